From an optimization exercise on the open Yosys and OpenROAD flow, aimed at small area; shortcuts taken in it are not production practice.
Where RTL was checked, it was by simulation tests only, not by an equivalence proof against the original.
Runs are listed by start time; runs that overlapped did not see each other's results, and the first one shown may already differ from the original design.
Not every run is shown, and edits may drop behaviour that the tests do not exercise.
The RTL of run 4 was laid out without a check of its function.
Power and IR drop assume default switching activity.

==> config.mk <==
export PLATFORM = sky130hd
export DESIGN_NAME = br_predictor_btb
export DESIGN_NICKNAME = br_predictor_btb
export VERILOG_FILES = /design/flow/design.v
export SDC_FILE = /design/flow/constraint.sdc
export NUM_CORES = 4
export LEC_CHECK = 0
export CAP_MARGIN = 20
export CORE_MARGIN = 2
export CORE_UTILIZATION = 40
export SETUP_SLACK_MARGIN = 0.3
export SLEW_MARGIN = 20
==> constraint.sdc <==
create_clock -name core_clock -period 7.0 [get_ports {CLK}]
set_input_delay 1.4000 -clock core_clock [delete_from_list [all_inputs] [get_ports {CLK}]]
set_output_delay 1.4000 -clock core_clock [all_outputs]
set_load 0.01 [all_outputs]
==> design.v <==
package bp_pkg;
   typedef enum logic [1:0] {
      STRONG_NT = 2'b00,
      WEAK_NT   = 2'b01,
      WEAK_T    = 2'b10,
      STRONG_T  = 2'b11
   } counter_t;
   localparam logic [31:0] STAT_MAX = 32'hFFFF_FFFF;
   function automatic counter_t sat_next(counter_t c, logic taken);
      counter_t n;
      n = c;
      case (c)
         bp_pkg::STRONG_NT: n = taken ? bp_pkg::WEAK_NT  : bp_pkg::STRONG_NT;
         bp_pkg::WEAK_NT:   n = taken ? bp_pkg::WEAK_T   : bp_pkg::STRONG_NT;
         bp_pkg::WEAK_T:    n = taken ? bp_pkg::STRONG_T : bp_pkg::WEAK_NT;
         bp_pkg::STRONG_T:  n = taken ? bp_pkg::STRONG_T : bp_pkg::WEAK_T;
         default:   n = bp_pkg::STRONG_NT;
      endcase
      sat_next = n;
   endfunction
endpackage
module bp_counter_table
#(
   parameter  int ENTRIES = 16,
   localparam int IDX_W   = $clog2(ENTRIES)
) (
   input  logic             CLK,
   input  logic             nRST,
   input  logic [IDX_W-1:0] rd_idx,
   output bp_pkg::counter_t rd_ctr,
   input  logic             wr_en,
   input  logic [IDX_W-1:0] wr_idx,
   input  logic             wr_taken,
   input  logic             wr_alloc
);
   bp_pkg::counter_t ctr [ENTRIES];
   assign rd_ctr = ctr[rd_idx];
   always_ff @(posedge CLK or negedge nRST) begin
      if (!nRST) begin
         for (int i = 0; i < ENTRIES; i++) ctr[i] <= bp_pkg::STRONG_NT;
      end else if (wr_en) begin
         if (wr_alloc) ctr[wr_idx] <= wr_taken ? bp_pkg::WEAK_T : bp_pkg::WEAK_NT;
         else          ctr[wr_idx] <= bp_pkg::sat_next(ctr[wr_idx], wr_taken);
      end
   end
endmodule
module br_predictor_btb
#(
   parameter  int ENTRIES = 16,
   parameter  int HIST_W  = 4,
   localparam int IDX_W   = $clog2(ENTRIES)
) (
   input  logic              CLK,
   input  logic              nRST,
   input  logic [31:0]       lookup_pc,
   output logic              hit,
   output logic              predict,
   output logic [31:0]       pred_target,
   output logic [HIST_W-1:0] pred_hist,
   input  logic              pc_en,
   input  logic              upd_valid,
   input  logic [31:0]       upd_pc,
   input  logic              upd_taken,
   input  logic [31:0]       upd_target,
   input  logic              upd_pred,
   input  logic [HIST_W-1:0] upd_hist,
   output logic [31:0]       br_count,
   output logic [31:0]       mispred_count
);
   localparam int TAG_W = 32 - IDX_W - 2;
   logic             valid   [ENTRIES];
   logic [TAG_W-1:0] tags    [ENTRIES];
   logic [31:0]      targets [ENTRIES];
   logic [IDX_W-1:0] l_idx, u_idx, ctr_rd_idx, ctr_wr_idx;
   logic [TAG_W-1:0] l_tag, u_tag;
   logic             upd, upd_hit, ctr_alloc;
   bp_pkg::counter_t         ctr_rd;
   assign l_idx = lookup_pc[IDX_W+1:2];
   assign l_tag = lookup_pc[31:IDX_W+2];
   assign u_idx = upd_pc[IDX_W+1:2];
   assign u_tag = upd_pc[31:IDX_W+2];
   assign upd     = upd_valid & pc_en;
   assign upd_hit = valid[u_idx] && (tags[u_idx] == u_tag);
   assign hit         = valid[l_idx] && (tags[l_idx] == l_tag);
   assign predict     = hit && ((ctr_rd == bp_pkg::WEAK_T) || (ctr_rd == bp_pkg::STRONG_T));
   assign pred_target = hit ? targets[l_idx] : 32'h0;
   logic unused_bits;
   assign ctr_rd_idx  = l_idx;
   assign ctr_wr_idx  = u_idx;
   assign ctr_alloc   = ~upd_hit;
   assign pred_hist   = '0;
   assign unused_bits = ^{lookup_pc[1:0], upd_pc[1:0], upd_hist};
   bp_counter_table #(.ENTRIES(ENTRIES)) u_ctr (
      .CLK      (CLK),
      .nRST     (nRST),
      .rd_idx   (ctr_rd_idx),
      .rd_ctr   (ctr_rd),
      .wr_en    (upd),
      .wr_idx   (ctr_wr_idx),
      .wr_taken (upd_taken),
      .wr_alloc (ctr_alloc)
   );
   always_ff @(posedge CLK or negedge nRST) begin
      if (!nRST) begin
         for (int i = 0; i < ENTRIES; i++) begin
            valid[i]   <= 1'b0;
            tags[i]    <= '0;
            targets[i] <= '0;
         end
      end else if (upd) begin
         if (upd_hit) begin
            if (upd_taken) targets[u_idx] <= upd_target;
         end else begin
            valid[u_idx]   <= 1'b1;
            tags[u_idx]    <= u_tag;
            targets[u_idx] <= upd_target;
         end
      end
   end
   always_ff @(posedge CLK or negedge nRST) begin
      if (!nRST) begin
         br_count      <= '0;
         mispred_count <= '0;
      end else if (upd) begin
         if (br_count != bp_pkg::STAT_MAX) br_count <= br_count + 32'd1;
         if ((upd_pred != upd_taken) && (mispred_count != bp_pkg::STAT_MAX))
            mispred_count <= mispred_count + 32'd1;
      end
   end
endmodule
==> run.sh <==
#!/bin/bash
# synth_recipe.tcl (not shown) runs the flow's synth.tcl, then flattens the netlist and writes it again
# the make line also repeats each setting of config.mk as NAME=value (left out here)
make -C /OpenROAD-flow-scripts/flow DESIGN_CONFIG=/design/flow/config.mk WORK_HOME=/design/flow/orfs CLKGATE_MAP_FILE= SYNTH_SCRIPT=/design/flow/synth_recipe.tcl finish
==> flow_metrics.py, run 1 <==
metrics = {
    "status": {
        "outcome": "finished clean",
    },
    "power_and_ir_drop": {
        "ir_drop_uv": 209,
        "p_sw_share_pct": 28.0,
        "total_leakage_power_nw": 27.2,
        "p_seq_share_pct": 45.8,
        "p_clk_share_pct": 38.3,
        "power_density_mw_per_mm2": 284,
        "power.net_switching_mw": 4.90,
        "combPwrFrac_pct": 15.9,
        "p_int_mw": 12.6,
    },
    "critical_path": {
        "endpoint_kind": "output port",
        "r2r_start": "tags[8][5]$_DFFE_PN0P_",
        "r2r-end": "tags[3][18]$_DFFE_PN0P_",
        "crit_required_ps": 5600,
        "crit_fanout": 34,
        "cp_slowest_stage_delay_ps": 580,
        "path_class": "primary input to output port",
        "ff2ff_path_depth": 14,
        "worst_path_max_delay_cell": "nor2_1",
        "arrival_ps": 5260,
        "critPathLaunchType": "primary input",
        "rrSetupSlack_ps": 2480,
        "cp_cell_sequence": "buf_6 -> buf_12 -> nor2_1 -> buf_4 -> a21oi_1 -> o311ai_0 -> a221oi_1 -> a21oi_1 -> xor2_1 -> nor4_1 -> nand3_1 -> or3_4 -> buf_12 -> nor2_1 -> clkdlybuf4s50_1",
    },
    "floorplan": {
        "core_mm2": 0.127,
        "die_y_um": 362,
        "fp.dieArea_mm2": 0.131,
        "initial_core_util_pct": 40.2,
        "rows": 131,
        "die_w_um": 362,
        "io_pins": 208,
    },
    "synthesis": {
        "netlist_instances": 4136,
        "synth_compound_area_share_pct": 13.6,
        "yosysWarningCount": 6,
        "synth_ff_type": "dfrtp_1",
        "synthArstFlopShare_pct": 100,
        "synth-adder-area-share_pct": 0.0489,
        "synthMuxAreaShare_pct": 23.4,
        "netlist_area_mm2": 0.0511,
        "synth_edf_count": 0,
        "synth_largest_area_cell": "dfrtp_1",
        "ys_seq_elements": 1040,
        "synth.most_common_cell": "dfrtp_1",
        "ys_seq_area_share_pct": 50.9,
        "synth-simple-area-share_pct": 6.40,
        "synth.distinct_cells": 89,
        "synth_area_leaders": "dfrtp_1 51%, mux2_2 19%, mux2_1 3.4%, a22oi_1 3.2%, a221oi_1 2.0%",
        "synth_comb_area_leader": "multiplexers",
        "yosys-top-cells-count": "1040 x dfrtp_1, 840 x mux2_2, 215 x a22oi_1",
        "synth_top_cell_area_share_pct": 50.9,
        "synth_xor_area_share_pct": 1.66,
        "syn_area_per_cell_um2": 12.4,
    },
    "sta": {
        "setup_tns_ps": 0,
        "rsz0062_at_grt": "false",
        "skew_ps": 69.6,
        "max_freq_mhz": 150,
        "final.period_utilization_pct": 95.2,
        "finalSetupViolCount": 0,
        "timing_hold_violations_final": 0,
        "maxSlewViolCount": 0,
        "period_minus_slack_ps": 6660,
        "tightest_slew_ps": 1200,
        "holdWs_ps": 484,
        "slew_headroom_pct": 19.8,
    },
    "run": {
        "max_cap_violations": 0,
    },
    "cells_and_area": {
        "drive_gt1_share_pct": 33.4,
        "final_nets": 4532,
        "post-route-util_pct": 48.4,
        "final_cells": 6192,
        "area_growth_pct": 20.5,
    },
    "hold_path": {
        "hold_path_class": "flip-flop to flip-flop",
        "hold_start": "br_count[7]$_DFFE_PN0P_",
        "hold_end": "br_count[7]$_DFFE_PN0P_",
        "holdPathStages": 1,
    },
    "clock_tree": {
        "clkTransAtPathRegs_ps": 60,
        "cts_tree": "done",
        "cts_made_buffers": 114,
        "cts.path.max_buffers": 3,
        "cts_root_buf": "clkbuf_16",
        "htreeDepth": 3,
        "clock_latency_ps": 790,
        "clock-sinks": 1040,
    },
    "global_routing": {
        "grt-ovfl-total": 0,
        "grt_pass1_wl_mm": 288,
        "grt_pass1_vias": 39361,
        "grt_start_max_net_pins": 185,
        "grt_usage_pct": 30.3,
        "antenna_found_initial": 18,
    },
    "routing": {
        "drt-wirelength-per-cell_um": 32.6,
        "dr.first_iter.drc_count": 5263,
        "antenna_left": 0,
        "drc_errors": 0,
        "routed_wl_mm": 202,
        "vias": 39993,
        "routed_via_density": 6.46,
        "dr.pass1.iters": 8,
    },
    "placement": {
        "io_buffers": 195,
        "gp_congestion": 1.02,
        "dpl.hpwl_mm": 130,
        "dp_cells": 5964,
    },
}
[flip-flops by register name, summed over array words and instances (netlist names)]
name / cells
targets: 512
u_ctr.ctr: 32
mispred_count: 32
valid: 16
tags: 416
br_count: 32
[metrics by stage]
stage                     instance area, um^2  setup slack [ps]  total power [mW]
after global routing                    61600               333              18.1
after CTS                               61300               302              17.5
after global placement                  57000              -108              10.7
after detailed placement                57000             -84.7              10.8
final                                   61600               335              17.5
after floorplan                         51100              1120              9.51
[timing repair]
| action | CTS | global route |
|---|---|---|
| hold buffers | 0 | 0 |
| resized for setup | 24 | 45 |
| gates cloned | 0 | 2 |
| setup endpoints to repair | 34 | 34 |
| pin swaps | 1 | 9 |
| setup buffers | 4 | 0 |
[layout by cell type, fill, tap and decap left out, drive strengths merged, types with 27 or more instances in the layout]
cell type / instances
xnor2: 54
nand2b: 38
mux2i: 73
inv: 29
clkdlybuf4s50: 183
a221oi: 114
and3: 27
a32oi: 39
xor2: 43
nand3: 123
o21ai: 70
dfrtp: 1040
nand2: 107
mux2: 994
a22oi: 215
a21oi: 112
a22o: 106
nor2b: 28
nor2: 127
clkbuf: 153
clkinv: 32
o22ai: 63
buf: 364
[power groups by stage]
stage / clock network (mW) / logic (mW) / registers, mW
3_3_place_gp: 0 / 2.64 / 8.03
4_1_cts: 6.80 / 2.72 / 7.97
5_1_grt: 7.04 / 2.95 / 8.12
2_1_floorplan: 0 / 1.74 / 7.77
3_5_place_dp: 0 / 2.70 / 8.07
6_report: 6.71 / 2.78 / 8.01
[worst max path at each step]
stage / start / depth (start not counted) / to
floorplan: lookup_pc[3] / 15 / pred_target[10]
global placement: lookup_pc[3] / 16 / pred_target[9]
detailed placement: lookup_pc[3] / 16 / pred_target[30]
CTS: lookup_pc[3] / 16 / pred_target[21]
global route: lookup_pc[5] / 16 / pred_target[28]
finish: lookup_pc[3] / 15 / pred_target[18]
[final cells by class]
class,count,area [um^2]
Tap cell,1662,2080
Timing Repair Buffer,550,5640
Clock inverter,62,1000
Antenna cell,8,20.0
Inverter,29,113
Sequential cell,1040,26000
Multi-Input combinational cell,2689,23500
Fill cell,11404,65600
Clock buffer,152,3220
[cell families after synthesis]
logic type | count (synthesis)
muxes | 1069
DFF | 1040
AOI/OAI and AO/OA | 908
and+or+nand+nor | 608
buffers and inverters | 411
xor gates and xnor gates | 97
adders and majority gates | 2
other | 1
[critical path, delay by kind of cell]
family	cells	cell delay [ps]
buf+inv	5	1390
compound gates	4	620
xor+xnor	1	150
simple gates	5	1610
[per-layer routing]
| layer | up-vias | share of wire, % | global-route usage, % |
|---|---|---|---|
| met5 | - | 0.067 | 0 |
| met4 | 20 | 6.1 | 15.8 |
| met3 | 696 | 9.9 | 7.72 |
| met2 | 2335 | 44 | 45.7 |
| met1 | 20685 | 40 | 40.2 |
| li1 | 16257 | - | - |
==> inputs of run 2 (changes only) <==
==> design.v (replaced) <==
package bp_pkg;
   typedef enum logic [1:0] {
      STRONG_NT = 2'b00,
      WEAK_NT   = 2'b01,
      WEAK_T    = 2'b10,
      STRONG_T  = 2'b11
   } counter_t;
   localparam logic [31:0] STAT_MAX = 32'hFFFF_FFFF;
   function automatic counter_t sat_next(counter_t c, logic taken);
      counter_t n;
      n = c;
      case (c)
         bp_pkg::STRONG_NT: n = taken ? bp_pkg::WEAK_NT  : bp_pkg::STRONG_NT;
         bp_pkg::WEAK_NT:   n = taken ? bp_pkg::WEAK_T   : bp_pkg::STRONG_NT;
         bp_pkg::WEAK_T:    n = taken ? bp_pkg::STRONG_T : bp_pkg::WEAK_NT;
         bp_pkg::STRONG_T:  n = taken ? bp_pkg::STRONG_T : bp_pkg::WEAK_T;
         default:   n = bp_pkg::STRONG_NT;
      endcase
      sat_next = n;
   endfunction
endpackage
module bp_counter_table (
   input  logic [1:0] ctr,
   input  logic       hit,
   input  logic       taken,
   output logic [1:0] ctr_next
);
   always_comb begin
      if (hit) ctr_next = bp_pkg::sat_next(bp_pkg::counter_t'(ctr), taken);
      else     ctr_next = taken ? bp_pkg::WEAK_T : bp_pkg::WEAK_NT;
   end
endmodule
module br_predictor_btb
#(
   parameter  int ENTRIES = 16,
   parameter  int HIST_W  = 4,
   localparam int IDX_W   = $clog2(ENTRIES)
) (
   input  logic              CLK,
   input  logic              nRST,
   input  logic [31:0]       lookup_pc,
   output logic              hit,
   output logic              predict,
   output logic [31:0]       pred_target,
   output logic [HIST_W-1:0] pred_hist,
   input  logic              pc_en,
   input  logic              upd_valid,
   input  logic [31:0]       upd_pc,
   input  logic              upd_taken,
   input  logic [31:0]       upd_target,
   input  logic              upd_pred,
   input  logic [HIST_W-1:0] upd_hist,
   output logic [31:0]       br_count,
   output logic [31:0]       mispred_count
);
   localparam int TAG_W = 32 - IDX_W - 2;
   logic [ENTRIES-1:0] valid;
   logic [TAG_W-1:0]   tags    [ENTRIES];
   logic [31:0]        targets [ENTRIES];
   logic [1:0]         ctrs    [ENTRIES];
   logic [IDX_W-1:0]   l_idx, u_idx;
   logic [TAG_W-1:0]   l_tag, u_tag;
   logic [ENTRIES-1:0] l_sel, u_sel;
   logic               upd, upd_hit;
   assign l_idx = lookup_pc[IDX_W+1:2];
   assign l_tag = lookup_pc[31:IDX_W+2];
   assign u_idx = upd_pc[IDX_W+1:2];
   assign u_tag = upd_pc[31:IDX_W+2];
   assign upd   = upd_valid & pc_en;
   always_comb begin
      for (int i = 0; i < ENTRIES; i++) begin
         l_sel[i] = (l_idx == IDX_W'(i));
         u_sel[i] = (u_idx == IDX_W'(i));
      end
   end
   logic             l_valid, l_ctr;
   logic [TAG_W-1:0] l_rtag;
   logic [31:0]      l_rtgt;
   always_comb begin
      l_valid = 1'b0;
      l_ctr   = 1'b0;
      l_rtag  = '0;
      l_rtgt  = '0;
      for (int i = 0; i < ENTRIES; i++) begin
         l_valid = l_valid | (l_sel[i] & valid[i]);
         l_ctr   = l_ctr   | (l_sel[i] & ctrs[i][1]);
         l_rtag  = l_rtag  | ({TAG_W{l_sel[i]}} & tags[i]);
         l_rtgt  = l_rtgt  | ({32{l_sel[i]}} & targets[i]);
      end
   end
   assign hit         = l_valid & (l_rtag == l_tag);
   assign predict     = hit & l_ctr;
   assign pred_target = {32{hit}} & l_rtgt;
   assign pred_hist   = '0;
   logic             u_valid;
   logic [1:0]       u_ctr, u_ctr_next;
   logic [TAG_W-1:0] u_rtag;
   always_comb begin
      u_valid = 1'b0;
      u_ctr   = '0;
      u_rtag  = '0;
      for (int i = 0; i < ENTRIES; i++) begin
         u_valid = u_valid | (u_sel[i] & valid[i]);
         u_ctr   = u_ctr   | ({2{u_sel[i]}} & ctrs[i]);
         u_rtag  = u_rtag  | ({TAG_W{u_sel[i]}} & tags[i]);
      end
   end
   assign upd_hit = u_valid & (u_rtag == u_tag);
   bp_counter_table u_ctr_step (
      .ctr      (u_ctr),
      .hit      (upd_hit),
      .taken    (upd_taken),
      .ctr_next (u_ctr_next)
   );
   logic wr_tgt;
   assign wr_tgt = ~upd_hit | upd_taken;
   always_ff @(posedge CLK) begin
      for (int i = 0; i < ENTRIES; i++) begin
         if (upd && u_sel[i]) begin
            tags[i] <= u_tag;
            ctrs[i] <= u_ctr_next;
            if (wr_tgt) targets[i] <= upd_target;
         end
      end
   end
   always_ff @(posedge CLK or negedge nRST) begin
      if (!nRST)    valid <= '0;
      else if (upd) valid <= valid | u_sel;
   end
   always_ff @(posedge CLK or negedge nRST) begin
      if (!nRST) begin
         br_count      <= '0;
         mispred_count <= '0;
      end else if (upd) begin
         if (br_count != bp_pkg::STAT_MAX) br_count <= br_count + 32'd1;
         if ((upd_pred != upd_taken) && (mispred_count != bp_pkg::STAT_MAX))
            mispred_count <= mispred_count + 32'd1;
      end
   end
endmodule
==> run 2 against run 1 <==
- still clean
- non-clock buffer count shrank 122
- critical path depth up 2
- global-route usage up 0.21 points
- combinational power fell by 55%
- maximum frequency decreased by 1.3%
- power shrank 19%
- sequential power shrank 13%
- sequential share of layout area increased by 16 points
- clock-buffer cell count decreased by 25
- routed wire length decreased by 14%
- clock skew is 10 ps lower
- largest cell class unchanged
==> flow_metrics.py, run 2 <==
metrics = {
    "placement": {
        "dpl.hpwl_mm": 106,
        "io_buffers": 195,
        "gp_congestion": 1.01,
        "post-place-ws_ps": -417,
    },
    "sta": {
        "finalSetupViolCount": 0,
        "skew_ps": 59.3,
        "maxSlewViolCount": 0,
        "worst_slack_ps": 249,
        "max_freq_mhz": 148,
        "period_minus_slack_ps": 6750,
        "slew_headroom_pct": 11.6,
        "tightest_slew_ps": 1320,
        "holdWs_ps": 489,
        "rsz0062_at_grt": "false",
        "timing_hold_violations_final": 0,
        "final.period_utilization_pct": 96.4,
    },
    "synthesis": {
        "netlist_area_mm2": 0.0438,
        "yosys-top-cells-count": "960 x edfxtp_1, 194 x a22oi_1, 148 x a221oi_1",
        "ys_seq_area_share_pct": 70.4,
        "yosysWarningCount": 5,
        "synth.most_common_cell": "edfxtp_1",
        "synth_edf_count": 960,
        "synth_area_leaders": "edfxtp_1 66%, dfrtp_1 4.6%, a22oi_1 3.3%, a221oi_1 3.0%, a22o_1 2.7%",
        "synthArstFlopShare_pct": 7.69,
        "ys_seq_elements": 1040,
        "syn_area_per_cell_um2": 15.4,
        "synth_ff_type": "edfxtp_1",
        "netlist_instances": 2841,
        "synth_largest_area_cell": "edfxtp_1",
        "synth_top_cell_area_share_pct": 65.8,
        "synth.distinct_cells": 80,
    },
    "critical_path": {
        "arrival_ps": 5350,
        "r2r_start": "tags[10][21]$_DFFE_PP_",
        "crit_required_ps": 5600,
        "critPathLaunchType": "primary input",
        "crit_fanout": 17,
        "endpoint_kind": "output port",
        "startpoint": "lookup_pc[4]",
        "path_class": "primary input to output port",
        "rrSetupSlack_ps": 2950,
    },
    "power_and_ir_drop": {
        "p_int_mw": 10.8,
        "p_seq_share_pct": 49.4,
        "total_leakage_power_nw": 17.7,
        "total_power_mw": 14.2,
        "ir_drop_uv": 221,
        "p_sw_share_pct": 24.1,
        "combPwrFrac_pct": 8.8,
        "power_density_mw_per_mm2": 267,
        "power.net_switching_mw": 3.42,
        "p_clk_share_pct": 41.8,
    },
    "global_routing": {
        "grt_start_max_net_pins": 81,
        "antenna_found_initial": 15,
        "grt_usage_pct": 30.5,
        "grt-ovfl-total": 0,
        "grt_pass1_wl_mm": 241,
        "grt_pass1_vias": 30920,
    },
    "status": {
        "outcome": "finished clean",
    },
    "cells_and_area": {
        "top_regs": "targets x512, tags x416",
        "drive_gt1_share_pct": 18.3,
        "layout_commonest_cell": "edfxtp_1",
        "nFillCells": 9178,
        "largest_reg_flops": 512,
        "final_cell_mix": "960 x edfxtp_1, 197 x buf_4, 194 x a22oi_1",
        "final_nets": 3291,
        "largest_register": "targets",
        "area_growth_pct": 21.3,
        "post-route-util_pct": 48.9,
    },
    "clock_tree": {
        "cts_root_buf": "clkbuf_16",
        "cts_made_buffers": 111,
        "clkTransAtPathRegs_ps": 60,
        "cts_tree": "done",
        "cts.path.max_buffers": 3,
        "clock-sinks": 1040,
        "htreeDepth": 3,
        "clock_latency_ps": 740,
        "cts_hold_buf": 0,
    },
    "floorplan": {
        "die_w_um": 335,
        "initial_core_util_pct": 40.3,
        "core_mm2": 0.109,
        "rows": 121,
        "io_pins": 208,
        "fp.dieArea_mm2": 0.112,
        "die_y_um": 335,
    },
    "routing": {
        "dr.pass1.iters": 7,
        "drc_errors": 0,
        "dr.first_iter.drc_count": 5447,
        "drt-wirelength-per-cell_um": 37.2,
        "vias": 31967,
        "routed_wl_mm": 175,
        "routed_via_density": 6.81,
        "antenna_left": 0,
    },
    "hold_path": {
        "hold_start": "br_count[22]$_DFFE_PN0P_",
        "hold_path_class": "flip-flop to flip-flop",
    },
    "run": {
        "max_cap_violations": 0,
    },
}
[run 2: cell types whose count changed after synthesis, sizes merged, moves of 62 or more]
cell | before | now
dfrtp | 1040 | 80
edfxtp | 0 | 960
a21oi | 112 | 28
buf | 183 | 80
mux2 | 994 | 68
clkbuf | 199 | 122
nor2 | 127 | 65
[run 2: power groups by stage]
stage / registers, mW / logic, mW / clock network (mW)
3_5_place_dp: 7.13 / 1.17 / 0
2_1_floorplan: 7.11 / 0.521 / 0
6_report: 7.00 / 1.25 / 5.93
3_3_place_gp: 7.12 / 1.16 / 0
5_1_grt: 7.01 / 1.27 / 6.25
4_1_cts: 7.00 / 1.20 / 5.99
[run 2: per-layer routing]
layer  share of wire [%]  up-vias  GRT usage (%)
li1                    -    12550              -
met1                  37    16195           39.6
met2                  44     2602           46.8
met3                  12      600           8.10
met4                 6.4       20           16.4
met5               0.072        -              0
[run 2: cell type report]
cell class	count	area, um^2	share of cell area, %
timing repair buffer	428	4240	7.98
antenna	6	15.0	0.0283
tap	1414	1770	3.33
multi-input combinational	1587	12500	23.6
clock inverter	79	811	1.53
clock buffer	127	2880	5.42
inverter	15	56.3	0.106
sequential	1040	30800	58.0
[run 2: logic make-up (layout without fill, tap and decap cells)]
group / after synthesis / count (layout) / synth area share [%]
and+or+nand+nor: 529 / 529 / 6.85
AOI/OAI and AO/OA: 795 / 795 / 14.5
adders and majority gates: 2 / 2 / 0.0571
xor gates and xnor gates: 106 / 106 / 2.12
buffers and inverters: 217 / 649 / 2.21
DFF: 1040 / 1040 / 70.4
muxes: 151 / 151 / 3.84
other: 1 / 10 / 0.00856
[run 2: timing repair]
item                                    CTS  global route
cloned                                    3             0
pin swaps                                 2             4
setup buffers                             5             0
endpoints found under the setup margin   34            19
resized for setup                        64            22
hold endpoints to repair                  0             0
[run 2: per-stage QoR]
stage | setup TNS, ps | instances | area [um^2]
2_1_floorplan | 0 | 2844 | 43800
6_report | 0 | 4696 | 53100
3_3_place_gp | -9080 | 4476 | 49100
3_5_place_dp | -10040 | 4476 | 49100
5_1_grt | 0 | 4691 | 53100
4_1_cts | 0 | 4690 | 53000
[run 2: worst max-delay path, stage by stage]
cell,delay [ps]
buf_4,160
buf_16,180
buf_4,220
nor3b_1,570
buf_4,280
a32oi_1,70
o221ai_1,170
nand4b_1,210
xnor2_1,150
nand4_1,170
nor4_4,430
buf_4,180
nand4_1,100
buf_6,190
bufbuf_16,320
a31oi_1,210
dlygate4sd2_1,310
[run 2: worst paths after layout]
| path | end | depth (start not counted) |
|---|---|---|
| max | pred_target[7] | 17 |
| min | br_count[22]$_DFFE_PN0P_ | 1 |
| max reg2reg | ctrs[13][0]$_DFFE_PP_ | 8 |
| min reg2reg | br_count[22]$_DFFE_PN0P_ | 1 |
| max in group asynchronous | valid[0]$_DFFE_PN0P_ | 1 |
| min in group asynchronous | mispred_count[27]$_DFFE_PN0P_ | 1 |
==> inputs of run 3 (changes only) <==
--- a/config.mk
+++ b/config.mk
@@ -9,4 +9,6 @@
 export CORE_MARGIN = 2
 export CORE_UTILIZATION = 40
+export CTS_CLUSTER_DIAMETER = 80
+export CTS_CLUSTER_SIZE = 22
 export SETUP_SLACK_MARGIN = 0.3
 export SLEW_MARGIN = 20
==> run 3 against run 2 <==
- clock power shrank 34%
- maximum frequency shrank 1.1%
- highest routed layer unchanged
- worst setup slack lost 77 ps
- sequential share of layout area grew 2.0 points
- utilization shrank 1.6 points
- critical path type unchanged
- sequential cell count is the same
==> flow_metrics.py, run 3 <==
metrics = {
    "floorplan": {
        "die_w_um": 335,
        "rows": 121,
        "die_y_um": 335,
        "io_pins": 208,
        "initial_core_util_pct": 40.3,
        "fp.dieArea_mm2": 0.112,
        "core_mm2": 0.109,
    },
    "critical_path": {
        "endpoint_kind": "output port",
        "crit_fanout": 17,
        "rrSetupSlack_ps": 3030,
        "cp_cell_sequence": "buf_4 -> buf_16 -> buf_4 -> or3b_2 -> o211ai_1 -> a2111oi_2 -> buf_4 -> xor2_1 -> o2111ai_2 -> nor4_4 -> buf_4 -> nand4_1 -> buf_6 -> buf_12 -> a31oi_2 -> clkdlybuf4s50_1",
        "critPathLaunchType": "primary input",
        "worst_path_max_delay_cell": "clkdlybuf4s50_1",
        "critPathTopFamily": "buffers and inverters",
        "cp_slowest_stage_delay_ps": 580,
        "arrival_ps": 5430,
        "path_class": "primary input to output port",
        "path_common_cell": "buf_4",
        "crit_buf_inv": 8,
        "crit_required_ps": 5600,
    },
    "synthesis": {
        "synth_largest_area_cell": "edfxtp_1",
        "synth_area_leaders": "edfxtp_1 66%, dfrtp_1 4.6%, a22oi_1 3.3%, a221oi_1 3.0%, a22o_1 2.7%",
        "synth.distinct_cells": 80,
        "ys_seq_elements": 1040,
        "synth_edf_count": 960,
        "synthArstFlopShare_pct": 7.69,
        "yosysWarningCount": 5,
        "netlist_instances": 2841,
        "netlist_area_mm2": 0.0438,
        "syn_area_per_cell_um2": 15.4,
        "synth.most_common_cell": "edfxtp_1",
        "ys_seq_area_share_pct": 70.4,
        "synth_ff_type": "edfxtp_1",
        "synth_top_cell_area_share_pct": 65.8,
        "yosys-top-cells-count": "960 x edfxtp_1, 194 x a22oi_1, 148 x a221oi_1",
    },
    "sta": {
        "finalSetupViolCount": 0,
        "holdWs_ps": 493,
        "slew_headroom_pct": 11.1,
        "timing_hold_violations_final": 0,
        "maxSlewViolCount": 0,
        "period_minus_slack_ps": 6830,
        "rsz0062_at_grt": "true",
        "tightest_slew_ps": 1330,
        "skew_ps": 93.5,
        "max_freq_mhz": 146,
        "worst_slack_ps": 172,
        "final.period_utilization_pct": 97.5,
    },
    "clock_tree": {
        "cts_made_buffers": 59,
        "clkTransAtPathRegs_ps": 80,
        "clock_latency_ps": 760,
        "cts_root_buf": "clkbuf_16",
        "cts_tree": "done",
        "clock-sinks": 1040,
        "htreeDepth": 2,
        "cts.path.max_buffers": 3,
        "cts_hold_buf": 0,
    },
    "run": {
        "max_cap_violations": 0,
    },
    "routing": {
        "vias": 31699,
        "dr.first_iter.drc_count": 5331,
        "routed_via_density": 6.90,
        "routed_wl_mm": 174,
        "dr.pass1.iters": 9,
        "drc_errors": 0,
        "drt-wirelength-per-cell_um": 37.9,
        "antenna_left": 0,
    },
    "cells_and_area": {
        "regArea_mm2": 0.0308,
        "nFillCells": 9359,
        "layout_commonest_cell": "edfxtp_1",
        "final_nets": 3242,
        "multi_input_area_mm2": 0.0125,
        "largest_reg_flops": 512,
        "final_cell_mix": "960 x edfxtp_1, 199 x buf_4, 194 x a22oi_1",
        "largest_register": "targets",
        "design_area_mm2": 0.0514,
        "area_growth_pct": 17.3,
        "top_regs": "targets x512, tags x416",
        "drive_gt1_share_pct": 16.3,
    },
    "power_and_ir_drop": {
        "total_leakage_power_nw": 16.7,
        "ir_drop_uv": 217,
        "total_power_mw": 12.1,
        "power_density_mw_per_mm2": 236,
    },
    "hold_path": {
        "hold_path_class": "flip-flop to flip-flop",
    },
    "status": {
        "outcome": "finished clean",
    },
    "global_routing": {
        "grt_usage_pct": 30.2,
        "grt_pass1_wl_mm": 238,
        "grt_pass1_vias": 30342,
        "grt_start_max_net_pins": 81,
        "grt-ovfl-total": 0,
        "antenna_found_initial": 11,
    },
    "placement": {
        "gp_congestion": 1.01,
        "dpl.hpwl_mm": 106,
        "place_area_mm2": 0.0491,
        "io_buffers": 195,
        "post-place-ws_ps": -417,
    },
}
run 3: per-layer routing:
metal | track usage [%] | wire (um) | vias to the layer above
li1 | - | - | 12384
met1 | 39.7 | 64600 | 16177
met2 | 46.6 | 78600 | 2590
met3 | 7.40 | 20800 | 534
met4 | 15.6 | 9950 | 14
met5 | 0 | 87 | -
run 3: layout make-up:
cell class	instances	share of cell area (%)
Clock buffer	72	3.01
Antenna cell	9	0.0438
Inverter	15	0.110
Tap cell	1414	3.44
Sequential cell	1040	60.0
Clock inverter	24	0.662
Timing Repair Buffer	431	8.30
Multi-Input combinational cell	1587	24.4
run 3: worst register-to-register path: stages, from the launching register on:
cell	delay (ps)
edfxtp_1	430
a221oi_1	310
o2111ai_1	170
a21oi_1	220
xnor2_1	210
or4_1	690
or4_4	560
nor4_4	390
buf_12	240
nor3_2	90
buf_12	190
run 3: stage by stage:
stage,utilization (%),std cells,TNS (ps)
after global placement,45.1,4476,-9080
after global routing,47.2,4584,0
after floorplan,-,2844,0
final,47.3,4592,0
after detailed placement,45.1,4476,-10040
after CTS,47.1,4580,0
run 3: path summary, 6_finish.rpt:
path                                          start  cells past startpoint                      endpoint
max                                    lookup_pc[4]                     16               pred_target[29]
min in group asynchronous                      nRST                      1  mispred_count[5]$_DFFE_PN0P_
min                        br_count[22]$_DFFE_PN0P_                      1      br_count[22]$_DFFE_PN0P_
min reg2reg                br_count[22]$_DFFE_PN0P_                      1      br_count[22]$_DFFE_PN0P_
max reg2reg                   tags[6][21]$_DFFE_PP_                     10      targets[11][4]$_DFFE_PP_
max in group asynchronous                      nRST                      1          valid[1]$_DFFE_PN0P_
run 3: timing repair:
action                                  4_1_cts  5_1_grt
resized for setup                            62       22
pin swaps                                     2        7
endpoints found under the hold margin         0        0
setup buffers                                 5        3
cloned                                        3        0
endpoints found under the setup margin       34       30
run 3: power by group:
| group | internal [mW] | switching, mW | total (mW) |
|---|---|---|---|
| Sequential | 6.90 | 0.0892 | 6.99 |
| Clock | 1.73 | 2.16 | 3.89 |
| Combinational | 0.446 | 0.801 | 1.25 |
run 3: logic make-up (layout without fill, tap and decap cells):
kind of cell / after synthesis / after routing / share of synthesized area [%]
AND/OR/NAND/NOR: 529 / 529 / 6.85
AO/OA/AOI/OAI: 795 / 795 / 14.5
XOR/XNOR: 106 / 106 / 2.12
flip-flops: 1040 / 1040 / 70.4
multiplexers: 151 / 151 / 3.84
adder cells (fa/ha/maj): 2 / 2 / 0.0571
other: 1 / 13 / 0.00856
buffers and inverters: 217 / 542 / 2.21
==> inputs of run 4 (changes only) <==
--- a/design.v
+++ b/design.v
@@ -31,4 +31,15 @@
    end
 endmodule
+module bp_store #(
+   parameter int W = 32
+) (
+   input  logic         CLK,
+   input  logic         we,
+   input  logic         keep,
+   input  logic [W-1:0] d,
+   output logic [W-1:0] q
+);
+   always_ff @(posedge CLK) q <= (q & {W{keep}}) | (d & {W{we}});
+endmodule
 module br_predictor_btb
 #(
@@ -56,7 +67,7 @@
    localparam int TAG_W = 32 - IDX_W - 2;
    logic [ENTRIES-1:0] valid;
-   logic [TAG_W-1:0]   tags    [ENTRIES];
-   logic [31:0]        targets [ENTRIES];
-   logic [1:0]         ctrs    [ENTRIES];
+   logic [ENTRIES-1:0][TAG_W-1:0] tags;
+   logic [ENTRIES-1:0][31:0]      targets;
+   logic [ENTRIES-1:0][1:0]       ctrs;
    logic [IDX_W-1:0]   l_idx, u_idx;
    logic [TAG_W-1:0]   l_tag, u_tag;
@@ -115,12 +126,29 @@
    logic wr_tgt;
    assign wr_tgt = ~upd_hit | upd_taken;
-   always_ff @(posedge CLK) begin
-      for (int i = 0; i < ENTRIES; i++) begin
-         if (upd && u_sel[i]) begin
-            tags[i] <= u_tag;
-            ctrs[i] <= u_ctr_next;
-            if (wr_tgt) targets[i] <= upd_target;
-         end
-      end
+   logic [ENTRIES-1:0] we_tag, we_tgt;
+   assign we_tag = {ENTRIES{upd}} & u_sel;
+   assign we_tgt = {ENTRIES{upd & wr_tgt}} & u_sel;
+   for (genvar i = 0; i < ENTRIES; i++) begin : g_entry
+      bp_store #(.W(TAG_W)) u_tags (
+         .CLK  (CLK),
+         .we   (we_tag[i]),
+         .keep (~we_tag[i]),
+         .d    (u_tag),
+         .q    (tags[i])
+      );
+      bp_store #(.W(2)) u_ctrs (
+         .CLK  (CLK),
+         .we   (we_tag[i]),
+         .keep (~we_tag[i]),
+         .d    (u_ctr_next),
+         .q    (ctrs[i])
+      );
+      bp_store #(.W(32)) u_target (
+         .CLK  (CLK),
+         .we   (we_tgt[i]),
+         .keep (~we_tgt[i]),
+         .d    (upd_target),
+         .q    (targets[i])
+      );
    end
    always_ff @(posedge CLK or negedge nRST) begin
==> flow/run.sh (new file) <==
#!/bin/bash
# Standard layout with the port buffers made of the smallest buffer and
# a clock tree of larger sink clusters without dummy loads.
export BUFFER_PORTS_ARGS="-buffer_cell sky130_fd_sc_hd__buf_1"
export CTS_ARGS="-sink_clustering_enable -repair_clock_nets -sink_clustering_size 22 -sink_clustering_max_diameter 80 -dont_use_dummy_load"
bash standard.sh > standard.log 2>&1
==> standard.sh (new file) <==
#!/bin/bash
# synth_recipe.tcl (not shown) runs the flow's synth.tcl, then flattens the netlist and writes it again
# the make line also repeats each setting of config.mk as NAME=value (left out here)
make -C /OpenROAD-flow-scripts/flow DESIGN_CONFIG=/design/flow/config.mk WORK_HOME=/design/flow/orfs CLKGATE_MAP_FILE= SYNTH_SCRIPT=/design/flow/synth_recipe.tcl "${@:-finish}"
==> config.mk (replaced) <==
export PLATFORM = sky130hd
export DESIGN_NAME = br_predictor_btb
export DESIGN_NICKNAME = br_predictor_btb
export VERILOG_FILES = /design/flow/design.v
export SDC_FILE = /design/flow/constraint.sdc
export NUM_CORES = 4
export LEC_CHECK = 0
export CAP_MARGIN = 10
export CORE_MARGIN = 2
export CORE_UTILIZATION = 60
export SETUP_SLACK_MARGIN = 0.3
export SLEW_MARGIN = 10
export SYNTH_HIERARCHICAL = 1
removed: run.sh
==> run 4 against run 3 <==
- critical path depth fell by 3
- critical endpoint is now predict
- highest routed layer unchanged
- synthesized cell count rose by 42%
- die area is 31% lower
- maximum frequency up 0.28%
==> flow_metrics.py, run 4 <==
metrics = {
    "status": {
        "outcome": "finished clean",
    },
    "routing": {
        "antenna_left": 0,
        "drc_errors": 0,
        "routed_wl_mm": 208,
        "routed_via_density": 8.35,
        "dr.pass1.iters": 13,
        "drt-wirelength-per-cell_um": 40.3,
        "dr.first_iter.drc_count": 9275,
        "vias": 43137,
    },
    "power_and_ir_drop": {
        "p_int_mw": 9.84,
        "p_clk_share_pct": 24.0,
        "combPwrFrac_pct": 18.9,
        "total_leakage_power_nw": 18.5,
        "power_density_mw_per_mm2": 288,
        "ir_drop_uv": 221,
        "p_sw_share_pct": 29.3,
        "power.net_switching_mw": 4.09,
        "p_seq_share_pct": 57.1,
    },
    "placement": {
        "gp_congestion": 1.10,
        "io_buffers": 195,
        "post-place-ws_ps": 162,
        "dpl.hpwl_mm": 126,
    },
    "sta": {
        "final.period_utilization_pct": 97.3,
        "slew_headroom_pct": 5.50,
        "max_freq_mhz": 147,
        "tightest_slew_ps": 1420,
        "skew_ps": 58.6,
        "setup_tns_ps": 0,
        "rsz0062_at_grt": "false",
        "finalSetupViolCount": 0,
        "period_minus_slack_ps": 6810,
        "worst_slack_ps": 191,
        "maxSlewViolCount": 0,
        "timing_hold_violations_final": 0,
    },
    "clock_tree": {
        "cts_root_buf": "clkbuf_16",
        "clkTransAtPathRegs_ps": 90,
        "cts_tree": "done",
        "cts.path.max_buffers": 3,
        "clock_latency_ps": 680,
        "cts_made_buffers": 54,
        "htreeDepth": 2,
        "clock-sinks": 1040,
    },
    "global_routing": {
        "gr-usage-met1_pct": 65.6,
        "grt_pass1_vias": 40510,
        "grt-ovfl-total": 0,
        "grt_pass1_wl_mm": 290,
        "top_usage_layer": "met2",
        "grt_usage_pct": 51.4,
        "use_met2_pct": 67.7,
        "grt_start_max_net_pins": 81,
        "use_met3_pct": 26.2,
        "antenna_found_initial": 18,
    },
    "synthesis": {
        "netlist_instances": 4034,
        "synth_area_leaders": "dfxtp_1 43%, a22o_1 19%, buf_6 5.1%, dfrtp_1 4.4%, a22oi_1 3.9%",
        "synth_largest_area_cell": "dfxtp_1",
        "ys_seq_area_share_pct": 47.1,
        "ys_seq_elements": 1040,
        "yosys-top-cells-count": "977 x a22o_1, 960 x dfxtp_1, 233 x a22oi_1",
        "synth_top_cell_area_share_pct": 42.6,
        "syn_area_per_cell_um2": 11.2,
        "synthArstFlopShare_pct": 7.69,
        "netlist_area_mm2": 0.0451,
        "yosysWarningCount": 11,
        "synth.distinct_cells": 87,
        "synth_edf_count": 0,
        "synth.most_common_cell": "a22o_1",
        "synth_ff_type": "dfxtp_1",
    },
    "floorplan": {
        "initial_core_util_pct": 60.6,
        "rows": 100,
        "core_mm2": 0.0744,
        "die_y_um": 278,
        "fp.dieArea_mm2": 0.0773,
        "die_w_um": 278,
        "io_pins": 208,
    },
    "critical_path": {
        "crit_required_ps": 5600,
        "arrival_ps": 5410,
        "path_class": "primary input to output port",
        "worst_path_max_delay_cell": "clkbuf_4",
        "cp_cell_sequence": "clkbuf_4 -> buf_12 -> nand2b_1 -> nor2_1 -> a221o_1 -> a211oi_1 -> xnor2_1 -> nor4_2 -> nand4_1 -> buf_12 -> a311oi_2 -> buf_4 -> buf_1",
        "critPathLaunchType": "primary input",
        "path_common_cell": "buf_12",
        "cp_slowest_stage_delay_ps": 440,
        "startpoint": "lookup_pc[4]",
        "endpoint_kind": "output port",
        "crit_fanout": 36,
        "r2r_start": "g_entry[12].u_tags.q[14]$_DFF_P_",
    },
    "cells_and_area": {
        "final_cell_mix": "977 x a22o_1, 960 x dfxtp_1, 233 x a22oi_1, 233 x buf_4, 186 x buf_1",
        "layout_commonest_cell": "a22o_1",
        "largest_register": "g_entry.u_target.q",
        "final_nets": 4275,
        "largest_reg_flops": 512,
        "top_regs": "g_entry.u_target.q x512, g_entry.u_tags.q x416",
        "drive_gt1_share_pct": 14.7,
        "area_growth_pct": 7.15,
    },
    "hold_path": {
        "hold_path_class": "flip-flop to flip-flop",
        "hold_start": "g_entry[8].u_target.q[28]$_DFF_P_",
    },
    "run": {
        "max_cap_violations": 0,
    },
}
run 4: cell types whose count changed after synthesis, moves of 23 or more:
cell	delta
a22o_2	+112
clkbuf_1	-38
a22o_1	+844
nand2b_1	+24
dfxtp_1	+960
buf_6	+197
edfxtp_1	-960
mux2_2	-23
buf_2	+31
a221oi_1	-40
a22oi_1	+39
run 4: power groups by stage:
stage | Clock (mW) | Sequential, mW | Combinational [mW]
4_1_cts | 3.31 | 7.87 | 2.50
5_1_grt | 3.50 | 8.02 | 2.71
6_report | 3.34 | 7.95 | 2.63
3_3_place_gp | 0 | 7.93 | 2.42
2_1_floorplan | 0 | 7.74 | 1.78
3_5_place_dp | 0 | 8.00 | 2.49
run 4: Yosys stat by module (local to each module, per instance), a selection:
module / area, um^2 / flip-flops and latches
br_predictor_btb: 15100 / 80
bp_counter_table: 45.0 / 0
run 4: stage by stage:
stage / cell area [um^2] / hold WS [ps] / cells / power [mW] / utilization, %
2_1_floorplan: 45100 / 450 / 4037 / 9.52 / -
3_3_place_gp: 46800 / 465 / 5076 / 10.3 / 62.8
3_5_place_dp: 46800 / 470 / 5077 / 10.5 / 62.9
4_1_cts: 48200 / 492 / 5131 / 13.7 / 64.7
5_1_grt: 48300 / 500 / 5147 / 14.2 / 64.8
6_report: 48300 / 494 / 5165 / 13.9 / 64.9
run 4: cell families (layout without fill, tap and decap cells):
kind of cell	Yosys count	in the layout	share of synthesized area [%]
compound gates	1753	1753	32.9
xor+xnor	103	103	2.00
fa+ha+maj	2	2	0.0555
buf+inv	425	553	7.31
flops	1040	1040	47.1
mux	150	150	3.65
other cells	1	35	0.00832
simple gates	560	560	6.99
run 4: cell type report:
cell class | count | area [um^2]
Fill cell | 5946 | 26100
Sequential cell | 1040 | 21200
Multi-Input combinational cell | 2572 | 21000
Timing Repair Buffer | 469 | 3370
Clock buffer | 54 | 1350
Tap cell | 969 | 1210
Inverter | 30 | 113
Antenna cell | 31 | 77.6
run 4: repair_timing:
| item | in CTS | in global routing |
|---|---|---|
| setup endpoints to repair | 1 | 13 |
| gates resized for setup | 2 | 9 |
| pin swaps | 0 | 3 |
| setup buffers | 0 | 3 |
| hold buffers | 0 | 0 |
run 4: worst paths after layout:
path | endpoint | slack [ps] | depth (start not counted)
worst max register to register | g_entry[8].u_target.q[12]$_DFF_P_ | 2730 | 13
worst min-delay path | g_entry[8].u_target.q[28]$_DFF_P_ | 490 | 1
max in group asynchronous | mispred_count[15]$_DFFE_PN0P_ | 5350 | 1
worst min register to register | g_entry[8].u_target.q[28]$_DFF_P_ | 490 | 1
min in group asynchronous | br_count[17]$_DFFE_PN0P_ | 920 | 1
worst max-delay path | predict | 190 | 13
run 4: routing by layer:
metal,vias up,wire (um)
met3,1297,37600
met2,4708,79500
met1,20790,74600
li1,16336,-
met4,6,16200
met5,-,144
run 4: critical path, delay by kind of cell:
kind	cells	cell delay [ps]
compound gates	3	1220
xor+xnor	1	240
buf+inv	5	1370
simple gates	4	1110
==> inputs of run 5 (changes only) <==
--- a/design.v
+++ b/design.v
@@ -31,15 +31,4 @@
    end
 endmodule
-module bp_store #(
-   parameter int W = 32
-) (
-   input  logic         CLK,
-   input  logic         we,
-   input  logic         keep,
-   input  logic [W-1:0] d,
-   output logic [W-1:0] q
-);
-   always_ff @(posedge CLK) q <= (q & {W{keep}}) | (d & {W{we}});
-endmodule
 module br_predictor_btb
 #(
@@ -67,7 +56,7 @@
    localparam int TAG_W = 32 - IDX_W - 2;
    logic [ENTRIES-1:0] valid;
-   logic [ENTRIES-1:0][TAG_W-1:0] tags;
-   logic [ENTRIES-1:0][31:0]      targets;
-   logic [ENTRIES-1:0][1:0]       ctrs;
+   logic [TAG_W-1:0]   tags    [ENTRIES];
+   logic [31:0]        targets [ENTRIES];
+   logic [1:0]         ctrs    [ENTRIES];
    logic [IDX_W-1:0]   l_idx, u_idx;
    logic [TAG_W-1:0]   l_tag, u_tag;
@@ -126,29 +115,12 @@
    logic wr_tgt;
    assign wr_tgt = ~upd_hit | upd_taken;
-   logic [ENTRIES-1:0] we_tag, we_tgt;
-   assign we_tag = {ENTRIES{upd}} & u_sel;
-   assign we_tgt = {ENTRIES{upd & wr_tgt}} & u_sel;
-   for (genvar i = 0; i < ENTRIES; i++) begin : g_entry
-      bp_store #(.W(TAG_W)) u_tags (
-         .CLK  (CLK),
-         .we   (we_tag[i]),
-         .keep (~we_tag[i]),
-         .d    (u_tag),
-         .q    (tags[i])
-      );
-      bp_store #(.W(2)) u_ctrs (
-         .CLK  (CLK),
-         .we   (we_tag[i]),
-         .keep (~we_tag[i]),
-         .d    (u_ctr_next),
-         .q    (ctrs[i])
-      );
-      bp_store #(.W(32)) u_target (
-         .CLK  (CLK),
-         .we   (we_tgt[i]),
-         .keep (~we_tgt[i]),
-         .d    (upd_target),
-         .q    (targets[i])
-      );
+   always_ff @(posedge CLK) begin
+      for (int i = 0; i < ENTRIES; i++) begin
+         if (upd && u_sel[i]) begin
+            tags[i] <= u_tag;
+            ctrs[i] <= u_ctr_next;
+            if (wr_tgt) targets[i] <= upd_target;
+         end
+      end
    end
    always_ff @(posedge CLK or negedge nRST) begin
--- a/config.mk
+++ b/config.mk
@@ -11,3 +11,2 @@
 export SETUP_SLACK_MARGIN = 0.3
 export SLEW_MARGIN = 10
-export SYNTH_HIERARCHICAL = 1
==> run 5 against run 4 <==
- still clean
- routed wire length is 22% lower
- final cell count is 20% lower
- sequential share of layout area is 19 points higher
- via count is 26% lower
- sequential cell count stayed put
- clock power is 3% lower
- synthesized cell count is 30% lower
- first-iteration DRC count is 36% lower
- critical path type unchanged
- largest cell class unchanged
- largest power group unchanged
- highest routed layer unchanged
==> flow_metrics.py, run 5 <==
metrics = {
    "sta": {
        "finalSetupViolCount": 0,
        "timing_hold_violations_final": 0,
        "max_freq_mhz": 149,
        "period_minus_slack_ps": 6710,
        "maxSlewViolCount": 0,
        "rsz0062_at_grt": "false",
        "setup_tns_ps": 0,
        "final.period_utilization_pct": 95.9,
        "tightest_slew_ps": 1270,
        "skew_ps": 75.1,
        "slew_headroom_pct": 15.4,
    },
    "synthesis": {
        "syn_area_per_cell_um2": 15.4,
        "synth.most_common_cell": "edfxtp_1",
        "synth_ff_type": "edfxtp_1",
        "netlist_instances": 2841,
        "synthMuxAreaShare_pct": 3.84,
        "netlist_area_mm2": 0.0438,
        "synth_edf_count": 960,
        "ys_seq_area_share_pct": 70.4,
        "synthArstFlopShare_pct": 7.69,
        "synth_comb_area_leader": "compound AO/OA/AOI/OAI gates",
        "ys_seq_elements": 1040,
        "yosysWarningCount": 5,
        "synth_xor_area_share_pct": 2.12,
        "synth_area_leaders": "edfxtp_1 66%, dfrtp_1 4.6%, a22oi_1 3.3%, a221oi_1 3.0%, a22o_1 2.7%",
        "synth_largest_area_cell": "edfxtp_1",
        "synth-adder-area-share_pct": 0.0571,
        "synth_top_cell_area_share_pct": 65.8,
        "synth_compound_area_share_pct": 14.5,
        "synth-simple-area-share_pct": 6.85,
        "yosys-top-cells-count": "960 x edfxtp_1, 194 x a22oi_1, 148 x a221oi_1",
        "synth.distinct_cells": 80,
    },
    "critical_path": {
        "cp_cell_sequence": "clkbuf_4 -> inv_1 -> buf_12 -> nand2_1 -> o22ai_1 -> nor4_1 -> xnor2_1 -> nor4_1 -> buf_4 -> and4_1 -> nand4_1 -> buf_12 -> a31oi_1 -> buf_1",
        "cp_slowest_stage_delay_ps": 470,
        "critPathLaunchType": "primary input",
        "crit_required_ps": 5600,
        "arrival_ps": 5310,
        "crit_fanout": 32,
        "endpoint_kind": "output port",
        "path_class": "primary input to output port",
        "crit_buf_inv": 6,
        "critPathTopFamily": "simple AND/OR/NAND/NOR gates",
        "worst_path_max_delay_cell": "nand2_1",
    },
    "routing": {
        "vias": 31727,
        "dr.pass1.iters": 9,
        "routed_via_density": 7.72,
        "drt-wirelength-per-cell_um": 39.2,
        "routed_wl_mm": 161,
        "antenna_left": 0,
        "dr.first_iter.drc_count": 5929,
        "drc_errors": 0,
    },
    "global_routing": {
        "grt_pass1_wl_mm": 223,
        "grt_start_max_net_pins": 81,
        "grt_pass1_vias": 30047,
        "grt-ovfl-total": 0,
        "grt_usage_pct": 42.6,
        "antenna_found_initial": 18,
    },
    "clock_tree": {
        "htreeDepth": 2,
        "cts_made_buffers": 55,
        "cts_tree": "done",
        "cts_root_buf": "clkbuf_16",
        "postCtsSetupBuffers": 0,
        "clkTransAtPathRegs_ps": 90,
        "clock-sinks": 1040,
        "clock_latency_ps": 680,
        "cts_hold_buf": 0,
        "cts.path.max_buffers": 3,
    },
    "placement": {
        "dpl.hpwl_mm": 100,
        "gp_congestion": 1.06,
        "io_buffers": 195,
        "dp_cells": 4048,
    },
    "floorplan": {
        "io_pins": 208,
        "die_w_um": 274,
        "core_mm2": 0.0726,
        "initial_core_util_pct": 60.3,
        "rows": 99,
        "fp.dieArea_mm2": 0.0752,
        "die_y_um": 274,
    },
    "power_and_ir_drop": {
        "total_leakage_power_nw": 15.8,
        "power_density_mw_per_mm2": 232,
        "total_power_mw": 11.4,
        "ir_drop_uv": 293,
    },
    "hold_path": {
        "hold_path_class": "flip-flop to flip-flop",
    },
    "cells_and_area": {
        "drive_gt1_share_pct": 15.1,
        "final_nets": 3254,
        "largest_reg_flops": 512,
        "layout_commonest_cell": "edfxtp_1",
        "largest_register": "targets",
        "top_regs": "targets x512, tags x416",
        "final_cell_mix": "960 x edfxtp_1, 216 x buf_4, 194 x a22oi_1",
        "final_cells": 4110,
        "area_growth_pct": 11.8,
    },
    "status": {
        "outcome": "finished clean",
    },
    "run": {
        "max_cap_violations": 0,
    },
}
-- run 5: cell types whose count changed after synthesis, moves of 38 or more --
cell and delta:
edfxtp_1 +960, a22o_2 -112, buf_6 -197, a22o_1 -844, dfxtp_1 -960, clkbuf_1 +38
a22oi_1 -39, a221oi_1 +40
-- run 5: area by class of cell --
class,instances,area (um^2)
Sequential cell,1040,30800
Fill cell,5080,23600
Multi-Input combinational cell,1587,12400
Timing Repair Buffer,447,3110
Clock buffer,55,1380
Tap cell,959,1200
Inverter,15,57.6
Antenna cell,7,17.5
-- run 5: path summary, 6_finish.rpt --
| kind | from | end | slack [ps] | cells past startpoint |
|---|---|---|---|---|
| worst max-delay path | lookup_pc[2] | pred_target[2] | 290 | 14 |
| worst min-delay path | br_count[28]$_DFFE_PN0P_ | br_count[28]$_DFFE_PN0P_ | 490 | 1 |
| worst max register to register | tags[13][22]$_DFFE_PP_ | ctrs[8][0]$_DFFE_PP_ | 3020 | 9 |
| worst min register to register | br_count[28]$_DFFE_PN0P_ | br_count[28]$_DFFE_PN0P_ | 490 | 1 |
| max in group asynchronous | nRST | br_count[1]$_DFFE_PN0P_ | 5320 | 1 |
| min in group asynchronous | nRST | mispred_count[6]$_DFFE_PN0P_ | 990 | 1 |
-- run 5: per-stage QoR --
step | hold slack, ps | utilization (%) | worst slack (ps) | instance area [um^2]
floorplan | 452 | - | 473 | 43800
finish | 495 | 67.4 | 287 | 49000
global placement | 472 | 65.5 | 143 | 47500
global route | 519 | 67.4 | 302 | 48900
detailed placement | 479 | 65.5 | 174 | 47500
CTS | 490 | 67.4 | 363 | 48900
-- run 5: layer usage --
layer | vias to the layer above | routed length (um) | global-route usage (%) | share of wire (%)
met5 | - | 214 | 0 | 0.13
met4 | 18 | 11400 | 25.6 | 7.1
met3 | 677 | 22200 | 11.7 | 14
met2 | 2894 | 71700 | 64.0 | 44
met1 | 15769 | 55800 | 55.8 | 35
li1 | 12369 | - | - | -
-- run 5: worst register-to-register path: stages (launching register included) --
cell,delay [ps]
edfxtp_1,440
mux2_2,280
a22oi_1,190
o211a_1,170
nand4_1,120
xor2_1,220
or4_1,680
or4_4,530
o31a_1,300
nor2_1,670
-- run 5: cells by family after synthesis --
| family | after synthesis |
|---|---|
| DFF | 1040 |
| AOI/OAI and AO/OA | 795 |
| and+or+nand+nor | 529 |
| buffers and inverters | 217 |
| muxes | 151 |
| xor gates and xnor gates | 106 |
| adders and majority gates | 2 |
| other | 1 |
-- run 5: timing repair --
action	in CTS	in global routing
setup endpoints to repair	32	30
hold endpoints to repair	0	0
pin swaps	0	0
resized for setup	2	4
-- run 5: power breakdown --
part / total, mW / switching, mW / internal, mW
Combinational: 1.14 / 0.768 / 0.371
Clock: 3.24 / 1.85 / 1.39
Sequential: 6.99 / 0.0903 / 6.90
==> inputs of run 6 (changes only) <==
==> flow/run.sh (replaced) <==
#!/bin/bash
# Standard layout with the port buffers made of the smallest buffer and
# a clock tree of larger sink clusters without dummy loads.
export BUFFER_PORTS_ARGS="-buffer_cell sky130_fd_sc_hd__buf_1"
export CTS_ARGS="-sink_clustering_enable -repair_clock_nets -sink_clustering_size 28 -sink_clustering_max_diameter 80 -dont_use_dummy_load"
bash standard.sh > standard.log 2>&1
--- a/config.mk
+++ b/config.mk
@@ -6,7 +6,7 @@
 export NUM_CORES = 4
 export LEC_CHECK = 0
-export CAP_MARGIN = 10
+export CAP_MARGIN = 0
 export CORE_MARGIN = 2
 export CORE_UTILIZATION = 60
-export SETUP_SLACK_MARGIN = 0.3
-export SLEW_MARGIN = 10
+export SETUP_SLACK_MARGIN = 0.15
+export SLEW_MARGIN = 0
==> run 6 against run 5 <==
- utilization fell by 0.22 points
- combinational power barely moved
- non-clock buffer count rose by 1
- first-iteration DRC count fell by 1.4%
- largest power group unchanged
- critical path depth rose by 1
- sequential power barely moved
- cell area fell by 0.33%
- clock power fell by 6%
- clock skew fell by 29 ps
==> flow_metrics.py, run 6 <==
metrics = {
    "routing": {
        "vias": 31784,
        "routed_wl_mm": 162,
        "drc_errors": 0,
        "routed_via_density": 7.74,
        "dr.first_iter.drc_count": 5848,
        "antenna_left": 0,
        "dr.pass1.iters": 14,
        "drt-wirelength-per-cell_um": 39.5,
    },
    "critical_path": {
        "r2r-end": "ctrs[15][0]$_DFFE_PP_",
        "path_class": "primary input to output port",
        "critPathLaunchType": "primary input",
        "r2r_start": "tags[13][22]$_DFFE_PP_",
        "arrival_ps": 5400,
        "endpoint_kind": "output port",
        "rrSetupSlack_ps": 3030,
        "crit_fanout": 32,
        "crit_required_ps": 5600,
        "ff2ff_path_depth": 9,
    },
    "synthesis": {
        "synth_edf_count": 960,
        "synth.most_common_cell": "edfxtp_1",
        "ys_seq_area_share_pct": 70.4,
        "yosysWarningCount": 5,
        "synth.distinct_cells": 80,
        "synth_top_cell_area_share_pct": 65.8,
        "ys_seq_elements": 1040,
        "synth_ff_type": "edfxtp_1",
        "synth_area_leaders": "edfxtp_1 66%, dfrtp_1 4.6%, a22oi_1 3.3%, a221oi_1 3.0%, a22o_1 2.7%",
        "synth_largest_area_cell": "edfxtp_1",
        "netlist_area_mm2": 0.0438,
        "synthArstFlopShare_pct": 7.69,
        "syn_area_per_cell_um2": 15.4,
        "netlist_instances": 2841,
        "yosys-top-cells-count": "960 x edfxtp_1, 194 x a22oi_1, 148 x a221oi_1",
    },
    "cells_and_area": {
        "final_cell_mix": "960 x edfxtp_1, 216 x buf_4, 194 x a22oi_1",
        "top_regs": "targets x512, tags x416",
        "layout_commonest_cell": "edfxtp_1",
        "nFillCells": 5110,
        "largest_register": "targets",
        "final_nets": 3248,
        "largest_reg_flops": 512,
        "area_growth_pct": 11.4,
        "drive_gt1_share_pct": 14.9,
    },
    "placement": {
        "dpl.hpwl_mm": 100,
        "gp_congestion": 1.06,
        "io_buffers": 195,
    },
    "clock_tree": {
        "clock-sinks": 1040,
        "cts_made_buffers": 48,
        "cts_tree": "done",
        "htreeDepth": 2,
        "cts.path.max_buffers": 3,
        "postCtsSetupBuffers": 0,
        "cts_hold_buf": 0,
        "clock_latency_ps": 660,
        "cts_root_buf": "clkbuf_16",
        "clkTransAtPathRegs_ps": 90,
    },
    "floorplan": {
        "rows": 99,
        "fp.dieArea_mm2": 0.0752,
        "die_y_um": 274,
        "initial_core_util_pct": 60.3,
        "die_w_um": 274,
        "core_mm2": 0.0726,
        "io_pins": 208,
    },
    "global_routing": {
        "grt_pass1_vias": 30103,
        "grt_pass1_wl_mm": 224,
        "antenna_found_initial": 19,
        "grt_start_max_net_pins": 81,
        "grt_usage_pct": 42.6,
        "grt-ovfl-total": 0,
    },
    "sta": {
        "slew_headroom_pct": 8.04,
        "timing_hold_violations_final": 0,
        "max_freq_mhz": 147,
        "finalSetupViolCount": 0,
        "rsz0062_at_grt": "false",
        "final.period_utilization_pct": 97.2,
        "maxSlewViolCount": 0,
        "skew_ps": 45.8,
        "tightest_slew_ps": 1380,
        "period_minus_slack_ps": 6800,
        "setup_tns_ps": 0,
    },
    "power_and_ir_drop": {
        "total_power_mw": 11.2,
        "total_leakage_power_nw": 15.7,
        "ir_drop_uv": 224,
        "power_density_mw_per_mm2": 229,
    },
    "status": {
        "outcome": "finished clean",
    },
    "hold_path": {
        "hold_end": "br_count[28]$_DFFE_PN0P_",
        "hold_start": "br_count[28]$_DFFE_PN0P_",
        "holdPathStages": 1,
        "hold_path_class": "flip-flop to flip-flop",
    },
    "run": {
        "max_cap_violations": 0,
    },
}
run 6: cell counts after synthesis:
No cell type changed its count.
run 6: worst max-delay path: stages:
cell and delay [ps]:
clkbuf_4 440, buf_12 280, nor2b_1 100, buf_4 270, a222oi_1 360, nor4b_2 510, buf_4 200, xnor2_1 80
nor4_1 320, buf_4 180, and4_1 260, nand4_1 170, buf_12 230, a31oi_1 340, buf_1 210
run 6: how the worst max path moves through the flow:
| stage | start | to | slack, ps | cells after the start |
|---|---|---|---|---|
| 4_1_cts | lookup_pc[5] | pred_target[2] | 290 | 16 |
| 3_5_place_dp | lookup_pc[2] | pred_target[2] | 150 | 15 |
| 5_1_grt | lookup_pc[2] | pred_target[3] | 180 | 16 |
| 3_3_place_gp | lookup_pc[2] | pred_target[2] | 140 | 15 |
| 2_1_floorplan | upd_pc[5] | targets[0][0]$_DFFE_PP_ | 470 | 14 |
| 6_report | lookup_pc[2] | pred_target[2] | 200 | 15 |
run 6: routing by layer:
metal  vias to the layer above  track usage [%]  routed length [um]
li1                      12328                -                   -
met1                     15797             56.2               56700
met2                      2968             64.0               71800
met3                       667             11.4               22100
met4                        24             25.5               11300
met5                         -                0                 179
run 6: layout make-up:
cell class | count | area [um^2] | area share, %
clock buffers | 48 | 1200 | 2.46
repair buffers | 448 | 3140 | 6.43
multi-input cells | 1587 | 12300 | 25.3
diodes | 11 | 27.5 | 0.0564
inverters | 15 | 56.3 | 0.115
flip-flops and latches | 1040 | 30800 | 63.2
well taps | 959 | 1200 | 2.46
run 6: power breakdown:
part | leakage (nW) | total [mW] | internal (mW) | switching (mW)
logic | 5.40 | 1.14 | 0.370 | 0.772
registers | 9.72 | 6.99 | 6.90 | 0.0895
clock network | 0.592 | 3.06 | 1.23 | 1.83
total | 15.7 | 11.2 | 8.50 | 2.69
run 6: cell families (layout without fill, tap and decap cells):
group / Yosys count / count (layout) / synth area share [%]
AOI/OAI and AO/OA: 795 / 795 / 14.5
xor gates and xnor gates: 106 / 106 / 2.12
adders and majority gates: 2 / 2 / 0.0571
buffers and inverters: 217 / 511 / 2.21
DFF: 1040 / 1040 / 70.4
muxes: 151 / 151 / 3.84
other: 1 / 15 / 0.00856
and+or+nand+nor: 529 / 529 / 6.85
run 6: repair_timing:
item | in CTS | in global routing
setup endpoints to repair | 3 | 6
pin swaps | 0 | 0
gates resized for setup | 1 | 1
endpoints found under the hold margin | 0 | 0
run 6: per-stage QoR:
step,cell area (um^2),std cells,hold slack (ps),setup WS (ps),util [%]
after floorplan,43800,2844,452,473,-
after global placement,47500,4048,472,143,65.5
after detailed placement,47500,4048,479,154,65.5
after global routing,48800,4101,521,182,67.2
final,48800,4108,495,196,67.2
after CTS,48700,4096,497,288,67.1
==> inputs of run 7 (changes only) <==
--- a/design.v
+++ b/design.v
@@ -31,4 +31,28 @@
    end
 endmodule
+module bp_store #(
+   parameter int W = 32
+) (
+   input  logic         CLK,
+   input  logic         we,
+   input  logic         keep,
+   input  logic [W-1:0] d,
+   output logic [W-1:0] q
+);
+   always_ff @(posedge CLK) q <= (q & {W{keep}}) | (d & {W{we}});
+endmodule
+module bp_onehot_mux #(
+   parameter int N = 16,
+   parameter int W = 32
+) (
+   input  logic [N-1:0]        sel,
+   input  logic [N-1:0][W-1:0] d,
+   output logic [W-1:0]        y
+);
+   always_comb begin
+      y = '0;
+      for (int i = 0; i < N; i++) y = y | ({W{sel[i]}} & d[i]);
+   end
+endmodule
 module br_predictor_btb
 #(
@@ -56,7 +80,7 @@
    localparam int TAG_W = 32 - IDX_W - 2;
    logic [ENTRIES-1:0] valid;
-   logic [TAG_W-1:0]   tags    [ENTRIES];
-   logic [31:0]        targets [ENTRIES];
-   logic [1:0]         ctrs    [ENTRIES];
+   logic [ENTRIES-1:0][TAG_W-1:0] tags;
+   logic [ENTRIES-1:0][31:0]      targets;
+   logic [ENTRIES-1:0][1:0]       ctrs;
    logic [IDX_W-1:0]   l_idx, u_idx;
    logic [TAG_W-1:0]   l_tag, u_tag;
@@ -77,16 +101,17 @@
    logic [TAG_W-1:0] l_rtag;
    logic [31:0]      l_rtgt;
+   logic [ENTRIES-1:0][TAG_W+1+32:0] l_words;
+   logic [ENTRIES-1:0][TAG_W+2:0]    u_words;
    always_comb begin
-      l_valid = 1'b0;
-      l_ctr   = 1'b0;
-      l_rtag  = '0;
-      l_rtgt  = '0;
       for (int i = 0; i < ENTRIES; i++) begin
-         l_valid = l_valid | (l_sel[i] & valid[i]);
-         l_ctr   = l_ctr   | (l_sel[i] & ctrs[i][1]);
-         l_rtag  = l_rtag  | ({TAG_W{l_sel[i]}} & tags[i]);
-         l_rtgt  = l_rtgt  | ({32{l_sel[i]}} & targets[i]);
+         l_words[i] = {valid[i], ctrs[i][1], tags[i], targets[i]};
+         u_words[i] = {valid[i], ctrs[i], tags[i]};
       end
    end
+   bp_onehot_mux #(.N(ENTRIES), .W(TAG_W + 34)) u_l_mux (
+      .sel (l_sel),
+      .d   (l_words),
+      .y   ({l_valid, l_ctr, l_rtag, l_rtgt})
+   );
    assign hit         = l_valid & (l_rtag == l_tag);
    assign predict     = hit & l_ctr;
@@ -96,14 +121,9 @@
    logic [1:0]       u_ctr, u_ctr_next;
    logic [TAG_W-1:0] u_rtag;
-   always_comb begin
-      u_valid = 1'b0;
-      u_ctr   = '0;
-      u_rtag  = '0;
-      for (int i = 0; i < ENTRIES; i++) begin
-         u_valid = u_valid | (u_sel[i] & valid[i]);
-         u_ctr   = u_ctr   | ({2{u_sel[i]}} & ctrs[i]);
-         u_rtag  = u_rtag  | ({TAG_W{u_sel[i]}} & tags[i]);
-      end
-   end
+   bp_onehot_mux #(.N(ENTRIES), .W(TAG_W + 3)) u_u_mux (
+      .sel (u_sel),
+      .d   (u_words),
+      .y   ({u_valid, u_ctr, u_rtag})
+   );
    assign upd_hit = u_valid & (u_rtag == u_tag);
    bp_counter_table u_ctr_step (
@@ -115,12 +135,29 @@
    logic wr_tgt;
    assign wr_tgt = ~upd_hit | upd_taken;
-   always_ff @(posedge CLK) begin
-      for (int i = 0; i < ENTRIES; i++) begin
-         if (upd && u_sel[i]) begin
-            tags[i] <= u_tag;
-            ctrs[i] <= u_ctr_next;
-            if (wr_tgt) targets[i] <= upd_target;
-         end
-      end
+   logic [ENTRIES-1:0] we_tag, we_tgt;
+   assign we_tag = {ENTRIES{upd}} & u_sel;
+   assign we_tgt = {ENTRIES{upd & wr_tgt}} & u_sel;
+   for (genvar i = 0; i < ENTRIES; i++) begin : g_entry
+      bp_store #(.W(TAG_W)) u_tags (
+         .CLK  (CLK),
+         .we   (we_tag[i]),
+         .keep (~we_tag[i]),
+         .d    (u_tag),
+         .q    (tags[i])
+      );
+      bp_store #(.W(2)) u_ctrs (
+         .CLK  (CLK),
+         .we   (we_tag[i]),
+         .keep (~we_tag[i]),
+         .d    (u_ctr_next),
+         .q    (ctrs[i])
+      );
+      bp_store #(.W(32)) u_target (
+         .CLK  (CLK),
+         .we   (we_tgt[i]),
+         .keep (~we_tgt[i]),
+         .d    (upd_target),
+         .q    (targets[i])
+      );
    end
    always_ff @(posedge CLK or negedge nRST) begin
==> flow/run.sh (replaced) <==
#!/bin/bash
# Standard layout with the port buffers made of the smallest buffer and
# a clock tree of larger sink clusters without dummy loads.
export BUFFER_PORTS_ARGS="-buffer_cell sky130_fd_sc_hd__buf_1"
export CTS_ARGS="-sink_clustering_enable -repair_clock_nets -sink_clustering_size 22 -sink_clustering_max_diameter 80 -dont_use_dummy_load"
bash standard.sh > standard.log 2>&1
--- a/config.mk
+++ b/config.mk
@@ -6,7 +6,8 @@
 export NUM_CORES = 4
 export LEC_CHECK = 0
-export CAP_MARGIN = 0
+export CAP_MARGIN = 10
 export CORE_MARGIN = 2
 export CORE_UTILIZATION = 60
-export SETUP_SLACK_MARGIN = 0.15
-export SLEW_MARGIN = 0
+export SETUP_SLACK_MARGIN = 0.3
+export SLEW_MARGIN = 10
+export SYNTH_HIERARCHICAL = 1
==> run 7 against run 6 <==
- non-clock buffer count fell by 109
- register-to-register slack got worse by 240 ps
- sequential share of layout area down 16 points
- clock skew down 5.9 ps
- via count rose by 13%
- combinational power increased by 81%
- critical path type unchanged
- critical endpoint is now predict
==> flow_metrics.py, run 7 <==
metrics = {
    "critical_path": {
        "crit_fanout": 34,
        "path_class": "primary input to output port",
        "endpoint_kind": "output port",
        "crit_required_ps": 5600,
        "arrival_ps": 5280,
        "critPathLaunchType": "primary input",
    },
    "sta": {
        "period_minus_slack_ps": 6680,
        "finalSetupViolCount": 0,
        "max_freq_mhz": 150,
        "rsz0062_at_grt": "false",
        "final.period_utilization_pct": 95.4,
        "maxSlewViolCount": 0,
        "holdWs_ps": 492,
        "worst_slack_ps": 325,
        "skew_ps": 39.8,
        "slew_headroom_pct": 10.3,
        "setup_tns_ps": 0,
        "timing_hold_violations_final": 0,
        "tightest_slew_ps": 1340,
    },
    "status": {
        "outcome": "finished clean",
    },
    "global_routing": {
        "grt_pass1_vias": 34975,
        "grt_start_max_net_pins": 81,
        "grt_usage_pct": 40.2,
        "grt_pass1_wl_mm": 226,
        "antenna_found_initial": 10,
        "grt-ovfl-total": 0,
    },
    "clock_tree": {
        "clock-sinks": 1040,
        "htreeDepth": 2,
        "clkTransAtPathRegs_ps": 80,
        "clock_latency_ps": 660,
        "cts.path.max_buffers": 3,
        "cts_hold_buf": 0,
        "cts_made_buffers": 54,
        "cts_tree": "done",
        "postCtsSetupBuffers": 0,
        "cts_root_buf": "clkbuf_16",
    },
    "synthesis": {
        "yosysWarningCount": 13,
        "synth_top_cell_area_share_pct": 44.7,
        "syn_area_per_cell_um2": 11.8,
        "yosys-top-cells-count": "1204 x a22o_1, 960 x dfxtp_1, 353 x a221oi_1",
        "netlist_area_mm2": 0.0430,
        "synth.distinct_cells": 43,
        "synth_edf_count": 0,
        "synth_area_leaders": "dfxtp_1 45%, a22o_1 25%, a221oi_1 7.2%, buf_6 7.0%, dfrtp_1 4.7%",
        "netlist_instances": 3649,
        "ys_seq_area_share_pct": 49.4,
        "synthArstFlopShare_pct": 7.69,
        "ys_seq_elements": 1040,
        "synth_ff_type": "dfxtp_1",
        "synth_largest_area_cell": "dfxtp_1",
        "synth.most_common_cell": "a22o_1",
    },
    "routing": {
        "routed_via_density": 7.76,
        "dr.first_iter.drc_count": 4721,
        "drc_errors": 0,
        "vias": 35947,
        "drt-wirelength-per-cell_um": 33.4,
        "antenna_left": 0,
        "routed_wl_mm": 155,
        "dr.pass1.iters": 6,
    },
    "cells_and_area": {
        "post-route-util_pct": 62.9,
        "largest_reg_flops": 512,
        "nFillCells": 5689,
        "final_cell_mix": "1204 x a22o_1, 960 x dfxtp_1, 351 x a221oi_1",
        "drive_gt1_share_pct": 11.4,
        "multi_input_area_mm2": 0.0187,
        "regArea_mm2": 0.0212,
        "design_area_mm2": 0.0448,
        "layout_commonest_cell": "a22o_1",
        "final_nets": 3784,
        "largest_register": "g_entry.u_target.q",
        "top_regs": "g_entry.u_target.q x512, g_entry.u_tags.q x416",
        "area_growth_pct": 4.23,
    },
    "floorplan": {
        "die_w_um": 272,
        "die_y_um": 272,
        "initial_core_util_pct": 60.3,
        "core_mm2": 0.0712,
        "io_pins": 208,
        "rows": 98,
        "fp.dieArea_mm2": 0.0738,
    },
    "power_and_ir_drop": {
        "p_sw_share_pct": 26.9,
        "p_seq_share_pct": 59.5,
        "total_leakage_power_nw": 17.1,
        "p_clk_share_pct": 24.9,
        "ir_drop_uv": 232,
        "power.net_switching_mw": 3.56,
        "power_density_mw_per_mm2": 295,
        "combPwrFrac_pct": 15.6,
        "p_int_mw": 9.64,
    },
    "hold_path": {
        "hold_path_class": "flip-flop to flip-flop",
    },
    "placement": {
        "post-place-ws_ps": 347,
        "place_area_mm2": 0.0434,
        "gp_congestion": 0.959,
        "dpl.hpwl_mm": 92.2,
        "io_buffers": 195,
    },
    "run": {
        "max_cap_violations": 0,
    },
}
run 7: cell count changes after synthesis, moves of 93 or more:
cell      before   now
a22o_2         0   112
a221oi_1     148   353
dfxtp_1        0   960
nand4_1       31   124
a22oi_1      194     0
buf_6          8   266
a22o_1       133  1204
edfxtp_1     960     0
run 7: Yosys stat by module (local to each module, per instance), excerpt:
module,flops+latches,area (um^2),copies in the design
bp_counter_table,0,45.0,1
br_predictor_btb,80,5030,1
run 7: power groups by stage:
stage	clock [mW]	sequential (mW)	combinational (mW)
final	3.29	7.86	2.06
after global routing	3.50	7.98	2.19
after CTS	3.31	7.82	2.03
after detailed placement	0	7.95	2.02
after global placement	0	7.85	1.94
after floorplan	0	7.75	1.52
run 7: final timing paths:
check,cells past startpoint,end,slack (ps),start
worst max-delay path,12,predict,320,lookup_pc[3]
worst min-delay path,1,g_entry[7].u_target.q[30]$_DFF_P_,490,g_entry[7].u_target.q[30]$_DFF_P_
worst max register to register,11,g_entry[6].u_target.q[23]$_DFF_P_,2790,g_entry[0].u_tags.q[25]$_DFF_P_
worst min register to register,1,g_entry[7].u_target.q[30]$_DFF_P_,490,g_entry[7].u_target.q[30]$_DFF_P_
max in group asynchronous,2,br_count[7]$_DFFE_PN0P_,5290,nRST
min in group asynchronous,2,mispred_count[22]$_DFFE_PN0P_,990,nRST
run 7: cells by family after synthesis:
kind of cell,count (synthesis),synth area share (%)
AO/OA/AOI/OAI,1685,34.7
flip-flops,1040,49.4
AND/OR/NAND/NOR,412,5.33
buffers and inverters,394,8.20
XOR/XNOR,113,2.30
adder cells (fa/ha/maj),2,0.0582
multiplexers,2,0.0524
other,1,0.00873
run 7: layer usage:
metal / vias up / global-route usage, % / wire [um]
met3: 557 / 8.24 / 17900
met5: - / 0 / 26
met1: 18039 / 52.9 / 59400
met2: 2540 / 62.3 / 68700
li1: 14807 / - / -
met4: 4 / 21.6 / 8520
run 7: cell type report:
cell class                 instances  share of cell area, %
antenna                            9                 0.0503
clock buffer                      54                   3.02
inverter                          23                  0.193
multi-input combinational       2218                   41.8
sequential                      1040                   47.4
tap                              950                   2.65
timing repair buffer             339                   4.96
run 7: per-stage QoR:
step / power (mW) / instances
floorplan: 9.27 / 3652
finish: 13.2 / 4633
global placement: 9.79 / 4570
CTS: 13.2 / 4624
global route: 13.7 / 4631
detailed placement: 9.97 / 4570
run 7: repair_timing:
item                                   in CTS  in global routing
endpoints found under the hold margin       0                  0
gates resized for setup                     0                 12
setup endpoints to repair                   0                 33
run 7: critical path, cell delays in order:
cell and delay [ps]:
clkbuf_2 170, nand2b_2 300, nor2_4 830, a221oi_1 200, nand4_1 250, xnor2_1 150
nand4_1 270, or4_4 620, nor4_4 330, buf_12 280, and2_1 250, buf_1 180
==> inputs of run 8 (changes only) <==
--- a/design.v
+++ b/design.v
@@ -42,16 +42,32 @@
    always_ff @(posedge CLK) q <= (q & {W{keep}}) | (d & {W{we}});
 endmodule
-module bp_onehot_mux #(
-   parameter int N = 16,
+module bp_sel_mux #(
    parameter int W = 32
 ) (
-   input  logic [N-1:0]        sel,
-   input  logic [N-1:0][W-1:0] d,
-   output logic [W-1:0]        y
-);
-   always_comb begin
-      y = '0;
-      for (int i = 0; i < N; i++) y = y | ({W{sel[i]}} & d[i]);
-   end
+   input  logic [15:0]        sel,
+   input  logic [15:0][W-1:0] d,
+   output logic [W-1:0]       y
+);
+   logic [5:0][W-1:0] g;
+   for (genvar k = 0; k < 5; k++) begin : g_grp
+      bp_aoi3 #(.W(W)) u_aoi (
+         .sel (sel[3*k +: 3]),
+         .d   (d[3*k +: 3]),
+         .y_n (g[k])
+      );
+   end
+   always_comb begin
+      g[5] = ~({W{sel[15]}} & d[15]);
+      y    = ~(g[0] & g[1] & g[2] & g[3] & g[4] & g[5]);
+   end
+endmodule
+module bp_aoi3 #(
+   parameter int W = 32
+) (
+   input  logic [2:0]        sel,
+   input  logic [2:0][W-1:0] d,
+   output logic [W-1:0]      y_n
+);
+   assign y_n = ~(({W{sel[0]}} & d[0]) | ({W{sel[1]}} & d[1]) | ({W{sel[2]}} & d[2]));
 endmodule
 module br_predictor_btb
@@ -109,5 +125,5 @@
       end
    end
-   bp_onehot_mux #(.N(ENTRIES), .W(TAG_W + 34)) u_l_mux (
+   bp_sel_mux #(.W(TAG_W + 34)) u_l_mux (
       .sel (l_sel),
       .d   (l_words),
@@ -121,5 +137,5 @@
    logic [1:0]       u_ctr, u_ctr_next;
    logic [TAG_W-1:0] u_rtag;
-   bp_onehot_mux #(.N(ENTRIES), .W(TAG_W + 3)) u_u_mux (
+   bp_sel_mux #(.W(TAG_W + 3)) u_u_mux (
       .sel (u_sel),
       .d   (u_words),
@@ -165,13 +181,21 @@
       else if (upd) valid <= valid | u_sel;
    end
+   logic [32:0] br_c, mis_c;
+   always_comb begin
+      br_c[0]  = upd & ~(&br_count);
+      mis_c[0] = upd & (upd_pred ^ upd_taken) & ~(&mispred_count);
+      for (int i = 0; i < 32; i++) begin
+         br_c[i+1]  = br_c[i]  & br_count[i];
+         mis_c[i+1] = mis_c[i] & mispred_count[i];
+      end
+   end
    always_ff @(posedge CLK or negedge nRST) begin
       if (!nRST) begin
          br_count      <= '0;
          mispred_count <= '0;
-      end else if (upd) begin
-         if (br_count != bp_pkg::STAT_MAX) br_count <= br_count + 32'd1;
-         if ((upd_pred != upd_taken) && (mispred_count != bp_pkg::STAT_MAX))
-            mispred_count <= mispred_count + 32'd1;
-      end
-   end
-endmodule
+      end else begin
+         br_count      <= br_count ^ br_c[31:0];
+         mispred_count <= mispred_count ^ mis_c[31:0];
+      end
+   end
+endmodule
==> flow/run.sh (replaced) <==
#!/bin/bash
# Standard layout with the port buffers made of the smallest buffer and
# a clock tree of larger sink clusters without dummy loads.
export BUFFER_PORTS_ARGS="-buffer_cell sky130_fd_sc_hd__buf_1"
export CTS_ARGS="-sink_clustering_enable -repair_clock_nets -sink_clustering_size 28 -sink_clustering_max_diameter 80 -dont_use_dummy_load"
bash standard.sh > standard.log 2>&1
==> run 8 against run 7 <==
- still clean on timing, DRC and antenna
- power is 2.0% lower
- sequential power shrank 0.5%
- clock-buffer cell count down 7
- clock power shrank 7.0%
- combinational power is essentially flat
- area after synthesis decreased by 2.4%
==> flow_metrics.py, run 8 <==
metrics = {
    "status": {
        "outcome": "finished clean",
    },
    "floorplan": {
        "io_pins": 208,
        "die_y_um": 268,
        "core_mm2": 0.0689,
        "fp.dieArea_mm2": 0.0720,
        "initial_core_util_pct": 60.8,
        "die_w_um": 268,
        "rows": 96,
    },
    "placement": {
        "gp_congestion": 0.945,
        "dpl.hpwl_mm": 91.4,
        "post-place-ws_ps": -142,
        "io_buffers": 195,
        "place_area_mm2": 0.0424,
    },
    "clock_tree": {
        "cts_root_buf": "clkbuf_16",
        "clock_latency_ps": 670,
        "htreeDepth": 2,
        "clock-sinks": 1040,
        "cts_tree": "done",
        "cts_made_buffers": 47,
        "clkTransAtPathRegs_ps": 100,
        "cts.path.max_buffers": 3,
    },
    "cells_and_area": {
        "drive_gt1_share_pct": 14.3,
        "largest_reg_flops": 512,
        "area_growth_pct": 4.24,
        "top_regs": "g_entry.u_target.q x512, g_entry.u_tags.q x416",
        "final_nets": 3680,
        "design_area_mm2": 0.0437,
        "largest_register": "g_entry.u_target.q",
        "layout_commonest_cell": "dfxtp_1",
        "final_cell_mix": "960 x dfxtp_1, 848 x a22o_1, 445 x a222oi_1",
    },
    "synthesis": {
        "synth_edf_count": 0,
        "yosys-top-cells-count": "960 x dfxtp_1, 848 x a22o_1, 445 x a222oi_1",
        "synthArstFlopShare_pct": 7.69,
        "ys_seq_area_share_pct": 50.6,
        "synth_largest_area_cell": "dfxtp_1",
        "ys_seq_elements": 1040,
        "synth_top_cell_area_share_pct": 45.8,
        "synth_area_leaders": "dfxtp_1 46%, a22o_1 18%, a222oi_1 11%, buf_6 7.8%, dfrtp_1 4.8%",
        "netlist_instances": 3453,
        "synth_ff_type": "dfxtp_1",
        "yosysWarningCount": 13,
        "netlist_area_mm2": 0.0419,
        "syn_area_per_cell_um2": 12.1,
        "synth.distinct_cells": 34,
        "synth.most_common_cell": "dfxtp_1",
    },
    "global_routing": {
        "grt_usage_pct": 41.2,
        "use_met2_pct": 62.1,
        "grt_pass1_wl_mm": 223,
        "grt-ovfl-total": 0,
        "top_usage_layer": "met2",
        "use_met3_pct": 11.1,
        "grt_pass1_vias": 34015,
        "gr-usage-met1_pct": 54.4,
        "antenna_found_initial": 6,
        "grt_start_max_net_pins": 81,
    },
    "sta": {
        "max_freq_mhz": 151,
        "final.period_utilization_pct": 94.5,
        "timing_hold_violations_final": 0,
        "skew_ps": 85.9,
        "period_minus_slack_ps": 6620,
        "maxSlewViolCount": 0,
        "finalSetupViolCount": 0,
        "holdWs_ps": 491,
        "slew_headroom_pct": 20.4,
        "worst_slack_ps": 384,
        "rsz0062_at_grt": "true",
        "tightest_slew_ps": 1190,
    },
    "power_and_ir_drop": {
        "power_density_mw_per_mm2": 296,
        "power.net_switching_mw": 3.47,
        "p_sw_share_pct": 26.8,
        "p_clk_share_pct": 23.7,
        "p_int_mw": 9.47,
        "combPwrFrac_pct": 15.9,
        "ir_drop_uv": 200,
        "p_seq_share_pct": 60.4,
        "total_leakage_power_nw": 16.5,
    },
    "routing": {
        "routed_via_density": 7.89,
        "drc_errors": 0,
        "vias": 35102,
        "dr.pass1.iters": 11,
        "routed_wl_mm": 154,
        "antenna_left": 0,
        "dr.first_iter.drc_count": 7085,
        "drt-wirelength-per-cell_um": 34.6,
    },
    "hold_path": {
        "hold_path_class": "flip-flop to flip-flop",
        "hold_start": "g_entry[11].u_target.q[7]$_DFF_P_",
    },
    "critical_path": {
        "path_class": "primary input to output port",
        "crit_fanout": 34,
        "critPathLaunchType": "primary input",
        "endpoint_kind": "output port",
        "crit_required_ps": 5600,
        "r2r_start": "br_count[5]$_DFF_PN0_",
        "startpoint": "lookup_pc[5]",
        "arrival_ps": 5220,
    },
    "run": {
        "max_cap_violations": 0,
    },
}
run 8: cell types whose count changed in the layout (fill, tap and decap cells not counted), moves of 54 or more:
cell,delta
a221oi_1,-351
a222oi_1,+445
a22o_1,-356
and3_1,+71
buf_4,+58
ha_2,+54
nand2_1,+74
run 8: timing repair:
item / 4_1_cts / 5_1_grt
setup buffers: 0 / 5
hold buffers: 0 / 0
setup endpoints to repair: 0 / 37
gates resized for setup: 0 / 11
run 8: logic make-up after synthesis:
kind of cell / count (synthesis) / share of synthesized area [%]
compound gates: 1445 / 31.5
xor+xnor: 55 / 1.15
fa+ha+maj: 62 / 1.85
buf+inv: 423 / 9.32
flops: 1040 / 50.6
other cells: 1 / 0.00894
simple gates: 427 / 5.54
run 8: power groups by stage:
stage                     registers, mW  clock network, mW  logic [mW]
after global placement             7.82                  0        1.94
after detailed placement           7.91                  0        2.02
final                              7.82               3.06        2.06
after floorplan                    7.72                  0        1.51
after CTS                          7.78               3.07        2.02
after global routing               7.93               3.28        2.19
run 8: metal layers:
layer | share of wire (%) | routed length (um) | vias up
met5 | 0.087 | 133 | -
met4 | 5.7 | 8820 | 4
met3 | 14 | 21200 | 569
met2 | 43 | 66400 | 2773
met1 | 37 | 57300 | 17410
li1 | - | - | 14346
run 8: cell type report:
| cell class | instances | area [um^2] |
|---|---|---|
| Antenna cell | 6 | 15.0 |
| Tap cell | 931 | 1160 |
| Timing Repair Buffer | 379 | 2300 |
| Clock buffer | 47 | 1180 |
| Sequential cell | 1040 | 21200 |
| Fill cell | 5485 | 25200 |
| Multi-Input combinational cell | 1993 | 17600 |
| Inverter | 51 | 191 |
run 8: path summary, 6_finish.rpt:
check,slack (ps),depth (start not counted),end
worst min-delay path,490,1,g_entry[11].u_target.q[7]$_DFF_P_
worst min register to register,490,1,g_entry[11].u_target.q[7]$_DFF_P_
worst max-delay path,380,12,pred_target[26]
worst max register to register,570,35,br_count[31]$_DFF_PN0_
min in group asynchronous,1010,1,br_count[30]$_DFF_PN0_
max in group asynchronous,5290,1,valid[7]$_DFFE_PN0N_
run 8: critical path, stage by stage:
cell      delay, ps
buf_1           320
nand2_1         340
nor2_4          590
buf_4           400
a222oi_1        150
nand4_1         250
xnor2_1         150
nand4_1         100
or4_2           650
buf_4           290
nor3_1          290
buf_1           180
run 8: stage by stage:
stage	setup TNS [ps]	total power, mW	utilization [%]	cells
after floorplan	0	9.23	-	3456
after global placement	-142	9.76	61.5	4389
after detailed placement	-327	9.92	61.5	4389
after CTS	0	12.9	63.2	4436
after global routing	0	13.4	63.4	4444
final	0	12.9	63.4	4447
run 8: modules after synthesis (local to each module, per instance), a selection:
module	cells inside	copies in the design	flip-flops and latches
bp_counter_table	8	1	0
br_predictor_btb	461	1	80
==> inputs of run 9 (changes only) <==
--- a/design.v
+++ b/design.v
@@ -181,20 +181,12 @@
       else if (upd) valid <= valid | u_sel;
    end
-   logic [32:0] br_c, mis_c;
-   always_comb begin
-      br_c[0]  = upd & ~(&br_count);
-      mis_c[0] = upd & (upd_pred ^ upd_taken) & ~(&mispred_count);
-      for (int i = 0; i < 32; i++) begin
-         br_c[i+1]  = br_c[i]  & br_count[i];
-         mis_c[i+1] = mis_c[i] & mispred_count[i];
-      end
-   end
    always_ff @(posedge CLK or negedge nRST) begin
       if (!nRST) begin
          br_count      <= '0;
          mispred_count <= '0;
-      end else begin
-         br_count      <= br_count ^ br_c[31:0];
-         mispred_count <= mispred_count ^ mis_c[31:0];
+      end else if (upd) begin
+         if (br_count != bp_pkg::STAT_MAX) br_count <= br_count + 32'd1;
+         if ((upd_pred != upd_taken) && (mispred_count != bp_pkg::STAT_MAX))
+            mispred_count <= mispred_count + 32'd1;
       end
    end
==> run 9 against run 8 <==
- area after synthesis up 0.98%
- largest cell class unchanged
- cell area is 0.55% higher
- via count increased by 3.3%
==> flow_metrics.py, run 9 <==
metrics = {
    "clock_tree": {
        "cts_made_buffers": 46,
        "clock_latency_ps": 650,
        "clock-sinks": 1040,
        "cts_hold_buf": 0,
        "cts_root_buf": "clkbuf_16",
        "cts_tree": "done",
        "htreeDepth": 2,
        "clkTransAtPathRegs_ps": 80,
        "cts.path.max_buffers": 3,
    },
    "routing": {
        "routed_via_density": 7.93,
        "antenna_left": 0,
        "dr.first_iter.drc_count": 7229,
        "routed_wl_mm": 159,
        "drc_errors": 0,
        "vias": 36246,
        "drt-wirelength-per-cell_um": 34.7,
        "dr.pass1.iters": 15,
    },
    "critical_path": {
        "cp_slowest_stage_delay_ps": 590,
        "arrival_ps": 5310,
        "rrSetupSlack_ps": 2810,
        "r2r-end": "g_entry[14].u_target.q[9]$_DFF_P_",
        "endpoint_kind": "output port",
        "crit_fanout": 17,
        "critPathLaunchType": "primary input",
        "path_class": "primary input to output port",
        "worst_path_max_delay_cell": "nor2_4",
        "r2r_start": "g_entry[9].u_tags.q[11]$_DFF_P_",
        "ff2ff_path_depth": 11,
        "critPathTopFamily": "simple AND/OR/NAND/NOR gates",
        "crit_required_ps": 5600,
        "cp_cell_sequence": "buf_2 -> nand2_1 -> nor2_4 -> buf_4 -> a222oi_1 -> and3_1 -> nand4_1 -> xnor2_1 -> nand4_1 -> or4_4 -> nor4_4 -> buf_4 -> buf_8 -> and2_1 -> buf_1",
        "crit_buf_inv": 5,
    },
    "sta": {
        "slew_headroom_pct": 18.6,
        "final.period_utilization_pct": 95.9,
        "tightest_slew_ps": 1220,
        "timing_hold_violations_final": 0,
        "rsz0062_at_grt": "false",
        "max_freq_mhz": 149,
        "maxSlewViolCount": 0,
        "period_minus_slack_ps": 6710,
        "finalSetupViolCount": 0,
        "skew_ps": 53.6,
        "setup_tns_ps": 0,
    },
    "global_routing": {
        "grt_pass1_vias": 34763,
        "antenna_found_initial": 10,
        "grt_pass1_wl_mm": 230,
        "grt-ovfl-total": 0,
        "grt_start_max_net_pins": 61,
        "grt_usage_pct": 41.4,
    },
    "power_and_ir_drop": {
        "power.net_switching_mw": 3.51,
        "p_int_mw": 9.46,
        "p_seq_share_pct": 60.5,
        "combPwrFrac_pct": 16.0,
        "total_leakage_power_nw": 16.5,
        "p_clk_share_pct": 23.5,
        "power_density_mw_per_mm2": 295,
        "ir_drop_uv": 230,
        "p_sw_share_pct": 27.1,
    },
    "cells_and_area": {
        "largest_register": "g_entry.u_target.q",
        "multi_input_area_mm2": 0.0178,
        "nFillCells": 5638,
        "final_cell_mix": "960 x dfxtp_1, 848 x a22o_1, 445 x a222oi_1",
        "final_nets": 3733,
        "design_area_mm2": 0.0439,
        "largest_reg_flops": 512,
        "area_growth_pct": 3.80,
        "regArea_mm2": 0.0212,
        "drive_gt1_share_pct": 12.3,
        "top_regs": "g_entry.u_target.q x512, g_entry.u_tags.q x416",
        "layout_commonest_cell": "dfxtp_1",
        "post-route-util_pct": 62.9,
    },
    "placement": {
        "io_buffers": 195,
        "place_area_mm2": 0.0427,
        "dpl.hpwl_mm": 93.2,
        "gp_congestion": 0.919,
    },
    "synthesis": {
        "synth_edf_count": 0,
        "netlist_instances": 3560,
        "synth.most_common_cell": "dfxtp_1",
        "synth.distinct_cells": 42,
        "synth_largest_area_cell": "dfxtp_1",
        "synthArstFlopShare_pct": 7.69,
        "netlist_area_mm2": 0.0423,
        "ys_seq_elements": 1040,
        "yosysWarningCount": 13,
        "ys_seq_area_share_pct": 50.1,
        "syn_area_per_cell_um2": 11.9,
        "synth_ff_type": "dfxtp_1",
        "synth_area_leaders": "dfxtp_1 45%, a22o_1 18%, a222oi_1 11%, buf_6 7.7%, dfrtp_1 4.7%",
        "yosys-top-cells-count": "960 x dfxtp_1, 848 x a22o_1, 445 x a222oi_1",
        "synth_top_cell_area_share_pct": 45.4,
    },
    "floorplan": {
        "core_mm2": 0.0699,
        "initial_core_util_pct": 60.6,
        "die_y_um": 270,
        "io_pins": 208,
        "fp.dieArea_mm2": 0.0727,
        "die_w_um": 270,
        "rows": 97,
    },
    "hold_path": {
        "hold_path_class": "flip-flop to flip-flop",
        "hold_start": "g_entry[5].u_target.q[0]$_DFF_P_",
        "holdPathStages": 1,
        "hold_end": "g_entry[5].u_target.q[0]$_DFF_P_",
    },
    "run": {
        "max_cap_violations": 0,
    },
    "status": {
        "outcome": "finished clean",
    },
}
## run 9: cell count changes in the layout (fill, tap and decap cells not counted), sizes merged, moves of 10 or more
cell | before | now
and4 | 0 | 10
xor2 | 13 | 29
nor3 | 45 | 20
and3 | 89 | 107
xnor2 | 42 | 84
nand2b | 20 | 39
inv | 51 | 23
and2 | 0 | 38
ha | 62 | 2
nor2 | 26 | 67
nand2 | 106 | 134
nand3 | 6 | 32
a21oi | 19 | 2
o21ai | 19 | 3
## run 9: worst max-delay path by stage
| stage | from | end | slack (ps) | cells past startpoint |
|---|---|---|---|---|
| floorplan | lookup_pc[2] | pred_target[22] | 1630 | 13 |
| global placement | lookup_pc[3] | pred_target[15] | 280 | 15 |
| detailed placement | lookup_pc[3] | pred_target[3] | 190 | 15 |
| CTS | lookup_pc[5] | pred_target[3] | 300 | 14 |
| global route | lookup_pc[5] | pred_target[22] | 310 | 14 |
| finish | lookup_pc[2] | pred_target[21] | 290 | 15 |
## run 9: area by class of cell
type / count / share of cell area [%]
Antenna cell: 8 / 0.0456
Clock buffer: 46 / 2.62
Inverter: 23 / 0.196
Multi-Input combinational cell: 2129 / 40.4
Sequential cell: 1040 / 48.3
Tap cell: 940 / 2.68
Timing Repair Buffer: 385 / 5.77
## run 9: kinds of logic (layout without fill, tap and decap cells)
family          count (synthesis)  in the layout  share of synthesized area [%]
buf+inv                       394            454                           8.96
flops                        1040           1040                           50.1
fa+ha+maj                       2              2                         0.0591
compound gates               1418           1418                           30.9
xor+xnor                      113            113                           2.34
mux                             2              2                         0.0532
simple gates                  590            590                           7.51
other cells                     1             12                        0.00886
## run 9: timing repair
item / 4_1_cts / 5_1_grt
gates cloned: 0 / 1
endpoints found under the setup margin: 33 / 34
endpoints found under the hold margin: 0 / 0
gates resized for setup: 3 / 12
pin swaps: 0 / 5
setup buffers: 0 / 5
## run 9: per-module statistics from Yosys (local to each module, per instance), a selection
module            cell area (um^2)  flip-flops and latches  copies in the design
br_predictor_btb              5030                      80                     1
bp_counter_table              45.0                       0                     1
## run 9: worst reg2reg max path, delay by kind of cell (launching register included)
family                    cells  cell delay (ps)
AOI/OAI and AO/OA             2              620
xor gates and xnor gates      1              400
buffers and inverters         2              590
DFF                           1              360
and+or+nand+nor               6             2120
## run 9: power by group through the flow
stage                     sequential, mW  combinational [mW]  clock [mW]
after global routing                7.97                2.20        3.25
after CTS                           7.81                2.03        3.05
after global placement              7.85                1.95           0
final                               7.84                2.07        3.05
after floorplan                     7.74                1.52           0
after detailed placement            7.93                2.02           0
## run 9: metrics by stage
stage                     total power [mW]  hold slack, ps  setup WS, ps  cells
after global placement                9.80             465           284   4511
after floorplan                       9.26             454          1630   3563
after CTS                             12.9             492           305   4557
final                                 13.0             490           290   4571
after detailed placement              9.95             470           188   4511
after global routing                  13.4             501           314   4570
## run 9: per-layer routing
metal / routed length [um] / share of wire, % / track usage [%]
met1: 58700 / 37 / 54.4
met2: 66800 / 42 / 61.6
met3: 21200 / 13 / 9.60
met4: 11800 / 7.4 / 26.0
met5: 23 / 0.015 / 0
==> inputs of run 10 (changes only) <==
--- a/design.v
+++ b/design.v
@@ -181,13 +181,21 @@
       else if (upd) valid <= valid | u_sel;
    end
+   logic [32:0] br_c, mis_c;
+   always_comb begin
+      br_c[0]  = upd & ~(&br_count);
+      mis_c[0] = upd & (upd_pred ^ upd_taken) & ~(&mispred_count);
+      for (int i = 0; i < 32; i++) begin
+         br_c[i+1]  = br_c[i]  & br_count[i];
+         mis_c[i+1] = mis_c[i] & mispred_count[i];
+      end
+   end
    always_ff @(posedge CLK or negedge nRST) begin
       if (!nRST) begin
          br_count      <= '0;
          mispred_count <= '0;
-      end else if (upd) begin
-         if (br_count != bp_pkg::STAT_MAX) br_count <= br_count + 32'd1;
-         if ((upd_pred != upd_taken) && (mispred_count != bp_pkg::STAT_MAX))
-            mispred_count <= mispred_count + 32'd1;
-      end
-   end
-endmodule
+      end else begin
+         br_count      <= br_count ^ br_c[31:0];
+         mispred_count <= mispred_count ^ mis_c[31:0];
+      end
+   end
+endmodule
--- a/config.mk
+++ b/config.mk
@@ -8,6 +8,6 @@
 export CAP_MARGIN = 10
 export CORE_MARGIN = 2
-export CORE_UTILIZATION = 60
-export SETUP_SLACK_MARGIN = 0.3
+export CORE_UTILIZATION = 65
+export SETUP_SLACK_MARGIN = 0.1
 export SLEW_MARGIN = 10
 export SYNTH_HIERARCHICAL = 1
==> run 10 against run 9 <==
- still clean on timing, DRC and antenna
- first-iteration DRC count increased by 5.0%
- clock power decreased by 3%
- hold slack improved by 2.6 ps
- utilization increased by 4.8 points
- power decreased by 1.1%
- cell area decreased by 1.3%
- sequential share of layout area increased by 0.66 points
- global-route usage increased by 2.4 points
- via count decreased by 2.9%
- area after synthesis decreased by 0.97%
- critical path type unchanged
- critical endpoint is now pred_target[6]
- largest cell class unchanged
==> flow_metrics.py, run 10 <==
metrics = {
    "status": {
        "outcome": "finished clean",
    },
    "sta": {
        "max_freq_mhz": 149,
        "tightest_slew_ps": 1310,
        "maxSlewViolCount": 0,
        "timing_hold_violations_final": 0,
        "setup_tns_ps": 0,
        "period_minus_slack_ps": 6730,
        "final.period_utilization_pct": 96.1,
        "finalSetupViolCount": 0,
        "slew_headroom_pct": 12.8,
        "skew_ps": 36.7,
        "holdWs_ps": 493,
        "rsz0062_at_grt": "true",
    },
    "synthesis": {
        "yosysWarningCount": 13,
        "syn_area_per_cell_um2": 12.1,
        "synth_area_leaders": "dfxtp_1 46%, a22o_1 18%, a222oi_1 11%, buf_6 7.8%, dfrtp_1 4.8%",
        "ys_seq_elements": 1040,
        "ys_seq_area_share_pct": 50.6,
        "netlist_instances": 3453,
        "synthArstFlopShare_pct": 7.69,
        "synth.distinct_cells": 34,
        "synth_ff_type": "dfxtp_1",
        "synth_largest_area_cell": "dfxtp_1",
        "synth.most_common_cell": "dfxtp_1",
        "yosys-top-cells-count": "960 x dfxtp_1, 848 x a22o_1, 445 x a222oi_1",
        "netlist_area_mm2": 0.0419,
        "synth_top_cell_area_share_pct": 45.8,
        "synth_edf_count": 0,
    },
    "cells_and_area": {
        "top_regs": "g_entry.u_target.q x512, g_entry.u_tags.q x416",
        "layout_commonest_cell": "dfxtp_1",
        "final_nets": 3671,
        "area_growth_pct": 3.40,
        "drive_gt1_share_pct": 13.3,
        "largest_reg_flops": 512,
        "largest_register": "g_entry.u_target.q",
        "post-route-util_pct": 67.6,
        "design_area_mm2": 0.0434,
        "final_cell_mix": "960 x dfxtp_1, 848 x a22o_1, 445 x a222oi_1",
    },
    "critical_path": {
        "worst_path_max_delay_cell": "or4_2",
        "endpoint_kind": "output port",
        "crit_buf_inv": 4,
        "cp_slowest_stage_delay_ps": 700,
        "critPathTopFamily": "simple AND/OR/NAND/NOR gates",
        "crit_fanout": 34,
        "arrival_ps": 5330,
        "cp_cell_sequence": "buf_1 -> nand2b_1 -> nor3_2 -> buf_4 -> a222oi_1 -> and3_1 -> nand4_1 -> xnor2_1 -> nand4_1 -> or4_2 -> buf_4 -> nor3_1 -> buf_1",
        "critPathLaunchType": "primary input",
        "path_class": "primary input to output port",
        "crit_required_ps": 5600,
    },
    "routing": {
        "antenna_left": 0,
        "vias": 35208,
        "wl_met3_mm": 21.8,
        "dr.first_iter.drc_count": 7587,
        "wl_met2_mm": 65.3,
        "drc_errors": 0,
        "routed_via_density": 8.06,
        "routed.top_layer": "met5",
        "routed_wl_mm": 151,
        "m1WireLength_mm": 53.7,
        "dr.pass1.iters": 17,
        "drt-wirelength-per-cell_um": 34.7,
    },
    "floorplan": {
        "fp.dieArea_mm2": 0.0665,
        "die_y_um": 258,
        "rows": 93,
        "die_w_um": 258,
        "core_mm2": 0.0641,
        "io_pins": 208,
        "initial_core_util_pct": 65.4,
    },
    "clock_tree": {
        "cts_root_buf": "clkbuf_16",
        "htreeDepth": 2,
        "cts_tree": "done",
        "cts_made_buffers": 44,
        "cts.path.max_buffers": 3,
        "clock_latency_ps": 640,
        "cts_hold_buf": 0,
        "clock-sinks": 1040,
        "clkTransAtPathRegs_ps": 90,
    },
    "global_routing": {
        "grt_pass1_vias": 34522,
        "grt_start_max_net_pins": 81,
        "grt_pass1_wl_mm": 222,
        "antenna_found_initial": 13,
        "grt_usage_pct": 43.8,
        "grt-ovfl-total": 0,
    },
    "run": {
        "max_cap_violations": 0,
    },
    "placement": {
        "io_buffers": 195,
        "place_area_mm2": 0.0422,
        "dpl.hpwl_mm": 88.4,
        "gp_congestion": 0.935,
    },
    "power_and_ir_drop": {
        "power.net_switching_mw": 3.43,
        "p_clk_share_pct": 23.1,
        "combPwrFrac_pct": 15.9,
        "power_density_mw_per_mm2": 296,
        "ir_drop_uv": 252,
        "p_sw_share_pct": 26.8,
        "total_power_mw": 12.8,
        "p_int_mw": 9.39,
        "total_leakage_power_nw": 16.4,
        "p_seq_share_pct": 61.0,
    },
    "hold_path": {
        "hold_path_class": "flip-flop to flip-flop",
    },
}
==> run 10: cell types whose count changed in the layout (fill, tap and decap cells not counted), moves of 18 or more <==
cell     previous run  this run
ha_2                0        39
xnor2_1            83        42
nand3_1            28         1
ha_1                2        23
nor3_1              9        30
inv_1              23        51
and2_1             37         0
nand2_1           123       105
nor2_4             32        14
and3_1            107        89
nor2_1             30         5
==> run 10: cells by family after synthesis <==
kind of cell,Yosys count,synth area share [%]
flops,1040,50.6
buf+inv,423,9.32
xor+xnor,55,1.15
simple gates,427,5.54
fa+ha+maj,62,1.85
compound gates,1445,31.5
other cells,1,0.00894
==> run 10: repair_timing <==
action / CTS / global route
setup endpoints to repair: 0 / 7
resized for setup: 0 / 10
setup buffers: 0 / 3
==> run 10: power by group through the flow <==
stage	clock, mW	combinational, mW	sequential [mW]
6_report	2.96	2.04	7.82
2_1_floorplan	0	1.51	7.72
5_1_grt	3.17	2.16	7.93
3_3_place_gp	0	1.91	7.82
3_5_place_dp	0	1.99	7.91
4_1_cts	2.96	2.00	7.78
==> run 10: path summary, 6_finish.rpt <==
path                                               startpoint                                  to  slack [ps]  cells past startpoint
max                                              lookup_pc[2]                      pred_target[6]         270                     13
min                        g_entry[13].u_target.q[12]$_DFF_P_  g_entry[13].u_target.q[12]$_DFF_P_         490                      1
max reg2reg                       mispred_count[17]$_DFF_PN0_         mispred_count[31]$_DFF_PN0_         390                     35
min reg2reg                g_entry[13].u_target.q[12]$_DFF_P_  g_entry[13].u_target.q[12]$_DFF_P_         490                      1
max in group asynchronous                                nRST              br_count[13]$_DFF_PN0_        5310                      1
min in group asynchronous                                nRST         mispred_count[30]$_DFF_PN0_         990                      1
==> run 10: worst register-to-register path, delay by kind of cell, from the launching register on <==
kind                       cells  cell delay [ps]
AOI/OAI and AO/OA              1              140
xor gates and xnor gates       1              130
DFF                            1              400
and+or+nand+nor                2              490
adders and majority gates     31             5310
==> run 10: modules after synthesis, one instance, submodules excluded, excerpt <==
module	cell area (um^2)	copies in the design	flops+latches
br_predictor_btb	4620	1	80
bp_counter_table	45.0	1	0
==> run 10: layout make-up <==
cell class | count | area [um^2]
fill | 4722 | 20800
inverter | 51 | 191
timing repair buffer | 373 | 2220
sequential | 1040 | 21200
tap | 855 | 1070
antenna | 11 | 27.5
clock buffer | 44 | 1100
multi-input combinational | 1993 | 17500
==> run 10: routing by layer <==
metal	global-route usage [%]	vias to the layer above
met5	0.142	-
met4	28.1	4
met3	11.4	715
met2	66.2	3064
met1	55.9	17095
li1	-	14330
==> run 10: metrics by stage <==
| step | cells | setup slack, ps |
|---|---|---|
| after detailed placement | 4309 | -373 |
| after global placement | 4309 | -298 |
| after global routing | 4364 | 77.0 |
| after floorplan | 3456 | 102 |
| after CTS | 4353 | 241 |
| final | 4367 | 271 |
==> inputs of run 11 (changes only) <==
--- a/config.mk
+++ b/config.mk
@@ -8,5 +8,5 @@
 export CAP_MARGIN = 10
 export CORE_MARGIN = 2
-export CORE_UTILIZATION = 65
+export CORE_UTILIZATION = 60
 export SETUP_SLACK_MARGIN = 0.1
 export SLEW_MARGIN = 10
==> run 11 against run 10 <==
- area after synthesis unchanged
- sequential power about the same
- clock-buffer cell count increased by 2
- critical endpoint is now pred_target[22]
- worst setup slack got worse by 120 ps
- global-route usage decreased by 1.9 points
- sequential share of layout area decreased by 0.25 points
- first-iteration DRC count decreased by 9.8%
- largest cell class unchanged
- cell area increased by 0.52%
- maximum frequency decreased by 1.7%
==> flow_metrics.py, run 11 <==
metrics = {
    "clock_tree": {
        "cts.path.max_buffers": 3,
        "cts_made_buffers": 46,
        "clkTransAtPathRegs_ps": 70,
        "cts_root_buf": "clkbuf_16",
        "clock-sinks": 1040,
        "htreeDepth": 2,
        "clock_latency_ps": 650,
        "cts_tree": "done",
    },
    "power_and_ir_drop": {
        "p_seq_share_pct": 60.6,
        "p_int_mw": 9.44,
        "combPwrFrac_pct": 15.9,
        "ir_drop_uv": 241,
        "power_density_mw_per_mm2": 296,
        "total_power_mw": 12.9,
        "p_sw_share_pct": 26.8,
        "power.net_switching_mw": 3.45,
        "p_clk_share_pct": 23.5,
        "total_leakage_power_nw": 16.4,
    },
    "cells_and_area": {
        "design_area_mm2": 0.0436,
        "drive_gt1_share_pct": 13.4,
        "top_regs": "g_entry.u_target.q x512, g_entry.u_tags.q x416",
        "area_growth_pct": 3.94,
        "final_cells": 4433,
        "regArea_mm2": 0.0212,
        "post-route-util_pct": 63.2,
        "multi_input_area_mm2": 0.0176,
        "nFillCells": 5561,
        "largest_reg_flops": 512,
        "layout_commonest_cell": "dfxtp_1",
        "final_cell_mix": "960 x dfxtp_1, 848 x a22o_1, 445 x a222oi_1",
        "largest_register": "g_entry.u_target.q",
        "final_nets": 3666,
    },
    "critical_path": {
        "worst_path_max_delay_cell": "nor2_4",
        "arrival_ps": 5450,
        "cp_cell_sequence": "buf_1 -> nand2_1 -> nor2_4 -> a222oi_1 -> nand4_1 -> xnor2_1 -> nand4_1 -> or4_2 -> buf_12 -> nor3_1 -> buf_1",
        "rrSetupSlack_ps": 380,
        "crit_fanout": 34,
        "crit_required_ps": 5600,
        "cp_slowest_stage_delay_ps": 930,
        "endpoint_kind": "output port",
        "path_class": "primary input to output port",
        "critPathLaunchType": "primary input",
    },
    "synthesis": {
        "synthArstFlopShare_pct": 7.69,
        "synth-adder-area-share_pct": 1.85,
        "ys_seq_elements": 1040,
        "synth_edf_count": 0,
        "synth.most_common_cell": "dfxtp_1",
        "synth_xor_area_share_pct": 1.15,
        "yosys-top-cells-count": "960 x dfxtp_1, 848 x a22o_1, 445 x a222oi_1",
        "synth.distinct_cells": 34,
        "synth_area_leaders": "dfxtp_1 46%, a22o_1 18%, a222oi_1 11%, buf_6 7.8%, dfrtp_1 4.8%",
        "synth_ff_type": "dfxtp_1",
        "syn_area_per_cell_um2": 12.1,
        "synth_top_cell_area_share_pct": 45.8,
        "netlist_instances": 3453,
        "synth_compound_area_share_pct": 31.5,
        "ys_seq_area_share_pct": 50.6,
        "synth-simple-area-share_pct": 5.54,
        "yosysWarningCount": 13,
        "synth_largest_area_cell": "dfxtp_1",
        "synthMuxAreaShare_pct": 0,
        "synth_comb_area_leader": "compound AO/OA/AOI/OAI gates",
        "netlist_area_mm2": 0.0419,
    },
    "placement": {
        "post-place-ws_ps": -393,
        "place_area_mm2": 0.0423,
        "dpl.hpwl_mm": 88.0,
        "dp_cells": 4377,
        "io_buffers": 195,
        "gp_congestion": 0.897,
    },
    "sta": {
        "tightest_slew_ps": 1350,
        "final.period_utilization_pct": 97.8,
        "holdWs_ps": 484,
        "max_freq_mhz": 146,
        "period_minus_slack_ps": 6850,
        "finalSetupViolCount": 0,
        "timing_hold_violations_final": 0,
        "maxSlewViolCount": 0,
        "setup_tns_ps": 0,
        "slew_headroom_pct": 9.45,
        "skew_ps": 58.3,
        "worst_slack_ps": 153,
        "rsz0062_at_grt": "false",
    },
    "global_routing": {
        "grt_pass1_vias": 34432,
        "antenna_found_initial": 7,
        "grt_pass1_wl_mm": 225,
        "grt_start_max_net_pins": 81,
        "grt-ovfl-total": 0,
        "grt_usage_pct": 41.9,
    },
    "routing": {
        "vias": 35228,
        "dr.pass1.iters": 14,
        "drc_errors": 0,
        "routed_wl_mm": 155,
        "dr.first_iter.drc_count": 6847,
        "routed_via_density": 7.95,
        "antenna_left": 0,
        "drt-wirelength-per-cell_um": 35.0,
    },
    "floorplan": {
        "fp.dieArea_mm2": 0.0720,
        "initial_core_util_pct": 60.8,
        "core_mm2": 0.0689,
        "die_y_um": 268,
        "die_w_um": 268,
        "io_pins": 208,
        "rows": 96,
    },
    "run": {
        "max_cap_violations": 0,
    },
    "status": {
        "outcome": "finished clean",
    },
    "hold_path": {
        "hold_path_class": "flip-flop to flip-flop",
    },
}
==> run 11: changes by cell type in the layout (fill, tap and decap cells not counted), moves of 2 or more <==
cell,change
nand2b_2,-3
clkbuf_16,+2
diode_2,-5
nand2b_1,+3
buf_12,+9
buf_4,-16
nand2_2,+8
nand2_1,-8
==> run 11: cell type report <==
type / instances / area share [%]
sequential: 1040 / 48.7
timing repair buffer: 366 / 5.24
antenna: 6 / 0.0345
clock buffer: 46 / 2.64
inverter: 51 / 0.439
multi-input combinational: 1993 / 40.3
tap: 931 / 2.67
==> run 11: per-module statistics from Yosys, one instance, submodules excluded, a selection <==
module,times used,flip-flops and latches,area (um^2),cells inside
bp_counter_table,1,0,45.0,8
br_predictor_btb,1,80,4620,461
==> run 11: logic make-up after synthesis <==
family | Yosys count
compound gates | 1445
flops | 1040
simple gates | 427
buf+inv | 423
fa+ha+maj | 62
xor+xnor | 55
other cells | 1
==> run 11: final timing paths <==
check,start,to,cells after the start
hold reg to reg,g_entry[15].u_target.q[29]$_DFF_P_,g_entry[15].u_target.q[29]$_DFF_P_,1
setup / recovery,lookup_pc[5],pred_target[22],11
min in group asynchronous,nRST,mispred_count[24]$_DFF_PN0_,2
hold / removal,g_entry[15].u_target.q[29]$_DFF_P_,g_entry[15].u_target.q[29]$_DFF_P_,1
max in group asynchronous,nRST,valid[14]$_DFFE_PN0N_,2
setup reg to reg,br_count[11]$_DFF_PN0_,br_count[31]$_DFF_PN0_,35
==> run 11: metal layers <==
layer | routed length [um] | vias to the layer above | global-route usage [%] | part of all wire (%)
met2 | 68500 | 2854 | 65.4 | 44
met4 | 10200 | 4 | 24.9 | 6.6
li1 | - | 14313 | - | -
met5 | 31 | - | 0 | 0.020
met3 | 20400 | 691 | 10.1 | 13
met1 | 55900 | 17366 | 52.8 | 36
==> run 11: power groups by stage <==
| stage | sequential (mW) | clock, mW | combinational (mW) |
|---|---|---|---|
| after floorplan | 7.72 | 0 | 1.51 |
| after global placement | 7.82 | 0 | 1.93 |
| after detailed placement | 7.90 | 0 | 2.00 |
| after CTS | 7.78 | 3.04 | 2.01 |
| after global routing | 7.93 | 3.24 | 2.17 |
| final | 7.81 | 3.03 | 2.04 |
==> run 11: worst max-delay path: cells and delay by family <==
kind | cells | cell delay, ps
and+or+nand+nor | 6 | 2710
AOI/OAI and AO/OA | 1 | 220
xor gates and xnor gates | 1 | 160
buffers and inverters | 3 | 890
==> run 11: what timing repair did <==
item,CTS,global route
hold endpoints to repair,0,0
resized for setup,0,11
hold buffers,0,0
setup buffers,0,4
endpoints found under the setup margin,0,4

afterwards: timing with drivers on the ports:
In the flow no input, the clock included, has a driving cell. The finished layouts below were timed again as built, in two steps.
Step 1: set_driving_cell puts a clkbuf_16 on CLK and a buf_2 on each other input, an assumption about the parent block.
Step 2, shift: input delay + t, output delay - t, t = (earliest + latest rising clock arrival at the registers) / 2. This alone moves slack from input paths to output paths.
Slacks: no drivers / after step 1 / after step 2; pairs: no drivers / after step 1.
run | t, ns | setup WS [ns] | hold WS [ns] | worst register clock-pin slew, ns | worst data-port slew with drivers (ns)
run 1 | 0.841 | 0.335 / 0.304 / 0.230 | 0.484 / 0.484 / 0.484 | 0.07 / 0.07 | 0.28
run 2 | 0.786 | 0.249 / 0.226 / 0.226 | 0.489 / 0.489 / 0.489 | 0.07 / 0.07 | 0.17
run 3 | 0.801 | 0.172 / 0.145 / 0.145 | 0.493 / 0.493 / 0.493 | 0.10 / 0.10 | 0.16
run 4 | 0.725 | 0.191 / 0.152 / 0.152 | 0.494 / 0.494 / 0.494 | 0.10 / 0.10 | 0.17
run 5 | 0.712 | 0.287 / 0.264 / 0.264 | 0.495 / 0.495 / 0.495 | 0.10 / 0.10 | 0.14
run 6 | 0.708 | 0.196 / 0.168 / 0.168 | 0.495 / 0.495 / 0.495 | 0.11 / 0.11 | 0.13
run 7 | 0.709 | 0.325 / 0.259 / 0.259 | 0.492 / 0.492 / 0.492 | 0.09 / 0.09 | 0.16
run 8 | 0.695 | 0.384 / 0.297 / -0.103 | 0.491 / 0.491 / 0.491 | 0.12 / 0.12 | 0.18
run 9 | 0.694 | 0.290 / 0.260 / 0.260 | 0.490 / 0.490 / 0.490 | 0.11 / 0.11 | 0.15
run 10 | 0.698 | 0.271 / 0.140 / -0.337 | 0.493 / 0.493 / 0.493 | 0.11 / 0.11 | 0.16
run 11 | 0.696 | 0.153 / 0.127 / -0.271 | 0.484 / 0.484 / 0.484 | 0.11 / 0.11 | 0.15
Met with ideal ports but missed after step 2: setup timing in run 8, run 10 and run 11. For run 10, which loses most, drivers alone change the setup slack by -0.131 ns; drivers and shift together by -0.608 ns.
